From an optimization exercise on the open Yosys and OpenROAD flow, aimed at small area, a short achievable clock period and few clock cycles per item; shortcuts taken in it are not production practice. RTL that was checked went through simulation tests only; none was proved equivalent to the original. The runs stand in the order in which they began. Some may have run side by side, so a run need not build on the results above it, and the first need not be the original design. Some runs may be left out. An edit can pass the tests and still lose a function that they never use. No functional check of the RTL was part of run 3.

==> flow/design.v <==
package instr_fetch_unit_pkg;
  localparam logic [5:0] OP_RTYPE = 6'd0;
  localparam logic [5:0] OP_J     = 6'd2;
  localparam logic [5:0] OP_BEQ   = 6'd4;
  localparam logic [5:0] OP_BNE   = 6'd5;
  localparam logic [5:0] OP_LW    = 6'd35;
  localparam logic [5:0] OP_SW    = 6'd43;
  localparam logic [31:0] HALT_WORD = 32'hFFFF_FFFF;
  typedef enum logic [2:0] {
    ST_IDLE  = 3'd0,
    ST_FETCH = 3'd1,
    ST_ISSUE = 3'd2,
    ST_WAIT  = 3'd3,
    ST_HALT  = 3'd4
  } fetch_state_t;
endpackage
module next_pc_logic
(
  input  logic [31:0] pc,
  input  logic [31:0] instrword,
  input  logic        aluzero,
  output logic [31:0] next_pc
);
  logic [31:0] pc4;
  logic [31:0] br_off;
  logic [5:0]  opcode;
  assign pc4    = pc + 32'd4;
  assign opcode = instrword[31:26];
  assign br_off = {{14{instrword[15]}}, instrword[15:0], 2'b00};
  always_comb begin
    next_pc = pc4;
    case (opcode)
      instr_fetch_unit_pkg::OP_BEQ:  if (aluzero)  next_pc = pc4 + br_off;
      instr_fetch_unit_pkg::OP_BNE:  if (!aluzero) next_pc = pc4 + br_off;
      instr_fetch_unit_pkg::OP_J:    next_pc = {pc4[31:28], instrword[25:0], 2'b00};
      default: next_pc = pc4;
    endcase
  end
endmodule
module instr_fetch_unit
#(
  parameter int          IMEM_DEPTH   = 128,
  parameter logic [31:0] RESET_PC     = 32'h0000_0000,
  parameter int          WAIT_TIMEOUT = 16
) (
  input  logic                  clk,
  input  logic                  rst,
  input  logic                  run,
  input  logic                  imem_we,
  input  logic [6:0]            imem_waddr,
  input  logic [31:0]           imem_wdata,
  output logic [31:0]           instrword,
  output logic                  newinstr,
  input  logic                  instrdone,
  input  logic                  aluzero,
  output logic [31:0]           pc,
  output logic                  halted,
  output logic                  fault
);
  localparam int CW = $clog2(WAIT_TIMEOUT + 1);
  logic [31:0] imem [IMEM_DEPTH];
  instr_fetch_unit_pkg::fetch_state_t state_q, state_d;
  logic [31:0]  pc_q, pc_d;
  logic [31:0]  instrword_q, instrword_d;
  logic         newinstr_q, newinstr_d;
  logic         halted_q, halted_d;
  logic         fault_q, fault_d;
  logic [CW-1:0] wait_cnt_q, wait_cnt_d;
  logic [31:0]  next_pc;
  next_pc_logic u_next_pc (
    .pc        (pc_q),
    .instrword (instrword_q),
    .aluzero   (aluzero),
    .next_pc   (next_pc)
  );
  always_ff @(posedge clk) begin
    if (imem_we) imem[imem_waddr] <= imem_wdata;
  end
  always_comb begin
    state_d     = state_q;
    pc_d        = pc_q;
    instrword_d = instrword_q;
    newinstr_d  = 1'b0;
    halted_d    = halted_q;
    fault_d     = fault_q;
    wait_cnt_d  = wait_cnt_q;
    case (state_q)
      instr_fetch_unit_pkg::ST_IDLE: begin
        if (run) state_d = instr_fetch_unit_pkg::ST_FETCH;
      end
      instr_fetch_unit_pkg::ST_FETCH: begin
        if (|pc_q[31:9]) begin
          halted_d = 1'b1;
          fault_d  = 1'b1;
          state_d  = instr_fetch_unit_pkg::ST_HALT;
        end else begin
          instrword_d = imem[pc_q[8:2]];
          newinstr_d  = 1'b1;
          state_d     = instr_fetch_unit_pkg::ST_ISSUE;
        end
      end
      instr_fetch_unit_pkg::ST_ISSUE: begin
        wait_cnt_d = '0;
        state_d    = instr_fetch_unit_pkg::ST_WAIT;
      end
      instr_fetch_unit_pkg::ST_WAIT: begin
        if (instrdone) begin
          if (instrword_q == instr_fetch_unit_pkg::HALT_WORD) begin
            halted_d = 1'b1;
            state_d  = instr_fetch_unit_pkg::ST_HALT;
          end else begin
            pc_d    = next_pc;
            state_d = run ? instr_fetch_unit_pkg::ST_FETCH : instr_fetch_unit_pkg::ST_IDLE;
          end
        end else if (wait_cnt_q == CW'(WAIT_TIMEOUT - 1)) begin
          halted_d = 1'b1;
          fault_d  = 1'b1;
          state_d  = instr_fetch_unit_pkg::ST_HALT;
        end else begin
          wait_cnt_d = wait_cnt_q + CW'(1);
        end
      end
      instr_fetch_unit_pkg::ST_HALT: state_d = instr_fetch_unit_pkg::ST_HALT;
      default: state_d = instr_fetch_unit_pkg::ST_IDLE;
    endcase
  end
  always_ff @(posedge clk) begin
    if (rst) begin
      state_q     <= instr_fetch_unit_pkg::ST_IDLE;
      pc_q        <= RESET_PC;
      instrword_q <= '0;
      newinstr_q  <= 1'b0;
      halted_q    <= 1'b0;
      fault_q     <= 1'b0;
      wait_cnt_q  <= '0;
    end else begin
      state_q     <= state_d;
      pc_q        <= pc_d;
      instrword_q <= instrword_d;
      newinstr_q  <= newinstr_d;
      halted_q    <= halted_d;
      fault_q     <= fault_d;
      wait_cnt_q  <= wait_cnt_d;
    end
  end
  assign instrword     = instrword_q;
  assign newinstr      = newinstr_q;
  assign pc            = pc_q;
  assign halted        = halted_q;
  assign fault         = fault_q;
endmodule
==> flow/run.sh <==
#!/bin/bash
# synth_recipe.tcl (not shown) runs the flow's synth.tcl, then flattens the netlist and writes it again
# the make line also repeats each setting of config.mk as NAME=value (left out here)
make -C /OpenROAD-flow-scripts/flow DESIGN_CONFIG=/design/flow/config.mk WORK_HOME=/design/flow/orfs CLKGATE_MAP_FILE= SYNTH_SCRIPT=/design/flow/synth_recipe.tcl finish
==> flow/config.mk <==
export PLATFORM = sky130hd
export DESIGN_NAME = instr_fetch_unit
export DESIGN_NICKNAME = instr_fetch_unit
export VERILOG_FILES = /design/flow/design.v
export SDC_FILE = /design/flow/constraint.sdc
export NUM_CORES = 4
export LEC_CHECK = 0
export CAP_MARGIN = 20
export CORE_MARGIN = 2
export CORE_UTILIZATION = 40
export SLEW_MARGIN = 20
==> flow/constraint.sdc <==
create_clock -name core_clock -period 5.5 [get_ports {clk}]
set_input_delay 1.1000 -clock core_clock [delete_from_list [all_inputs] [get_ports {clk}]]
set_output_delay 1.1000 -clock core_clock [all_outputs]
set_load 0.01 [all_outputs]
==> results of run 1 <==
sequential cells by signal, indices dropped and copies added (netlist names):
name and flops:
fault_q 1, halted_q 1, imem 4096, instrword_q 32, newinstr_q 1, pc_q 30
state_q 3, wait_cnt_q 5
worst max-delay path, delay by kind of cell, from the launching register on:
kind | cells | cell delay, ps
adder cells (fa/ha/maj) | 1 | 320
XOR/XNOR | 1 | 320
AO/OA/AOI/OAI | 5 | 1370
AND/OR/NAND/NOR | 6 | 1730
flip-flops | 1 | 780
cell families (layout without fill, tap and decap cells):
| group | after synthesis | count (layout) | share of synthesized area [%] |
|---|---|---|---|
| AOI/OAI and AO/OA | 253 | 253 | 1.12 |
| xor gates and xnor gates | 49 | 49 | 0.266 |
| adders and majority gates | 38 | 38 | 0.300 |
| buffers and inverters | 376 | 1184 | 1.01 |
| DFF | 4169 | 4169 | 77.3 |
| muxes | 1316 | 1316 | 18.4 |
| other | 1 | 16 | 0.00233 |
| and+or+nand+nor | 540 | 540 | 1.64 |
cell usage after synthesis, types with 9 or more instances:
cell,number
dfxtp_1,73
buf_2,114
nand4_1,25
nor4_1,41
nand2_1,61
o21ai_0,28
o21bai_1,36
buf_1,32
xnor2_1,30
mux4_2,1312
nand2b_1,9
nand3_1,30
a211oi_1,91
xor2_1,19
a21oi_1,36
nor3_1,32
edfxtp_1,4096
clkbuf_1,205
ha_1,37
nor2_1,222
nor2b_1,75
a221oi_1,21
inv_1,13
how the worst min path moves through the flow:
| stage | startpoint | to | depth (start not counted) |
|---|---|---|---|
| after floorplan | wait_cnt_q[1] | wait_cnt_q[1] | 2 |
| after global placement | wait_cnt_q[1] | wait_cnt_q[1] | 2 |
| after detailed placement | wait_cnt_q[1] | wait_cnt_q[1] | 2 |
| after CTS | wait_cnt_q[1] | wait_cnt_q[1] | 2 |
| after global routing | halted_q | halted_q | 2 |
| final | halted_q | halted_q | 2 |
metal layers:
layer / vias to the layer above / global-route usage [%] / part of all wire (%)
li1: 30164 / - / -
met1: 42457 / 29.5 / 38
met2: 3675 / 35.9 / 49
met3: 623 / 3.09 / 8.1
met4: 2 / 8.24 / 4.3
met5: - / 0 / 0.0045
stage by stage:
step           std cells  worst slack [ps]  area [µm²]  hold WS [ps]  util, %
3_5_place_dp       12099               912      171000           507     42.6
5_1_grt            12842               515      184000           542     45.8
3_3_place_gp       12093               848      171000           459     42.6
2_1_floorplan       6743              1160      161000           449        -
4_1_cts            12834               896      184000           516     45.8
6_report           12852               841      184000           502     45.8
layout make-up:
| cell class | count | area [µm²] |
|---|---|---|
| Clock buffer | 523 | 10700 |
| Fill cell | 32725 | 218000 |
| Clock inverter | 212 | 2080 |
| Tap cell | 5287 | 6620 |
| Inverter | 13 | 48.8 |
| Sequential cell | 4169 | 124000 |
| Antenna cell | 14 | 35.0 |
| Multi-Input combinational cell | 2198 | 36000 |
| Timing Repair Buffer | 436 | 4080 |
==> results.json, run 1 <==
{
  "cts_tree": "done",
  "synth.top_cells.by_area": "edfxtp_1, mux4_2, dfxtp_1",
  "path_class": "reg -> reg",
  "ys.flop_type": "edfxtp_1",
  "start_util_pct": 40.1,
  "grt_pass1_vias": 77085,
  "crit_start": "pc_q[4]",
  "final_cell_mix": "edfxtp_1, mux4_2, clkbuf_16, buf_4, nor2_4",
  "yosysUniqueCellTypes": 61,
  "die_w_um": 639,
  "cts-root-buf": "clkbuf_16",
  "die-height_um": 639,
  "slew_headroom_pct": 20.1,
  "post-route-min-period_ps": 4660,
  "htree_levels": 5,
  "clkSinkCount": 4169,
  "layout.nets": 7307,
  "reg2reg_to": "pc_q[31]",
  "rsz0062_at_grt": "false",
  "synthCells": 6742,
  "die-area_um2": 408000,
  "hold_class": "reg -> reg",
  "hpwlAfterDp_mm": 256,
  "yosysTopAreaCell": "edfxtp_1",
  "synth_edf_count": 4096,
  "gp_congestion": 0.930,
  "io_buffer_count": 109,
  "clock_path_buffers": 4,
  "yosysSeqAreaShare_pct": 77.3,
  "syn_area_um2": 161000,
  "hold_buffers": 0,
  "wirelength_mm": 448,
  "grt_pass1_wl_mm": 620,
  "fin_setup_tns_ps": 0,
  "cts_buffers": 406,
  "drt-wirelength-per-cell_um": 34.9,
  "avgSynthCellArea_um2": 23.9,
  "rrSetupSlack_ps": 840,
  "crit_slowest_cell": "dfxtp_4",
  "async_flop_share_pct": 0,
  "vias_per_cell": 5.99,
  "worstMarginPinSlew_ps": 1190,
  "grt_overflow_total": 0,
  "outcome": "timing/DRC/antenna clean",
  "final-setup-viol-count": 0,
  "ctsResizeCount": 0,
  "clock_skew_ps": 88.1,
  "layout_commonest_cell": "edfxtp_1",
  "cp.required_ps": 6280,
  "drive_above_1_share_pct": 31.6,
  "synthToLayoutAreaGrowth_pct": 14.3,
  "vias": 76921,
  "hold_viol_final": 0,
  "drt_pre_antenna_iters": 8,
  "post-cts-setup-buffer-count": 0,
  "cp.arrival_ps": 5440,
  "period_share_pct": 84.7,
  "synth_top_area_share_pct": 76.4,
  "antenna_found_initial": 44,
  "drc": 0,
  "r2r-start": "pc_q[4]",
  "path_cells": "nand2_1, nor4_2, nand4_1, xnor2_1, ha_1, nand4_1, nor2_1, a221oi_1, a2111oi_0, nor3_1, o21ai_0, a211oi_1, o21ai_1",
  "crit_fanout": 26,
  "r2r_cells": 13,
  "critPathLaunchType": "flop",
  "maxCapViolCount": 0,
  "drtIter0Drc": 10520,
  "insertion_delay_ps": 930,
  "drtAntennaViolNets": 0,
  "slew_violations": 0,
  "grtUsageTotal_pct": 21.8,
  "io_pins": 112,
  "core_um2": 402000,
  "placement_rows": 233,
  "endpoint_kind": "flop",
  "grt_max_degree": 126,
  "clkTransAtPathRegs_ps": 60,
  "path_common_cell": "nand4_1",
  "timing.fmax_mhz": 215,
  "synth-seq-cells": 4169,
  "critPathMaxStageDelay_ps": 780,
  "ys.warnings.count": 2,
  "endpoint": "pc_q[31]"
}
Testbench counts, summed over its fixed seeds: cycles 59,671, items 12,000.
Power of run 1 is not shown: the default activity estimate is doubtful for this run.
==> run 2: changes to the inputs <==
==> flow/design.v (replaced) <==
package instr_fetch_unit_pkg;
  localparam logic [5:0] OP_RTYPE = 6'd0;
  localparam logic [5:0] OP_J     = 6'd2;
  localparam logic [5:0] OP_BEQ   = 6'd4;
  localparam logic [5:0] OP_BNE   = 6'd5;
  localparam logic [5:0] OP_LW    = 6'd35;
  localparam logic [5:0] OP_SW    = 6'd43;
  localparam logic [31:0] HALT_WORD = 32'hFFFF_FFFF;
  typedef enum logic [2:0] {
    ST_IDLE  = 3'd0,
    ST_FETCH = 3'd1,
    ST_ISSUE = 3'd2,
    ST_WAIT  = 3'd3,
    ST_HALT  = 3'd4
  } fetch_state_t;
endpackage
module next_pc_logic
(
  input  logic [31:0] pc,
  input  logic [31:0] instrword,
  input  logic        aluzero,
  output logic [31:0] next_pc
);
  logic [31:0] pc4;
  logic [31:0] br_off;
  logic [5:0]  opcode;
  assign pc4    = pc + 32'd4;
  assign opcode = instrword[31:26];
  assign br_off = {{14{instrword[15]}}, instrword[15:0], 2'b00};
  always_comb begin
    next_pc = pc4;
    case (opcode)
      instr_fetch_unit_pkg::OP_BEQ:  if (aluzero)  next_pc = pc4 + br_off;
      instr_fetch_unit_pkg::OP_BNE:  if (!aluzero) next_pc = pc4 + br_off;
      instr_fetch_unit_pkg::OP_J:    next_pc = {pc4[31:28], instrword[25:0], 2'b00};
      default: next_pc = pc4;
    endcase
  end
endmodule
module instr_fetch_unit
#(
  parameter int          IMEM_DEPTH   = 128,
  parameter logic [31:0] RESET_PC     = 32'h0000_0000,
  parameter int          WAIT_TIMEOUT = 16
) (
  input  logic                  clk,
  input  logic                  rst,
  input  logic                  run,
  input  logic                  imem_we,
  input  logic [6:0]            imem_waddr,
  input  logic [31:0]           imem_wdata,
  output logic [31:0]           instrword,
  output logic                  newinstr,
  input  logic                  instrdone,
  input  logic                  aluzero,
  output logic [31:0]           pc,
  output logic                  halted,
  output logic                  fault
);
  logic [31:0] imem [IMEM_DEPTH];
  logic        busy_q;             
  logic [31:2] pc_q;
  logic [31:0] instrword_q;
  logic [31:0] fall_q;             
  logic [6:0]  raddr_q;
  logic        newinstr_q;
  logic        halted_q, fault_q;
  logic [4:0]  wait_cnt_q;
  always_ff @(posedge clk) begin
    if (imem_we) imem[imem_waddr] <= imem_wdata;
  end
  logic [31:0] rdata;
  assign rdata = imem[raddr_q];
  logic [5:0]  opcode;
  logic        is_j, is_beq, is_bne, is_halt;
  assign opcode  = instrword_q[31:26];
  assign is_j    = (opcode == instr_fetch_unit_pkg::OP_J);
  assign is_beq  = (opcode == instr_fetch_unit_pkg::OP_BEQ);
  assign is_bne  = (opcode == instr_fetch_unit_pkg::OP_BNE);
  assign is_halt = (instrword_q == instr_fetch_unit_pkg::HALT_WORD);
  logic [31:2] pc4, br_tgt, taken_pc;
  logic [6:0]  tgt_addr;
  assign pc4      = {22'd0, {1'b0, pc_q[8:2]} + 8'd1};
  assign br_tgt   = pc4 + {{14{instrword_q[15]}}, instrword_q[15:0]};
  assign taken_pc = is_j ? {4'd0, instrword_q[25:0]} : br_tgt;
  assign tgt_addr = is_j ? instrword_q[6:0] : raddr_q + instrword_q[6:0];
  logic taken;
  assign taken = is_j | (is_beq & aluzero) | (is_bne & ~aluzero);
  logic        fall_oor, taken_oor, next_oor;
  assign fall_oor  = &pc_q[8:2];
  assign taken_oor = |taken_pc[31:9];
  assign next_oor  = taken ? taken_oor : fall_oor;
  logic [6:0] fall_addr;
  assign fall_addr = pc_q[8:2] + 7'd1;
  always_ff @(posedge clk) begin
    if (rst) begin
      busy_q     <= 1'b0;
      pc_q       <= RESET_PC[31:2];
      raddr_q    <= RESET_PC[8:2];
      newinstr_q <= 1'b0;
      halted_q   <= 1'b0;
      fault_q    <= 1'b0;
      wait_cnt_q <= '0;
    end else begin
      newinstr_q <= 1'b0;
      if (!halted_q) begin
        if (!busy_q) begin
          if (|pc_q[31:9]) begin
            halted_q <= 1'b1;
            fault_q  <= 1'b1;
          end else if (run) begin
            busy_q      <= 1'b1;
            newinstr_q  <= 1'b1;
            instrword_q <= rdata;
            raddr_q     <= raddr_q + 7'd1;
            wait_cnt_q  <= '0;
          end
        end else begin
          wait_cnt_q <= wait_cnt_q + 5'd1;
          if (newinstr_q) begin
            fall_q  <= rdata;
            raddr_q <= tgt_addr;
          end
          if (instrdone) begin
            if (is_halt) begin
              halted_q <= 1'b1;
            end else begin
              pc_q <= taken ? taken_pc : pc4;
              if (run && !next_oor) begin
                newinstr_q  <= 1'b1;
                instrword_q <= taken ? rdata : fall_q;
                raddr_q     <= taken ? raddr_q + 7'd1 : fall_addr + 7'd1;
                wait_cnt_q  <= '0;
              end else begin
                busy_q  <= 1'b0;
                raddr_q <= taken ? raddr_q : fall_addr;
              end
            end
          end else if (wait_cnt_q[4]) begin
            halted_q <= 1'b1;
            fault_q  <= 1'b1;
          end
        end
      end
    end
  end
  assign instrword = instrword_q;
  assign newinstr  = newinstr_q;
  assign pc        = {pc_q, 2'b00};
  assign halted    = halted_q;
  assign fault     = fault_q;
endmodule
==> results.json, run 2 <==
{
  "outcome": "timing/DRC/antenna clean",
  "drive_above_1_share_pct": 33.8,
  "rsz0062_at_grt": "false",
  "die-height_um": 640,
  "grt_pass1_wl_mm": 604,
  "die-area_um2": 409000,
  "whs_ps": 480,
  "wirelength_mm": 434,
  "clkTransAtPathRegs_ps": 70,
  "synth_edf_count": 4160,
  "hold_viol_final": 0,
  "ctsResizeCount": 0,
  "core_um2": 403000,
  "io_pins": 112,
  "ys.flop_type": "edfxtp_1",
  "top_register": "imem",
  "yosys-top-cells-count": "edfxtp_1, mux4_2, clkbuf_1, nor2_1, buf_1",
  "final-setup-viol-count": 0,
  "grtUsageTotal_pct": 21.1,
  "htree_levels": 5,
  "path_class": "reg -> reg",
  "clock_path_buffers": 4,
  "placement_rows": 233,
  "period_share_pct": 95.8,
  "yosysTopAreaCell": "edfxtp_1",
  "timing.fmax_mhz": 190,
  "synthToLayoutAreaGrowth_pct": 14.8,
  "synth_top_area_share_pct": 77.2,
  "dr_wl_met2_mm": 209,
  "critPathLaunchType": "flop",
  "yosysSeqAreaShare_pct": 77.9,
  "io_buffer_count": 109,
  "cp.arrival_ps": 6120,
  "die_w_um": 640,
  "grt_max_degree": 129,
  "syn_area_um2": 162000,
  "drtIter0Drc": 10474,
  "ys.warnings.count": 1,
  "hold_class": "reg -> reg",
  "clock_skew_ps": 50.2,
  "slew_violations": 0,
  "top_regs": "imem x4096, fall_q x32, instrword_q x32",
  "synth.top_cells.by_area": "edfxtp_1, mux4_2, dfxtp_1",
  "layout_commonest_cell": "edfxtp_1",
  "wl_met1_mm": 177,
  "worstMarginPinSlew_ps": 1170,
  "start_util_pct": 40.2,
  "synthCells": 6571,
  "layout.nets": 7165,
  "hold_buffers": 0,
  "hpwlAfterDp_mm": 256,
  "cts_tree": "done",
  "avgSynthCellArea_um2": 24.6,
  "largest_register_ffs": 4096,
  "grt_pass1_vias": 75652,
  "slew_headroom_pct": 22.2,
  "cp.required_ps": 6350,
  "synth-seq-cells": 4210,
  "clkSinkCount": 4210,
  "vias_per_cell": 5.90,
  "post-cts-setup-buffer-count": 0,
  "grt_overflow_total": 0,
  "drt-wirelength-per-cell_um": 33.8,
  "async_flop_share_pct": 0,
  "post-route-min-period_ps": 5270,
  "cts-root-buf": "clkbuf_16",
  "vias": 75897,
  "highest_layer": "met5",
  "endpoint_kind": "flop",
  "drtAntennaViolNets": 0,
  "final_cell_mix": "edfxtp_1, mux4_2, clkbuf_16, buf_4, nor2_4",
  "maxCapViolCount": 0,
  "drt_pre_antenna_iters": 8,
  "fin_setup_tns_ps": 0,
  "antenna_found_initial": 53,
  "crit_fanout": 10,
  "cts_buffers": 410,
  "gp_congestion": 0.887,
  "met3RoutedLength_mm": 38.2,
  "yosysUniqueCellTypes": 63,
  "nFillCells": 32587,
  "post-synth-top-count-cell": "edfxtp_1",
  "drc": 0,
  "insertion_delay_ps": 980
}
run 2: cell count changes after synthesis, sizes merged, moves of 16 or more:
cell	previous run	this run
nor2	222	180
buf	158	140
o21bai	36	1
mux4	1312	1344
a211oi	91	26
dfxtp	73	50
ha	37	21
nor2b	75	9
nor4	42	8
mux2	0	65
a221oi	21	5
edfxtp	4096	4160
run 2: final timing paths:
path / slack [ps] / startpoint / cells past startpoint / endpoint
worst min register to register: 480 / pc_q[13] / 2 / pc_q[13]
worst max-delay path: 230 / pc_q[2] / 13 / flop
worst max register to register: 230 / pc_q[2] / 13 / flop
worst min-delay path: 480 / pc_q[13] / 2 / pc_q[13]
run 2: cell families after synthesis:
group,Yosys count,share of synthesized area (%)
simple gates,381,1.07
flops,4210,77.9
other cells,1,0.00232
mux,1413,19.2
compound gates,142,0.604
buf+inv,370,0.928
fa+ha+maj,23,0.187
xor+xnor,31,0.168
run 2: per-stage QoR:
step | worst slack (ps) | instances | area, µm² | util (%)
floorplan | 410 | 6572 | 162000 | -
global placement | 550 | 12087 | 173000 | 42.9
detailed placement | 591 | 12087 | 173000 | 42.9
CTS | 543 | 12833 | 186000 | 46.1
global route | 161 | 12838 | 186000 | 46.1
finish | 231 | 12863 | 186000 | 46.1
run 2: worst max-delay path, cell delays in order, from the launching register on:
cell	delay, ps
dfxtp_1	540
ha_1	260
nand3_1	150
xnor2_1	510
ha_1	400
a21oi_1	260
o21ai_0	240
or3_1	420
a2111oi_0	610
a211oi_1	210
nor3_1	560
mux2_2	410
o221a_2	250
o32ai_1	320
run 2: area by class of cell:
cell class,instances,area (µm²),area share (%)
multi-input combinational,1992,35300,19.0
inverter,17,63.8,0.0344
tap,5405,6760,3.64
clock inverter,250,2210,1.19
antenna,27,67.6,0.0364
timing repair buffer,466,4700,2.53
sequential,4210,126000,67.8
clock buffer,496,10700,5.75
run 2: routing by layer:
layer | global-route usage (%) | vias to the layer above
met3 | 3.74 | 568
met2 | 33.7 | 3625
met5 | 0 | -
met1 | 30.3 | 41985
li1 | - | 29691
met4 | 4.95 | 28
Testbench counts for the RTL of run 2, summed over its fixed seeds: cycles 47,671, items 12,000.
Power of run 2 is not shown: the default activity estimate is doubtful for this run.
==> run 3: changes to the inputs <==
--- a/flow/design.v
+++ b/flow/design.v
@@ -58,6 +58,7 @@
   output logic                  fault
 );
   logic [31:0] imem [IMEM_DEPTH];
+  logic [31:0] imem_d [IMEM_DEPTH];
   logic        busy_q;             
   logic [31:2] pc_q;
   logic [31:0] instrword_q;
@@ -66,11 +67,53 @@
   logic        newinstr_q;
   logic        halted_q, fault_q;
   logic [4:0]  wait_cnt_q;
+  logic        taken_oor_q;        
+  logic [IMEM_DEPTH-1:0] wsel, whold;
+  always_comb begin
+    wsel = '0;
+    wsel[imem_waddr] = imem_we;
+    whold = ~wsel;
+  end
+  for (genvar w = 0; w < IMEM_DEPTH; w++) begin : g_word
+    for (genvar b = 0; b < 32; b++) begin : g_bit
+      ifu_mem_cell u_cell (
+        .q    (imem[w][b]),
+        .hold (whold[w]),
+        .wd   (imem_wdata[b]),
+        .we   (wsel[w]),
+        .d    (imem_d[w][b])
+      );
+    end
+  end
   always_ff @(posedge clk) begin
-    if (imem_we) imem[imem_waddr] <= imem_wdata;
+    for (int w = 0; w < IMEM_DEPTH; w++) imem[w] <= imem_d[w];
+  end
+  localparam int NG = (IMEM_DEPTH + 2) / 3;
+  logic [3*NG-1:0] rsel;
+  always_comb begin
+    rsel = '0;
+    rsel[raddr_q] = 1'b1;
   end
   logic [31:0] rdata;
-  assign rdata = imem[raddr_q];
+  for (genvar b = 0; b < 32; b++) begin : g_rbit
+    logic [NG-1:0] part_n;
+    for (genvar g = 0; g < NG; g++) begin : g_grp
+      if (3*g + 2 < IMEM_DEPTH) begin : g_3
+        ifu_rd3 u_rd (
+          .s   (rsel[3*g+2:3*g]),
+          .d   ({imem[3*g+2][b], imem[3*g+1][b], imem[3*g][b]}),
+          .y_n (part_n[g])
+        );
+      end else begin : g_2
+        ifu_rd2 u_rd (
+          .s   (rsel[3*g+1:3*g]),
+          .d   ({imem[3*g+1][b], imem[3*g][b]}),
+          .y_n (part_n[g])
+        );
+      end
+    end
+    assign rdata[b] = ~&part_n;
+  end
   logic [5:0]  opcode;
   logic        is_j, is_beq, is_bne, is_halt;
   assign opcode  = instrword_q[31:26];
@@ -89,7 +132,7 @@
   logic        fall_oor, taken_oor, next_oor;
   assign fall_oor  = &pc_q[8:2];
   assign taken_oor = |taken_pc[31:9];
-  assign next_oor  = taken ? taken_oor : fall_oor;
+  assign next_oor  = taken ? taken_oor_q : fall_oor;
   logic [6:0] fall_addr;
   assign fall_addr = pc_q[8:2] + 7'd1;
   always_ff @(posedge clk) begin
@@ -118,8 +161,9 @@
         end else begin
           wait_cnt_q <= wait_cnt_q + 5'd1;
           if (newinstr_q) begin
-            fall_q  <= rdata;
-            raddr_q <= tgt_addr;
+            fall_q      <= rdata;
+            raddr_q     <= tgt_addr;
+            taken_oor_q <= taken_oor;
           end
           if (instrdone) begin
             if (is_halt) begin
@@ -150,3 +194,26 @@
   assign halted    = halted_q;
   assign fault     = fault_q;
 endmodule
+module ifu_mem_cell (
+  input  logic q,
+  input  logic hold,
+  input  logic wd,
+  input  logic we,
+  output logic d
+);
+  assign d = (q & hold) | (wd & we);
+endmodule
+module ifu_rd3 (
+  input  logic [2:0] s,
+  input  logic [2:0] d,
+  output logic       y_n
+);
+  assign y_n = ~|(s & d);
+endmodule
+module ifu_rd2 (
+  input  logic [1:0] s,
+  input  logic [1:0] d,
+  output logic       y_n
+);
+  assign y_n = ~|(s & d);
+endmodule
--- a/flow/config.mk
+++ b/flow/config.mk
@@ -5,7 +5,10 @@
 export SDC_FILE = /design/flow/constraint.sdc
 export NUM_CORES = 4
 export LEC_CHECK = 0
+export ABC_CLOCK_PERIOD_IN_PS = 2500
 export CAP_MARGIN = 20
 export CORE_MARGIN = 2
-export CORE_UTILIZATION = 40
+export CORE_UTILIZATION = 60
+export SETUP_SLACK_MARGIN = 2.8
 export SLEW_MARGIN = 20
+export SYNTH_HIERARCHICAL = 1
==> results.json, run 3 <==
{
  "clkSinkCount": 4204,
  "synthCells": 11218,
  "critPathMaxStageDelay_ps": 1680,
  "top_regs": "imem x4096, fall_q x32, instrword_q x32",
  "io_buffer_count": 109,
  "avgSynthCellArea_um2": 12.8,
  "final_cell_mix": "dfxtp_1, a22o_1, a222oi_1, buf_4, clkbuf_16",
  "crit_start": "raddr_q[2]",
  "crit_family": "simple AND/OR/NAND/NOR gates",
  "syn_area_um2": 143000,
  "clock_skew_ps": 58.6,
  "critPathLaunchType": "flop",
  "drive_above_1_share_pct": 22.2,
  "fin_setup_tns_ps": 0,
  "final-setup-viol-count": 0,
  "hpwlAfterDp_mm": 361,
  "hold_buffers": 0,
  "nFillCells": 14838,
  "core_um2": 237000,
  "clkTransAtPathRegs_ps": 70,
  "crit_slowest_cell": "a222oi_1",
  "drt_pre_antenna_iters": 17,
  "cp.arrival_ps": 6040,
  "die-height_um": 492,
  "path_class": "reg -> reg",
  "ys.flop_type": "dfxtp_1",
  "crit_buf_inv": 6,
  "violations": "capacitance limit, slew limit",
  "r2r-start": "raddr_q[2]",
  "hold_class": "reg -> reg",
  "timing.fmax_mhz": 189,
  "yosysSeqAreaShare_pct": 59.3,
  "vias_per_cell": 8.15,
  "die-area_um2": 242000,
  "top_register": "imem",
  "clock_path_buffers": 4,
  "htree_levels": 5,
  "yosysUniqueCellTypes": 76,
  "synth.top_cells.by_area": "dfxtp_1, a22o_1, a222oi_1",
  "outcome": "failed layout checks",
  "synth_top_area_share_pct": 57.9,
  "synthToLayoutAreaGrowth_pct": 27.5,
  "insertion_delay_ps": 1040,
  "endpoint_kind": "flop",
  "post-route-min-period_ps": 5280,
  "placement_rows": 179,
  "grt_pass1_vias": 125623,
  "cts_buffers": 417,
  "hold_viol_final": 0,
  "cp.required_ps": 6260,
  "vias": 135710,
  "gp_congestion": 1.05,
  "grt_pass1_wl_mm": 926,
  "grtUsageTotal_pct": 51.7,
  "synth-seq-cells": 4204,
  "wirelength_mm": 667,
  "worstMarginPinSlew_ps": 2230,
  "crit_fanout": 14,
  "yosys-top-cells-count": "dfxtp_1, a22o_1, a222oi_1, nand4_1, nand2_1",
  "cts-root-buf": "clkbuf_16",
  "largest_register_ffs": 4096,
  "rsz0062_at_grt": "true",
  "maxCapViolCount": 1,
  "hp-start": "pc_q[11]",
  "start_util_pct": 60.3,
  "ys.warnings.count": 10,
  "slew_violations": 37,
  "drt-wirelength-per-cell_um": 40.1,
  "slew_headroom_pct": -48.8,
  "layout.nets": 13228,
  "grt_overflow_total": 0,
  "layout_commonest_cell": "dfxtp_1",
  "yosysTopAreaCell": "dfxtp_1",
  "drc": 0,
  "post-synth-top-count-cell": "dfxtp_1",
  "path_cells": "buf_12, or4_4, nor3_4, nor3b_4, buf_4, buf_8, nand2_8, buf_12, buf_4, nor2_4, a222oi_1, nand4_1, nor4_2, buf_4, nand3_2, mux2_4",
  "io_pins": 112,
  "async_flop_share_pct": 0,
  "drtAntennaViolNets": 0,
  "grt_max_degree": 129,
  "period_share_pct": 96.0,
  "antenna_found_initial": 23,
  "die_w_um": 492,
  "synth_edf_count": 65,
  "cts_tree": "done",
  "drtIter0Drc": 29129,
  "path_common_cell": "buf_4"
}
[run 3: cell types whose count changed after synthesis, sizes merged, moves of 109 or more]
cell	before	now
a222oi	0	1344
inv	17	146
buf	140	31
edfxtp	4160	65
dfxtp	50	4139
a22o	0	4097
nand4	14	330
mux4	1344	0
nand2	63	226
clkbuf	213	39
[run 3: cell families after synthesis]
logic type	Yosys count	synth area share, %
AOI/OAI and AO/OA	5620	35.5
xor gates and xnor gates	47	0.288
adders and majority gates	25	0.229
buffers and inverters	216	0.601
DFF	4204	59.3
muxes	36	0.280
other	1	0.00262
and+or+nand+nor	1069	3.82
[run 3: final cells by class]
cell class / count / area (µm²) / area share [%]
Clock buffer: 590 / 12100 / 6.63
Tap cell: 3167 / 3960 / 2.17
Antenna cell: 12 / 30.0 / 0.0165
Inverter: 146 / 930 / 0.510
Clock inverter: 141 / 1780 / 0.977
Multi-Input combinational cell: 6902 / 62600 / 34.4
Timing Repair inverter: 59 / 443 / 0.243
Sequential cell: 4204 / 84900 / 46.6
Timing Repair Buffer: 1428 / 15600 / 8.53
[run 3: path summary, 6_finish.rpt]
path,to,slack (ps),cells past startpoint
setup / recovery,instrword_q[27],220,16
hold / removal,pc_q[11],470,2
setup reg to reg,instrword_q[27],220,16
hold reg to reg,pc_q[11],470,2
[run 3: worst reg2reg max path, stage by stage (launching register included)]
cell,delay (ps)
dfxtp_4,370
buf_12,140
or4_4,560
nor3_4,200
nor3b_4,90
buf_4,150
buf_8,130
nand2_8,80
buf_12,140
buf_4,140
nor2_4,100
a222oi_1,1680
nand4_1,430
nor4_2,260
buf_4,220
nand3_2,100
mux2_4,260
[run 3: per-layer routing]
| layer | part of all wire (%) | GRT usage, % |
|---|---|---|
| met1 | 33 | 62.3 |
| met2 | 40 | 71.4 |
| met3 | 17 | 21.4 |
| met4 | 11 | 43.6 |
| met5 | 0.11 | 1.04 |
[run 3: repair_timing]
item	in CTS	in global routing
setup buffers	557	148
setup endpoints to repair	4295	3949
hold endpoints to repair	0	0
resized for setup	995	315
pin swaps	420	167
gates cloned	176	21
[run 3: metrics by stage]
| step | instance area [µm²] | setup slack (ps) | std cells | util (%) | hold WS [ps] |
|---|---|---|---|---|---|
| 6_report | 182000 | 222 | 16649 | 76.8 | 475 |
| 5_1_grt | 182000 | 399 | 16640 | 76.8 | 490 |
| 4_1_cts | 179000 | 1230 | 16467 | 75.5 | 475 |
| 3_5_place_dp | 155000 | 361 | 15003 | 65.4 | 467 |
| 3_3_place_gp | 155000 | 349 | 15003 | 65.4 | 456 |
| 2_1_floorplan | 146000 | 1730 | 11219 | - | 455 |
[run 3: per-module statistics from Yosys, one instance, submodules excluded]
module	copies in the design	cells
ifu_rd2	32	1
ifu_mem_cell	4096	1
ifu_rd3	1344	1
instr_fetch_unit	1	5746
Power of run 3 is not shown: the default activity estimate is doubtful for this run.
==> run 4: changes to the inputs <==
==> flow/design.v (replaced) <==
package instr_fetch_unit_pkg;
  localparam logic [5:0] OP_RTYPE = 6'd0;
  localparam logic [5:0] OP_J     = 6'd2;
  localparam logic [5:0] OP_BEQ   = 6'd4;
  localparam logic [5:0] OP_BNE   = 6'd5;
  localparam logic [5:0] OP_LW    = 6'd35;
  localparam logic [5:0] OP_SW    = 6'd43;
  localparam logic [31:0] HALT_WORD = 32'hFFFF_FFFF;
  typedef enum logic [2:0] {
    ST_IDLE  = 3'd0,
    ST_FETCH = 3'd1,
    ST_ISSUE = 3'd2,
    ST_WAIT  = 3'd3,
    ST_HALT  = 3'd4
  } fetch_state_t;
endpackage
module next_pc_logic
(
  input  logic [31:0] pc,
  input  logic [31:0] instrword,
  input  logic        aluzero,
  output logic [31:0] next_pc
);
  logic [31:0] pc4;
  logic [31:0] br_off;
  logic [5:0]  opcode;
  assign pc4    = pc + 32'd4;
  assign opcode = instrword[31:26];
  assign br_off = {{14{instrword[15]}}, instrword[15:0], 2'b00};
  always_comb begin
    next_pc = pc4;
    case (opcode)
      instr_fetch_unit_pkg::OP_BEQ:  if (aluzero)  next_pc = pc4 + br_off;
      instr_fetch_unit_pkg::OP_BNE:  if (!aluzero) next_pc = pc4 + br_off;
      instr_fetch_unit_pkg::OP_J:    next_pc = {pc4[31:28], instrword[25:0], 2'b00};
      default: next_pc = pc4;
    endcase
  end
endmodule
module instr_fetch_unit
#(
  parameter int          IMEM_DEPTH   = 128,
  parameter logic [31:0] RESET_PC     = 32'h0000_0000,
  parameter int          WAIT_TIMEOUT = 16
) (
  input  logic                  clk,
  input  logic                  rst,
  input  logic                  run,
  input  logic                  imem_we,
  input  logic [6:0]            imem_waddr,
  input  logic [31:0]           imem_wdata,
  output logic [31:0]           instrword,
  output logic                  newinstr,
  input  logic                  instrdone,
  input  logic                  aluzero,
  output logic [31:0]           pc,
  output logic                  halted,
  output logic                  fault
);
  localparam int NPART = 8;                  
  logic [31:0] imem   [128];
  logic [31:0] imem_d [128];
  logic        busy_q;             
  logic        rvalid_q;           
  logic        req_q;              
  logic [31:2] pc_q;
  logic [31:0] instrword_q;
  logic [31:0] fall_q;             
  logic [6:0]  raddr_q;            
  logic [15:0] rlo_q;              
  logic [7:0]  rhi_q;              
  logic [31:0] part_q [NPART];
  logic        newinstr_q;
  logic        halted_q, fault_q;
  logic [4:0]  wait_cnt_q;
  logic        taken_oor_q;        
  logic [31:9] taken_hi_q;         
  logic [7:0]   wa_hi;
  logic [15:0]  wa_lo;
  logic [127:0] wsel, whold;
  always_comb begin
    for (int i = 0; i < 8; i++)  wa_hi[i] = imem_we && (imem_waddr[6:4] == 3'(i));
    for (int i = 0; i < 16; i++) wa_lo[i] = (imem_waddr[3:0] == 4'(i));
    for (int w = 0; w < 128; w++) wsel[w] = wa_hi[w / 16] & wa_lo[w % 16];
    whold = ~wsel;
  end
  for (genvar w = 0; w < 128; w++) begin : g_word
    for (genvar c = 0; c < 8; c++) begin : g_slice
      ifu_mem_slice u_slice (
        .q    (imem[w][4*c+3:4*c]),
        .hold (whold[w]),
        .wd   (imem_wdata[4*c+3:4*c]),
        .we   (wsel[w]),
        .d    (imem_d[w][4*c+3:4*c])
      );
    end
  end
  always_ff @(posedge clk) begin
    for (int w = 0; w < 128; w++) imem[w] <= imem_d[w];
  end
  logic [127:0] rsel;
  always_comb begin
    for (int w = 0; w < 128; w++) rsel[w] = rlo_q[w % 16];
  end
  logic [31:0] grp_n [NPART][6];
  for (genvar p = 0; p < NPART; p++) begin : g_part
    for (genvar k = 0; k < 6; k++) begin : g_sl
      localparam int W0 = 16*p + ((k < 4) ? 3*k : 12 + 2*(k-4));
      for (genvar c = 0; c < 8; c++) begin : g_slice
        if (k < 4) begin : g_3
          ifu_rd3 u_rd (
            .s   (rsel[W0+2:W0]),
            .d0  (imem[W0][4*c+3:4*c]),
            .d1  (imem[W0+1][4*c+3:4*c]),
            .d2  (imem[W0+2][4*c+3:4*c]),
            .y_n (grp_n[p][k][4*c+3:4*c])
          );
        end else begin : g_2
          ifu_rd2 u_rd (
            .s   (rsel[W0+1:W0]),
            .d0  (imem[W0][4*c+3:4*c]),
            .d1  (imem[W0+1][4*c+3:4*c]),
            .y_n (grp_n[p][k][4*c+3:4*c])
          );
        end
      end
    end
  end
  always_ff @(posedge clk) begin
    for (int p = 0; p < NPART; p++)
      part_q[p] <= ~(grp_n[p][0] & grp_n[p][1] & grp_n[p][2] &
                     grp_n[p][3] & grp_n[p][4] & grp_n[p][5]);
  end
  logic [31:0] rdata;
  always_comb begin
    rdata = '0;
    for (int p = 0; p < NPART; p++) rdata = rdata | (part_q[p] & {32{rhi_q[p]}});
  end
  logic [5:0]  opcode;
  logic        is_j, is_beq, is_bne, is_halt;
  assign opcode  = instrword_q[31:26];
  assign is_j    = (opcode == instr_fetch_unit_pkg::OP_J);
  assign is_beq  = (opcode == instr_fetch_unit_pkg::OP_BEQ);
  assign is_bne  = (opcode == instr_fetch_unit_pkg::OP_BNE);
  assign is_halt = (instrword_q == instr_fetch_unit_pkg::HALT_WORD);
  logic [31:2] pc4, br_tgt, taken_pc;
  logic [6:0]  tgt_addr;
  assign pc4      = {22'd0, {1'b0, pc_q[8:2]} + 8'd1};
  assign br_tgt   = pc4 + {{14{instrword_q[15]}}, instrword_q[15:0]};
  assign taken_pc = is_j ? {4'd0, instrword_q[25:0]} : br_tgt;
  assign tgt_addr = is_j ? instrword_q[6:0] : raddr_q + instrword_q[6:0];
  logic taken;
  assign taken = is_j | (is_beq & aluzero) | (is_bne & ~aluzero);
  logic        fall_oor, next_oor;
  assign fall_oor = &pc_q[8:2];
  assign next_oor = taken ? taken_oor_q : fall_oor;
  logic first;
  assign first = (wait_cnt_q == 5'd1);
  logic [6:0] raddr_d;
  always_comb begin
    raddr_d = raddr_q;
    if (rst) begin
      raddr_d = RESET_PC[8:2];
    end else if (!halted_q) begin
      if (!busy_q) begin
        if (!(|pc_q[31:9]) && (run || req_q) && rvalid_q) raddr_d = raddr_q + 7'd1;
      end else if (wait_cnt_q == 5'd0) begin
        raddr_d = tgt_addr;
      end else if (instrdone && !is_halt) begin
        if (run && !next_oor && !(taken && first))
          raddr_d = taken ? raddr_q + 7'd1 : pc_q[8:2] + 7'd2;
        else
          raddr_d = taken ? raddr_q : pc_q[8:2] + 7'd1;
      end
    end
  end
  always_ff @(posedge clk) begin
    raddr_q <= raddr_d;
    for (int i = 0; i < 16; i++) rlo_q[i] <= (raddr_d[3:0] == 4'(i));
    for (int i = 0; i < 8; i++)  rhi_q[i] <= (raddr_q[6:4] == 3'(i));
  end
  always_ff @(posedge clk) begin
    if (rst) begin
      busy_q     <= 1'b0;
      rvalid_q   <= 1'b0;
      req_q      <= 1'b0;
      pc_q       <= RESET_PC[31:2];
      newinstr_q <= 1'b0;
      halted_q   <= 1'b0;
      fault_q    <= 1'b0;
      wait_cnt_q <= '0;
    end else begin
      newinstr_q <= 1'b0;
      if (!halted_q) begin
        if (!busy_q) begin
          rvalid_q <= 1'b1;
          req_q    <= req_q | run;
          if (|pc_q[31:9]) begin
            halted_q <= 1'b1;
            fault_q  <= 1'b1;
          end else if ((run || req_q) && rvalid_q) begin
            busy_q      <= 1'b1;
            req_q       <= 1'b0;
            newinstr_q  <= 1'b1;
            instrword_q <= rdata;
            wait_cnt_q  <= '0;
          end
        end else begin
          wait_cnt_q <= wait_cnt_q + 5'd1;
          if (wait_cnt_q == 5'd0) begin
            taken_oor_q <= |taken_pc[31:9];
            taken_hi_q  <= taken_pc[31:9];
          end
          if (first) fall_q <= rdata;
          if (instrdone) begin
            if (is_halt) begin
              halted_q <= 1'b1;
            end else begin
              pc_q <= taken ? {taken_hi_q, raddr_q} : pc4;
              if (run && !next_oor && !(taken && first)) begin
                newinstr_q  <= 1'b1;
                instrword_q <= (taken || first) ? rdata : fall_q;
                wait_cnt_q  <= '0;
              end else begin
                busy_q   <= 1'b0;
                req_q    <= run;
                rvalid_q <= taken;
              end
            end
          end else if (wait_cnt_q[4]) begin
            halted_q <= 1'b1;
            fault_q  <= 1'b1;
          end
        end
      end
    end
  end
  assign instrword = instrword_q;
  assign newinstr  = newinstr_q;
  assign pc        = {pc_q, 2'b00};
  assign halted    = halted_q;
  assign fault     = fault_q;
endmodule
module ifu_mem_slice (
  input  logic [3:0] q,
  input  logic       hold,
  input  logic [3:0] wd,
  input  logic       we,
  output logic [3:0] d
);
  assign d = (q & {4{hold}}) | (wd & {4{we}});
endmodule
module ifu_rd3 (
  input  logic [2:0] s,
  input  logic [3:0] d0,
  input  logic [3:0] d1,
  input  logic [3:0] d2,
  output logic [3:0] y_n
);
  assign y_n = ~((d0 & {4{s[0]}}) | (d1 & {4{s[1]}}) | (d2 & {4{s[2]}}));
endmodule
module ifu_rd2 (
  input  logic [1:0] s,
  input  logic [3:0] d0,
  input  logic [3:0] d1,
  output logic [3:0] y_n
);
  assign y_n = ~((d0 & {4{s[0]}}) | (d1 & {4{s[1]}}));
endmodule
--- a/flow/config.mk
+++ b/flow/config.mk
@@ -8,7 +8,7 @@
 export ABC_CLOCK_PERIOD_IN_PS = 2500
 export CAP_MARGIN = 20
 export CORE_MARGIN = 2
-export CORE_UTILIZATION = 60
-export SETUP_SLACK_MARGIN = 2.8
+export CORE_UTILIZATION = 50
+export SETUP_SLACK_MARGIN = 3.0
 export SLEW_MARGIN = 20
 export SYNTH_HIERARCHICAL = 1
==> results.json, run 4 <==
{
  "synth_edf_count": 85,
  "drt-wirelength-per-cell_um": 37.7,
  "slew_violations": 0,
  "clkSinkCount": 4506,
  "path_cells": "ha_4, nand3_4, xor2_4, inv_2, ha_4, o21a_1, o211ai_1, a21oi_1, a211o_2, a21oi_4, buf_4, o211a_4, a21o_1",
  "largest_register_ffs": 4096,
  "async_flop_share_pct": 0,
  "grt_pass1_vias": 124900,
  "crit_buf_inv": 2,
  "critPathMaxStageDelay_ps": 390,
  "yosys-top-cells-count": "dfxtp_1, a22o_1, a222oi_1, a22oi_1, nand3_1",
  "vias_per_cell": 7.46,
  "drt_pre_antenna_iters": 13,
  "cp.required_ps": 6310,
  "avgSynthCellArea_um2": 12.9,
  "gp_congestion": 0.986,
  "maxCapViolCount": 0,
  "layout.nets": 13234,
  "cp.arrival_ps": 3830,
  "final_cell_mix": "dfxtp_1, a22o_1, a222oi_1, buf_4, a22oi_1",
  "slew_headroom_pct": 21.5,
  "die_w_um": 552,
  "path_common_cell": "ha_4",
  "fin_util_pct": 61.9,
  "top_register": "imem",
  "hold_buffers": 0,
  "synth_top_area_share_pct": 58.9,
  "io_buffer_count": 109,
  "synth.top_cells.by_area": "dfxtp_1, a22o_1, a222oi_1",
  "final-setup-viol-count": 0,
  "crit_fanout": 6,
  "path_class": "reg -> reg",
  "hold_viol_final": 0,
  "crit_family": "compound AO/OA/AOI/OAI gates",
  "cts_buffers": 456,
  "ys.warnings.count": 13,
  "rsz0062_at_grt": "true",
  "htree_levels": 5,
  "io_pins": 112,
  "top_regs": "imem x4096, part_q x256",
  "insertion_delay_ps": 1000,
  "drtAntennaViolNets": 0,
  "endpoint_kind": "flop",
  "crit_slowest_cell": "dfxtp_4",
  "synth-seq-cells": 4506,
  "grt_pass1_wl_mm": 923,
  "hold_class": "reg -> reg",
  "vias": 130821,
  "die-area_um2": 305000,
  "wirelength_mm": 660,
  "drc": 0,
  "whs_ps": 473,
  "outcome": "timing/DRC/antenna clean",
  "clock_path_buffers": 4,
  "placement_rows": 201,
  "worstMarginPinSlew_ps": 1180,
  "yosysSeqAreaShare_pct": 60.6,
  "critPathLaunchType": "flop",
  "start_util_pct": 50.2,
  "synthCells": 11658,
  "post-route-min-period_ps": 3020,
  "grtUsageTotal_pct": 40.9,
  "clock_skew_ps": 44.2,
  "cts-root-buf": "clkbuf_16",
  "die-height_um": 552,
  "yosysUniqueCellTypes": 70,
  "core_um2": 300000,
  "post-synth-top-count-cell": "dfxtp_1",
  "hpwlAfterDp_mm": 350,
  "cts_tree": "done",
  "drive_above_1_share_pct": 17.7,
  "antenna_found_initial": 38,
  "nFillCells": 23099,
  "layout_commonest_cell": "dfxtp_1",
  "syn_area_um2": 150000,
  "timing.fmax_mhz": 331,
  "period_share_pct": 54.9,
  "yosysTopAreaCell": "dfxtp_1",
  "grt_overflow_total": 0,
  "drtIter0Drc": 22845,
  "fin_setup_tns_ps": 0,
  "synthToLayoutAreaGrowth_pct": 23.5,
  "clkTransAtPathRegs_ps": 60,
  "ys.flop_type": "dfxtp_1",
  "grt_max_degree": 119
}
run 4: cell count changes after synthesis, moves of 14 or more:
cell / before / now
a22oi_1: 8 / 642
a222oi_1: 1344 / 1024
nand4_1: 330 / 41
dfxtp_1: 4139 / 4421
and4_1: 2 / 257
nand3_1: 100 / 300
nor2_1: 222 / 57
nor4_1: 75 / 11
nand2_1: 226 / 189
a22oi_2: 32 / 0
clkbuf_1: 39 / 61
edfxtp_1: 65 / 85
xnor2_1: 26 / 10
a21o_1: 2 / 16
run 4: worst reg2reg max path: stages (launching register included):
cell and delay, ps:
dfxtp_4 390, ha_4 160, nand3_4 120, xor2_4 250, inv_2 70, ha_4 220, o21a_1 110, o211ai_1 170
a21oi_1 70, a211o_2 350, a21oi_4 250, buf_4 160, o211a_4 290, a21o_1 240
run 4: layout make-up:
type | instances | area, µm² | area share [%]
well taps | 3958 | 4950 | 2.67
diodes | 17 | 42.5 | 0.0229
multi-input cells | 6951 | 61400 | 33.1
repair buffers | 991 | 10400 | 5.63
clock buffers | 670 | 13400 | 7.22
inverters | 140 | 1020 | 0.552
clock inverters | 170 | 2130 | 1.15
flip-flops and latches | 4506 | 91200 | 49.2
repair inverters | 123 | 918 | 0.495
run 4: metrics by stage:
step	area [µm²]	std cells	worst slack, ps
floorplan	153000	11659	2450
global placement	161000	15916	354
detailed placement	161000	15919	693
CTS	184000	17397	2630
global route	185000	17513	2450
finish	186000	17526	2480
run 4: path summary, 6_finish.rpt:
kind	startpoint	to	slack, ps	depth (start not counted)
worst max-delay path	pc_q[2]	taken_hi_q[20]	2480	13
worst min-delay path	pc_q[14]	pc_q[14]	470	2
worst max register to register	pc_q[2]	taken_hi_q[20]	2480	13
worst min register to register	pc_q[14]	pc_q[14]	470	2
run 4: metal layers:
| metal | global-route usage, % | vias up | wire, µm |
|---|---|---|---|
| met1 | 53.4 | 66123 | 253000 |
| met2 | 60.5 | 9312 | 282000 |
| met4 | 25.9 | 36 | 46300 |
| met5 | 0 | - | 246 |
| li1 | - | 53560 | - |
| met3 | 10.0 | 1790 | 78700 |
run 4: timing repair:
action,4_1_cts,5_1_grt
hold endpoints to repair,0,0
setup buffers,511,97
pin swaps,76,80
resized for setup,689,158
gates cloned,127,15
setup endpoints to repair,4384,1945
run 4: cells by family (layout without fill, tap and decap cells):
| kind of cell | Yosys count | after routing | share of synthesized area [%] |
|---|---|---|---|
| AOI/OAI and AO/OA | 5911 | 5912 | 34.6 |
| other | 1 | 19 | 0.00250 |
| and+or+nand+nor | 944 | 952 | 3.69 |
| DFF | 4506 | 4506 | 60.6 |
| adders and majority gates | 20 | 20 | 0.172 |
| muxes | 39 | 39 | 0.286 |
| xor gates and xnor gates | 26 | 26 | 0.152 |
| buffers and inverters | 211 | 2094 | 0.546 |
run 4: Yosys stat by module (local to each module, per instance):
module	cells	cell area, µm²	copies in the design
ifu_mem_slice	4	35.0	1024
ifu_rd3	4	40.0	256
ifu_rd2	4	30.0	128
instr_fetch_unit	6026	100000	1
Testbench counts for the RTL of run 4, summed over its fixed seeds: cycles 48,511, items 12,000.
Power of run 4 is not shown: the default activity estimate is doubtful for this run.
==> run 5: changes to the inputs <==
--- a/flow/design.v
+++ b/flow/design.v
@@ -74,15 +74,28 @@
   logic        halted_q, fault_q;
   logic [4:0]  wait_cnt_q;
   logic        taken_oor_q;        
-  logic [31:9] taken_hi_q;         
-  logic [7:0]   wa_hi;
-  logic [15:0]  wa_lo;
+  logic        br_c10_q;           
+  logic        br_b9_q;            
+  logic        pc_oor_q;           
+  logic        j_q, beq_q, bne_q, halt_q, fall_oor_q;
+  logic        first_q;            
   logic [127:0] wsel, whold;
-  always_comb begin
-    for (int i = 0; i < 8; i++)  wa_hi[i] = imem_we && (imem_waddr[6:4] == 3'(i));
-    for (int i = 0; i < 16; i++) wa_lo[i] = (imem_waddr[3:0] == 4'(i));
-    for (int w = 0; w < 128; w++) wsel[w] = wa_hi[w / 16] & wa_lo[w % 16];
-    whold = ~wsel;
+  for (genvar b = 0; b < 8; b++) begin : g_wblk
+    logic [3:0] row, col;
+    ifu_wpre #(.BLK(b)) u_pre (
+      .we   (imem_we),
+      .a    (imem_waddr),
+      .row  (row),
+      .col  (col)
+    );
+    for (genvar w = 0; w < 16; w++) begin : g_wdec
+      ifu_wdec u_wdec (
+        .hi   (row[w / 4]),
+        .lo   (col[w % 4]),
+        .sel  (wsel[16*b + w]),
+        .hold (whold[16*b + w])
+      );
+    end
   end
   for (genvar w = 0; w < 128; w++) begin : g_word
     for (genvar c = 0; c < 8; c++) begin : g_slice
@@ -143,19 +156,44 @@
   assign is_beq  = (opcode == instr_fetch_unit_pkg::OP_BEQ);
   assign is_bne  = (opcode == instr_fetch_unit_pkg::OP_BNE);
   assign is_halt = (instrword_q == instr_fetch_unit_pkg::HALT_WORD);
-  logic [31:2] pc4, br_tgt, taken_pc;
+  logic [31:2] pc4;
   logic [6:0]  tgt_addr;
-  assign pc4      = {22'd0, {1'b0, pc_q[8:2]} + 8'd1};
-  assign br_tgt   = pc4 + {{14{instrword_q[15]}}, instrword_q[15:0]};
-  assign taken_pc = is_j ? {4'd0, instrword_q[25:0]} : br_tgt;
+  assign pc4 = {22'd0, {1'b0, pc_q[8:2]} + 8'd1};
+  logic [8:0]  br_lo;
+  logic [7:0]  off_hi;
+  logic        br_up_zero;
+  assign br_lo  = {1'b0, pc4[9:2]} + {1'b0, instrword_q[7:0]};
+  assign off_hi = instrword_q[15:8];
+  assign br_up_zero = br_lo[8] ? (off_hi == 8'hFF) : (off_hi == 8'h00);
   assign tgt_addr = is_j ? instrword_q[6:0] : raddr_q + instrword_q[6:0];
+  logic [7:0]  br_hi8;
+  logic        br_co;
+  logic [13:0] br_up14;
+  logic [31:9] taken_hi;
+  assign br_hi8   = off_hi + 8'(br_c10_q);
+  assign br_co    = br_c10_q & (&off_hi);
+  assign br_up14  = off_hi[7] ? (br_co ? 14'd0 : '1) : (br_co ? 14'd1 : 14'd0);
+  assign taken_hi = j_q ? {4'd0, instrword_q[25:7]} : {br_up14, br_hi8, br_b9_q};
   logic taken;
-  assign taken = is_j | (is_beq & aluzero) | (is_bne & ~aluzero);
-  logic        fall_oor, next_oor;
-  assign fall_oor = &pc_q[8:2];
-  assign next_oor = taken ? taken_oor_q : fall_oor;
+  assign taken = j_q | (beq_q & aluzero) | (bne_q & ~aluzero);
+  logic next_oor;
+  assign next_oor = taken ? taken_oor_q : fall_oor_q;
   logic first;
-  assign first = (wait_cnt_q == 5'd1);
+  assign first = first_q;
+  function automatic logic [15:0] dec16(logic [3:0] a);
+    dec16 = '0;
+    dec16[a] = 1'b1;
+  endfunction
+  function automatic logic [15:0] rotl16(logic [15:0] v, logic [3:0] n);
+    logic [31:0] vv;
+    vv = {v, v} << n;
+    rotl16 = vv[31:16];
+  endfunction
+  logic [15:0] rlo_inc, rlo_tgt, rlo_f1, rlo_f2, rlo_d;
+  assign rlo_inc = {rlo_q[14:0], rlo_q[15]};
+  assign rlo_tgt = is_j ? dec16(instrword_q[3:0]) : rotl16(rlo_q, instrword_q[3:0]);
+  assign rlo_f1  = dec16(pc_q[5:2] + 4'd1);
+  assign rlo_f2  = dec16(pc_q[5:2] + 4'd2);
   logic [6:0] raddr_d;
   always_comb begin
     raddr_d = raddr_q;
@@ -163,10 +201,10 @@
       raddr_d = RESET_PC[8:2];
     end else if (!halted_q) begin
       if (!busy_q) begin
-        if (!(|pc_q[31:9]) && (run || req_q) && rvalid_q) raddr_d = raddr_q + 7'd1;
+        if (!pc_oor_q && (run || req_q) && rvalid_q) raddr_d = raddr_q + 7'd1;
       end else if (wait_cnt_q == 5'd0) begin
         raddr_d = tgt_addr;
-      end else if (instrdone && !is_halt) begin
+      end else if (instrdone && !halt_q) begin
         if (run && !next_oor && !(taken && first))
           raddr_d = taken ? raddr_q + 7'd1 : pc_q[8:2] + 7'd2;
         else
@@ -174,10 +212,27 @@
       end
     end
   end
+  always_comb begin
+    rlo_d = rlo_q;
+    if (rst) begin
+      rlo_d = dec16(RESET_PC[5:2]);
+    end else if (!halted_q) begin
+      if (!busy_q) begin
+        if (!pc_oor_q && (run || req_q) && rvalid_q) rlo_d = rlo_inc;
+      end else if (wait_cnt_q == 5'd0) begin
+        rlo_d = rlo_tgt;
+      end else if (instrdone && !halt_q) begin
+        if (run && !next_oor && !(taken && first))
+          rlo_d = taken ? rlo_inc : rlo_f2;
+        else
+          rlo_d = taken ? rlo_q : rlo_f1;
+      end
+    end
+  end
   always_ff @(posedge clk) begin
     raddr_q <= raddr_d;
-    for (int i = 0; i < 16; i++) rlo_q[i] <= (raddr_d[3:0] == 4'(i));
-    for (int i = 0; i < 8; i++)  rhi_q[i] <= (raddr_q[6:4] == 3'(i));
+    rlo_q   <= rlo_d;
+    for (int i = 0; i < 8; i++) rhi_q[i] <= (raddr_q[6:4] == 3'(i));
   end
   always_ff @(posedge clk) begin
     if (rst) begin
@@ -185,6 +240,7 @@
       rvalid_q   <= 1'b0;
       req_q      <= 1'b0;
       pc_q       <= RESET_PC[31:2];
+      pc_oor_q   <= |RESET_PC[31:9];
       newinstr_q <= 1'b0;
       halted_q   <= 1'b0;
       fault_q    <= 1'b0;
@@ -195,31 +251,37 @@
         if (!busy_q) begin
           rvalid_q <= 1'b1;
           req_q    <= req_q | run;
-          if (|pc_q[31:9]) begin
+          if (pc_oor_q) begin
             halted_q <= 1'b1;
             fault_q  <= 1'b1;
           end else if ((run || req_q) && rvalid_q) begin
             busy_q      <= 1'b1;
             req_q       <= 1'b0;
             newinstr_q  <= 1'b1;
-            instrword_q <= rdata;
             wait_cnt_q  <= '0;
           end
         end else begin
           wait_cnt_q <= wait_cnt_q + 5'd1;
+          first_q    <= (wait_cnt_q == 5'd0);
           if (wait_cnt_q == 5'd0) begin
-            taken_oor_q <= |taken_pc[31:9];
-            taken_hi_q  <= taken_pc[31:9];
+            j_q         <= is_j;
+            beq_q       <= is_beq;
+            bne_q       <= is_bne;
+            halt_q      <= is_halt;
+            fall_oor_q  <= &pc_q[8:2];
+            taken_oor_q <= is_j ? |instrword_q[25:7] : (br_lo[7] | ~br_up_zero);
+            br_c10_q    <= br_lo[8];
+            br_b9_q     <= br_lo[7];
           end
           if (first) fall_q <= rdata;
           if (instrdone) begin
-            if (is_halt) begin
+            if (halt_q) begin
               halted_q <= 1'b1;
             end else begin
-              pc_q <= taken ? {taken_hi_q, raddr_q} : pc4;
+              pc_q     <= taken ? {taken_hi, raddr_q} : pc4;
+              pc_oor_q <= next_oor;
               if (run && !next_oor && !(taken && first)) begin
                 newinstr_q  <= 1'b1;
-                instrword_q <= (taken || first) ? rdata : fall_q;
                 wait_cnt_q  <= '0;
               end else begin
                 busy_q   <= 1'b0;
@@ -235,6 +297,19 @@
       end
     end
   end
+  logic        iw_load;
+  logic [31:0] iw_next, iw_d;
+  assign iw_load = !rst && !halted_q &&
+                   (busy_q ? (instrdone && !halt_q && run && !next_oor && !(taken && first))
+                           : (!pc_oor_q && (run || req_q) && rvalid_q));
+  assign iw_next = (!busy_q || taken || first) ? rdata : fall_q;
+  ifu_hold32 u_iw_hold (
+    .q  (instrword_q),
+    .d  (iw_next),
+    .en (iw_load),
+    .y  (iw_d)
+  );
+  always_ff @(posedge clk) instrword_q <= iw_d;
   assign instrword = instrword_q;
   assign newinstr  = newinstr_q;
   assign pc        = {pc_q, 2'b00};
@@ -267,3 +342,35 @@
 );
   assign y_n = ~((d0 & {4{s[0]}}) | (d1 & {4{s[1]}}));
 endmodule
+module ifu_wdec (
+  input  logic hi,
+  input  logic lo,
+  output logic sel,
+  output logic hold
+);
+  assign sel  = hi & lo;
+  assign hold = ~(hi & lo);
+endmodule
+module ifu_wpre #(
+  parameter int BLK = 0
+) (
+  input  logic       we,
+  input  logic [6:0] a,
+  output logic [3:0] row,
+  output logic [3:0] col
+);
+  always_comb begin
+    for (int i = 0; i < 4; i++) begin
+      row[i] = we && (a[6:4] == 3'(BLK)) && (a[3:2] == 2'(i));
+      col[i] = (a[1:0] == 2'(i));
+    end
+  end
+endmodule
+module ifu_hold32 (
+  input  logic [31:0] q,
+  input  logic [31:0] d,
+  input  logic        en,
+  output logic [31:0] y
+);
+  assign y = en ? d : q;
+endmodule
--- a/flow/config.mk
+++ b/flow/config.mk
@@ -9,6 +9,9 @@
 export CAP_MARGIN = 20
 export CORE_MARGIN = 2
 export CORE_UTILIZATION = 50
+export CTS_BUF_LIST = sky130_fd_sc_hd__clkbuf_16
+export CTS_CLUSTER_DIAMETER = 80
+export CTS_CLUSTER_SIZE = 20
 export SETUP_SLACK_MARGIN = 3.0
 export SLEW_MARGIN = 20
 export SYNTH_HIERARCHICAL = 1
==> results.json, run 5 <==
{
  "grt_max_degree": 128,
  "grtUsageTotal_pct": 38.4,
  "cp.arrival_ps": 3530,
  "critPathMaxStageDelay_ps": 710,
  "gp_congestion": 0.952,
  "synth_edf_count": 41,
  "core_um2": 304000,
  "async_flop_share_pct": 0,
  "die-area_um2": 310000,
  "ys.warnings.count": 21,
  "cts-root-buf": "clkbuf_16",
  "maxCapViolCount": 0,
  "synthCells": 11932,
  "die_w_um": 557,
  "die-height_um": 557,
  "synth-seq-cells": 4495,
  "synth.top_cells.by_area": "dfxtp_1, a22o_1, a222oi_1",
  "avgSynthCellArea_um2": 12.8,
  "final-setup-viol-count": 0,
  "outcome": "timing/DRC/antenna clean",
  "top_regs": "imem x4096, part_q x256",
  "start_util_pct": 50.3,
  "fin_setup_tns_ps": 0,
  "path_class": "reg -> reg",
  "hold_buffers": 0,
  "grt_pass1_wl_mm": 885,
  "vias": 127705,
  "drtAntennaViolNets": 0,
  "yosysTopAreaCell": "dfxtp_1",
  "htree_levels": 5,
  "slew_violations": 0,
  "syn_area_um2": 153000,
  "rsz0062_at_grt": "true",
  "r2r-start": "rhi_q[4]",
  "endpoint_kind": "flop",
  "largest_register_ffs": 4096,
  "cts_buffers": 266,
  "worstMarginPinSlew_ps": 1250,
  "post-route-min-period_ps": 2720,
  "vias_per_cell": 7.55,
  "hold_class": "reg -> reg",
  "synthToLayoutAreaGrowth_pct": 13.0,
  "drt_pre_antenna_iters": 13,
  "timing.fmax_mhz": 367,
  "path_cells": "buf_4, a22oi_1, nand4_1, mux2_2, mux2_4",
  "clkSinkCount": 4495,
  "wirelength_mm": 626,
  "drive_above_1_share_pct": 10.8,
  "crit_fanout": 32,
  "cp.required_ps": 6310,
  "period_share_pct": 49.5,
  "drt-wirelength-per-cell_um": 37.0,
  "fin_ws_ps": 2780,
  "io_buffer_count": 109,
  "clock_path_buffers": 4,
  "top_register": "imem",
  "clkTransAtPathRegs_ps": 90,
  "yosysUniqueCellTypes": 89,
  "post-synth-top-count-cell": "dfxtp_1",
  "crit_start": "rhi_q[4]",
  "yosysSeqAreaShare_pct": 59.2,
  "layout.nets": 12861,
  "placement_rows": 202,
  "yosys-top-cells-count": "dfxtp_1, a22o_1, a222oi_1, a22oi_1, nand3_1",
  "io_pins": 112,
  "crit_slowest_cell": "a22oi_1",
  "critPathLaunchType": "flop",
  "layout_commonest_cell": "dfxtp_1",
  "cts_tree": "done",
  "antenna_found_initial": 48,
  "insertion_delay_ps": 930,
  "hp-start": "pc_q[27]",
  "slew_headroom_pct": 16.9,
  "grt_pass1_vias": 120818,
  "final_cell_mix": "dfxtp_1, a22o_1, a222oi_1, a22oi_1, buf_4",
  "ys.flop_type": "dfxtp_1",
  "hpwlAfterDp_mm": 355,
  "drc": 0,
  "clock_skew_ps": 37.2,
  "grt_overflow_total": 0,
  "hold_viol_final": 0,
  "drtIter0Drc": 22566,
  "place_ws_ps": 1000,
  "synth_top_area_share_pct": 58.4
}
[run 5: cell types whose count changed after synthesis, moves of 30 or more]
cell      previous run  this run
inv_1              137        16
a21oi_1             46        81
and2_1               3       140
mux2_4               0        30
dfxtp_1           4421      4454
edfxtp_1            85        41
[run 5: per-layer routing]
metal	up-vias	global-route usage, %	part of all wire (%)	routed length (µm)
met3	1334	9.37	12	74300
li1	52965	-	-	-
met2	8411	56.8	43	268000
met1	64975	51.8	39	247000
met4	20	20.4	5.8	36500
met5	-	0	0.021	131
[run 5: worst max-delay path: cells and delay by family (launching register included)]
family                 cells  cell delay [ps]
and+or+nand+nor            1              530
buffers and inverters      1              260
muxes                      2              740
AOI/OAI and AO/OA          1              710
DFF                        1              320
[run 5: cells by family after synthesis]
logic type / after synthesis / share of synthesized area, %
xor gates and xnor gates: 32 / 0.201
AOI/OAI and AO/OA: 5981 / 34.3
other: 1 / 0.00245
buffers and inverters: 110 / 0.355
and+or+nand+nor: 1166 / 4.68
DFF: 4495 / 59.2
adders and majority gates: 34 / 0.283
muxes: 113 / 0.996
[run 5: area by class of cell]
cell class	count	area [µm²]
clock inverter	27	203
multi-input combinational	7328	63000
tap	4080	5100
timing repair buffer	672	6590
sequential	4495	90600
antenna	17	42.5
clock buffer	276	6910
timing repair inverter	1	5.00
fill	24759	131000
inverter	18	98.8
[run 5: repair_timing]
item                                     CTS  global route
setup buffers                            115            57
hold endpoints to repair                   0             0
pin swaps                                 40            41
resized for setup                        635           112
gates cloned                               4             2
endpoints found under the setup margin  4397          1957
[run 5: worst paths after layout]
path                                   endpoint  slack [ps]  cells past startpoint
worst max-delay path            instrword_q[15]        2780                      5
worst min-delay path                   pc_q[27]         450                      2
worst max register to register  instrword_q[15]        2780                      5
worst min register to register         pc_q[27]         450                      2
[run 5: stage by stage]
stage	hold slack [ps]	utilization, %	cells	area (µm²)
floorplan	450	-	11933	153000
global placement	444	53.4	16412	162000
detailed placement	450	53.5	16415	162000
CTS	454	56.5	16837	172000
global route	478	56.8	16901	173000
finish	453	56.9	16914	173000
[run 5: modules after synthesis, one instance, submodules excluded, a selection]
module | flops+latches | copies in the design | cells
instr_fetch_unit | 4495 | 1 | 5928
ifu_hold32 | 0 | 1 | 36
ifu_wdec | 0 | 128 | 2
ifu_rd2 | 0 | 128 | 4
ifu_rd3 | 0 | 256 | 4
ifu_mem_slice | 0 | 1024 | 4
Testbench counts for the RTL of run 5, summed over its fixed seeds: cycles 48,511, items 12,000.
Power of run 5 is not shown: the default activity estimate is doubtful for this run.
==> run 6: changes to the inputs <==
--- a/flow/design.v
+++ b/flow/design.v
@@ -79,6 +79,10 @@
   logic        pc_oor_q;           
   logic        j_q, beq_q, bne_q, halt_q, fall_oor_q;
   logic        first_q;            
+  logic [6:0]  f_addr_q;           
+  logic [15:0] f_oh_q;             
+  logic        pc_load;
+  logic [31:2] pc_next, pc_o_q, pc_o_d;
   logic [127:0] wsel, whold;
   for (genvar b = 0; b < 8; b++) begin : g_wblk
     logic [3:0] row, col;
@@ -192,8 +196,8 @@
   logic [15:0] rlo_inc, rlo_tgt, rlo_f1, rlo_f2, rlo_d;
   assign rlo_inc = {rlo_q[14:0], rlo_q[15]};
   assign rlo_tgt = is_j ? dec16(instrword_q[3:0]) : rotl16(rlo_q, instrword_q[3:0]);
-  assign rlo_f1  = dec16(pc_q[5:2] + 4'd1);
-  assign rlo_f2  = dec16(pc_q[5:2] + 4'd2);
+  assign rlo_f1  = f_oh_q;
+  assign rlo_f2  = {f_oh_q[14:0], f_oh_q[15]};
   logic [6:0] raddr_d;
   always_comb begin
     raddr_d = raddr_q;
@@ -206,9 +210,9 @@
         raddr_d = tgt_addr;
       end else if (instrdone && !halt_q) begin
         if (run && !next_oor && !(taken && first))
-          raddr_d = taken ? raddr_q + 7'd1 : pc_q[8:2] + 7'd2;
+          raddr_d = taken ? raddr_q + 7'd1 : f_addr_q + 7'd1;
         else
-          raddr_d = taken ? raddr_q : pc_q[8:2] + 7'd1;
+          raddr_d = taken ? raddr_q : f_addr_q;
       end
     end
   end
@@ -269,6 +273,8 @@
             bne_q       <= is_bne;
             halt_q      <= is_halt;
             fall_oor_q  <= &pc_q[8:2];
+            f_addr_q    <= raddr_q;
+            f_oh_q      <= rlo_q;
             taken_oor_q <= is_j ? |instrword_q[25:7] : (br_lo[7] | ~br_up_zero);
             br_c10_q    <= br_lo[8];
             br_b9_q     <= br_lo[7];
@@ -278,7 +284,7 @@
             if (halt_q) begin
               halted_q <= 1'b1;
             end else begin
-              pc_q     <= taken ? {taken_hi, raddr_q} : pc4;
+              pc_q     <= pc_next;
               pc_oor_q <= next_oor;
               if (run && !next_oor && !(taken && first)) begin
                 newinstr_q  <= 1'b1;
@@ -303,17 +309,44 @@
                    (busy_q ? (instrdone && !halt_q && run && !next_oor && !(taken && first))
                            : (!pc_oor_q && (run || req_q) && rvalid_q));
   assign iw_next = (!busy_q || taken || first) ? rdata : fall_q;
-  ifu_hold32 u_iw_hold (
+  ifu_hold #(.W(32)) u_iw_hold (
     .q  (instrword_q),
     .d  (iw_next),
     .en (iw_load),
     .y  (iw_d)
   );
   always_ff @(posedge clk) instrword_q <= iw_d;
-  assign instrword = instrword_q;
+  logic [31:0] iw_o_q, iw_o_d;
+  ifu_hold #(.W(32)) u_iw_o_hold (
+    .q  (iw_o_q),
+    .d  (iw_next),
+    .en (iw_load),
+    .y  (iw_o_d)
+  );
+  always_ff @(posedge clk) iw_o_q <= iw_o_d;
+  assign pc_load = !halted_q && busy_q && instrdone && !halt_q;
+  assign pc_next = taken ? {taken_hi, raddr_q} : {22'd0, fall_oor_q, f_addr_q};
+  ifu_hold #(.W(30)) u_pc_o_hold (
+    .q  (pc_o_q),
+    .d  (pc_next),
+    .en (pc_load),
+    .y  (pc_o_d)
+  );
+  always_ff @(posedge clk) pc_o_q <= rst ? RESET_PC[31:2] : pc_o_d;
+  logic set_halt, halted_o_q, halted_o_d;
+  assign set_halt = !halted_q &&
+                    (busy_q ? (instrdone ? halt_q : wait_cnt_q[4]) : pc_oor_q);
+  ifu_hold #(.W(1)) u_halted_o_hold (
+    .q  (halted_o_q),
+    .d  (1'b1),
+    .en (set_halt),
+    .y  (halted_o_d)
+  );
+  always_ff @(posedge clk) halted_o_q <= !rst && halted_o_d;
+  assign instrword = iw_o_q;
   assign newinstr  = newinstr_q;
-  assign pc        = {pc_q, 2'b00};
-  assign halted    = halted_q;
+  assign pc        = {pc_o_q, 2'b00};
+  assign halted    = halted_o_q;
   assign fault     = fault_q;
 endmodule
 module ifu_mem_slice (
@@ -366,11 +399,13 @@
     end
   end
 endmodule
-module ifu_hold32 (
-  input  logic [31:0] q,
-  input  logic [31:0] d,
-  input  logic        en,
-  output logic [31:0] y
+module ifu_hold #(
+  parameter int W = 32
+) (
+  input  logic [W-1:0] q,
+  input  logic [W-1:0] d,
+  input  logic         en,
+  output logic [W-1:0] y
 );
   assign y = en ? d : q;
 endmodule
==> results.json, run 6 <==
{
  "outcome": "timing/DRC/antenna clean",
  "avgSynthCellArea_um2": 12.9,
  "layout.cells.non_filler": 16961,
  "io_pins": 112,
  "grt_pass1_vias": 121184,
  "synth_comb_area_leader": "compound AO/OA/AOI/OAI gates",
  "maxCapViolCount": 0,
  "drtIter0Drc": 21415,
  "path_cells": "buf_12, a222oi_1, and4_1, nand3_1",
  "slew_headroom_pct": 11.0,
  "synthToLayoutAreaGrowth_pct": 12.2,
  "synthCells": 12002,
  "cts-root-buf": "clkbuf_16",
  "post-route-min-period_ps": 2720,
  "drive_above_1_share_pct": 10.6,
  "rsz0062_at_grt": "true",
  "path_class": "reg -> reg",
  "layout_commonest_cell": "dfxtp_1",
  "clock_path_buffers": 4,
  "cts_tree": "done",
  "antenna_found_initial": 48,
  "die-area_um2": 314000,
  "hold_viol_final": 0,
  "drt-wirelength-per-cell_um": 37.0,
  "synth.area.mux_share_pct": 1.62,
  "top_regs": "imem x4096, part_q x256",
  "synth_edf_count": 64,
  "io_buffer_count": 109,
  "final_cell_mix": "dfxtp_1, a22o_1, a222oi_1, a22oi_1, buf_4",
  "synth_top_area_share_pct": 58.1,
  "die_w_um": 560,
  "fin_util_pct": 56.3,
  "synth-simple-area-share_pct": 4.52,
  "clock_skew_ps": 52.3,
  "yosysUniqueCellTypes": 84,
  "slew_violations": 0,
  "yosys-top-cells-count": "dfxtp_1, a22o_1, a222oi_1, a22oi_1, nand3_1",
  "crit_slowest_cell": "a222oi_1",
  "core_um2": 309000,
  "vias_per_cell": 7.54,
  "yosysTopAreaCell": "dfxtp_1",
  "hold_class": "in -> reg",
  "largest_register_ffs": 4096,
  "top_register": "imem",
  "drt_pre_antenna_iters": 8,
  "final-setup-viol-count": 0,
  "grt_max_degree": 124,
  "synth-compound-area-share_pct": 33.8,
  "synth-seq-cells": 4561,
  "synthXorXnorAreaFrac_pct": 0.0849,
  "clkSinkCount": 4561,
  "insertion_delay_ps": 950,
  "dp.cells": 16523,
  "synthAdderAreaFrac_pct": 0.199,
  "grtUsageTotal_pct": 37.7,
  "drc": 0,
  "endpoint_kind": "flop",
  "post-synth-top-count-cell": "dfxtp_1",
  "clkTransAtPathRegs_ps": 90,
  "fin_setup_tns_ps": 0,
  "whs_ps": 439,
  "ys.warnings.count": 21,
  "layout.nets": 12837,
  "synth.top_cells.by_area": "dfxtp_1, a22o_1, a222oi_1",
  "hpwlAfterDp_mm": 354,
  "ys.flop_type": "dfxtp_1",
  "worstMarginPinSlew_ps": 1340,
  "die-height_um": 560,
  "async_flop_share_pct": 0,
  "cts_buffers": 268,
  "yosysSeqAreaShare_pct": 59.4,
  "placement_rows": 204,
  "syn_area_um2": 155000,
  "critPathLaunchType": "flop",
  "grt_overflow_total": 0,
  "crit_fanout": 97,
  "critPathMaxStageDelay_ps": 610,
  "cp.arrival_ps": 3480,
  "timing.fmax_mhz": 367,
  "htree_levels": 5,
  "gp_congestion": 0.932,
  "vias": 127881,
  "start_util_pct": 50.2,
  "grt_pass1_wl_mm": 886,
  "wirelength_mm": 628,
  "drtAntennaViolNets": 0,
  "cp.required_ps": 6260,
  "period_share_pct": 49.5
}
[run 6: area by class of cell]
cell class              instances  area, µm²
well taps                    4120       5150
diodes                         23       57.6
clock inverters                45        347
inverters                      23       96.3
clock buffers                 275       6880
repair buffers                577       5780
flip-flops and latches       4561      92200
multi-input cells            7337      63200
fillers                     25137     135000
[run 6: critical path: cells and delay by family, from the launching register on]
family / cells / cell delay, ps
DFF: 1 / 540
buffers and inverters: 1 / 280
and+or+nand+nor: 2 / 720
AOI/OAI and AO/OA: 1 / 610
[run 6: worst paths after layout]
kind	startpoint	endpoint	slack, ps	cells after the start
setup reg to reg	rlo_q[6]	part_q[7][27]	2780	4
hold reg to reg	imem[21][21]	part_q[1][21]	480	2
setup / recovery	rlo_q[6]	part_q[7][27]	2780	4
hold / removal	imem_wdata[29]	imem[14][29]	440	2
[run 6: kinds of logic after synthesis]
| kind of cell | after synthesis |
|---|---|
| AO/OA/AOI/OAI | 5968 |
| adder cells (fa/ha/maj) | 24 |
| AND/OR/NAND/NOR | 1134 |
| flip-flops | 4561 |
| other | 2 |
| buffers and inverters | 114 |
| multiplexers | 184 |
| XOR/XNOR | 15 |
[run 6: per-layer routing]
metal	global-route usage [%]	wire length, µm
met5	0	70
met4	20.5	38600
met3	9.67	76000
met2	54.4	263000
met1	51.3	251000
[run 6: per-module statistics from Yosys (local to each module, per instance), excerpt]
module / cells / cell area, µm² / flip-flops and latches / copies in the design
ifu_wdec: 2 / 10.0 / 0 / 128
ifu_rd2: 4 / 30.0 / 0 / 128
instr_fetch_unit: 5928 / 101000 / 4561 / 1
ifu_rd3: 4 / 40.0 / 0 / 256
ifu_mem_slice: 4 / 35.0 / 0 / 1024
[run 6: what timing repair did]
item | in CTS | in global routing
hold endpoints to repair | 0 | 0
setup buffers | 65 | 15
endpoints found under the setup margin | 4371 | 2884
gates cloned | 4 | 10
pin swaps | 19 | 18
hold buffers | 0 | 0
gates resized for setup | 657 | 79
[run 6: stage by stage]
| stage | setup WS [ps] | area (µm²) |
|---|---|---|
| global route | 2860 | 174000 |
| finish | 2780 | 174000 |
| CTS | 2820 | 173000 |
| global placement | 925 | 164000 |
| detailed placement | 882 | 164000 |
| floorplan | 2650 | 155000 |
Testbench counts for the RTL of run 6, summed over its fixed seeds: cycles 48,511, items 12,000.
Power of run 6 is not shown: the default activity estimate is doubtful for this run.
==> run 7: changes to the inputs <==
--- a/flow/config.mk
+++ b/flow/config.mk
@@ -8,7 +8,7 @@
 export ABC_CLOCK_PERIOD_IN_PS = 2500
 export CAP_MARGIN = 20
 export CORE_MARGIN = 2
-export CORE_UTILIZATION = 50
+export CORE_UTILIZATION = 55
 export CTS_BUF_LIST = sky130_fd_sc_hd__clkbuf_16
 export CTS_CLUSTER_DIAMETER = 80
 export CTS_CLUSTER_SIZE = 20
==> results.json, run 7 <==
{
  "outcome": "timing/DRC/antenna clean",
  "vias": 127952,
  "crit_fanout": 96,
  "fin_ws_ps": 2770,
  "drtIter0Drc": 21621,
  "grt_pass1_wl_mm": 868,
  "register_area_um2": 92100,
  "critPathLaunchType": "flop",
  "cts_tree": "done",
  "whs_ps": 473,
  "drtAntennaViolNets": 0,
  "path_class": "reg -> reg",
  "ys.warnings.count": 21,
  "largest_register_ffs": 4096,
  "drive_above_1_share_pct": 10.1,
  "clock_skew_ps": 36.9,
  "clkSinkCount": 4561,
  "io_buffer_count": 109,
  "grt_overflow_total": 0,
  "hold_buffers": 0,
  "cts_buffers": 267,
  "fin_setup_tns_ps": 0,
  "design_area_um2": 173000,
  "final-setup-viol-count": 0,
  "grt_pass1_vias": 121527,
  "synth-compound-area-share_pct": 33.8,
  "rsz0062_at_grt": "true",
  "die-height_um": 535,
  "grt_max_degree": 129,
  "crit_start": "rlo_q[9]",
  "clkTransAtPathRegs_ps": 90,
  "layout.nets": 12822,
  "cp.required_ps": 6130,
  "start_util_pct": 55.4,
  "synth-simple-area-share_pct": 4.52,
  "drc": 0,
  "wirelength_mm": 609,
  "crit_family": "simple AND/OR/NAND/NOR gates",
  "cp.arrival_ps": 3360,
  "core_um2": 280000,
  "synthAdderAreaFrac_pct": 0.199,
  "top_register": "imem",
  "path_depth": 4,
  "hold_viol_final": 0,
  "place_ws_ps": 1150,
  "yosysSeqAreaShare_pct": 59.4,
  "period_share_pct": 49.6,
  "hold_class": "reg -> reg",
  "synth.top_cells.by_area": "dfxtp_1, a22o_1, a222oi_1",
  "placement_rows": 194,
  "synth_comb_area_leader": "compound AO/OA/AOI/OAI gates",
  "r2r-start": "rlo_q[9]",
  "drt-wirelength-per-cell_um": 36.8,
  "multi_input_comb_area_um2": 63100,
  "synthToLayoutAreaGrowth_pct": 11.6,
  "clock_path_buffers": 4,
  "endpoint_kind": "flop",
  "worstMarginPinSlew_ps": 1270,
  "insertion_delay_ps": 950,
  "async_flop_share_pct": 0,
  "synth_top_area_share_pct": 58.1,
  "post-synth-top-count-cell": "dfxtp_1",
  "timing.fmax_mhz": 366,
  "crit_buf_inv": 1,
  "die_w_um": 535,
  "place_area_um2": 164000,
  "yosysTopAreaCell": "dfxtp_1",
  "grtUsageTotal_pct": 40.5,
  "synth_edf_count": 64,
  "hpwlAfterDp_mm": 344,
  "layout_commonest_cell": "dfxtp_1",
  "synthXorXnorAreaFrac_pct": 0.0849,
  "ys.flop_type": "dfxtp_1",
  "htree_levels": 5,
  "gp_congestion": 0.931,
  "path_cells": "buf_12, a222oi_1, and4_1, nand3_1",
  "yosys-top-cells-count": "dfxtp_1, a22o_1, a222oi_1, a22oi_1, nand3_1",
  "final_cell_mix": "dfxtp_1, a22o_1, a222oi_1, a22oi_1, buf_4",
  "synth-seq-cells": 4561,
  "r2r_cells": 4,
  "slew_violations": 0,
  "critPathMaxStageDelay_ps": 490,
  "yosysUniqueCellTypes": 84,
  "nFillCells": 21922,
  "antenna_found_initial": 39,
  "die-area_um2": 286000,
  "io_pins": 112,
  "crit_slowest_cell": "dfxtp_4",
  "synthCells": 12002,
  "vias_per_cell": 7.74,
  "rrSetupSlack_ps": 2770,
  "maxCapViolCount": 0,
  "post-route-min-period_ps": 2730,
  "synth.area.mux_share_pct": 1.62,
  "syn_area_um2": 155000,
  "avgSynthCellArea_um2": 12.9,
  "slew_headroom_pct": 15.4,
  "top_regs": "imem x4096, part_q x256",
  "cts-root-buf": "clkbuf_16",
  "drt_pre_antenna_iters": 11,
  "endpoint": "part_q[5][11]",
  "reg2reg_to": "part_q[5][11]"
}
## run 7: changes by cell type in the layout (fill, tap and decap cells not counted), sizes merged, moves of 3 or more
cell,before,now
and2,145,142
buf,565,556
diode,23,14
inv,53,40
## run 7: worst reg2reg max path: stages (launching register included)
cell and delay (ps):
dfxtp_4 490, buf_12 360, a222oi_1 720, and4_1 410, nand3_1 450
## run 7: metal layers
| metal | up-vias | global-route usage, % | share of wire (%) |
|---|---|---|---|
| li1 | 52946 | - | - |
| met1 | 64899 | 55.2 | 39 |
| met2 | 8725 | 58.5 | 42 |
| met3 | 1364 | 10.2 | 13 |
| met4 | 18 | 23.1 | 6.2 |
| met5 | - | 0.0833 | 0.025 |
## run 7: cell type report
class / count / share of cell area, %
Multi-Input combinational cell: 7334 / 36.5
Tap cell: 3724 / 2.70
Timing Repair Buffer: 566 / 3.20
Antenna cell: 14 / 0.0203
Inverter: 23 / 0.0521
Sequential cell: 4561 / 53.3
Clock inverter: 29 / 0.128
Clock buffer: 280 / 4.06
## run 7: worst min-delay path by stage
stage / startpoint / to / slack, ps / cells after the start
after CTS: imem[37][5] / part_q[2][5] / 480 / 2
after detailed placement: iw_o_q[16] / iw_o_q[16] / 470 / 1
after global placement: imem[5][16] / part_q[0][16] / 460 / 2
after floorplan: imem[5][0] / part_q[0][0] / 450 / 2
final: imem[37][5] / part_q[2][5] / 470 / 2
after global routing: imem[114][9] / imem[114][9] / 490 / 1
## run 7: Yosys stat by module (local to each module, per instance), a selection
| module | cells | flops+latches | copies in the design | cell area, µm² |
|---|---|---|---|---|
| ifu_mem_slice | 4 | 0 | 1024 | 35.0 |
| instr_fetch_unit | 5928 | 4561 | 1 | 101000 |
| ifu_rd3 | 4 | 0 | 256 | 40.0 |
| ifu_rd2 | 4 | 0 | 128 | 30.0 |
| ifu_wdec | 2 | 0 | 128 | 10.0 |
## run 7: per-stage QoR
step / cells / util, %
6_report: 16531 / 61.8
5_1_grt: 16520 / 61.8
4_1_cts: 16500 / 61.6
3_5_place_dp: 16125 / 58.5
3_3_place_gp: 16124 / 58.5
2_1_floorplan: 12003 / -
## run 7: cell families after synthesis
group | after synthesis
AOI/OAI and AO/OA | 5968
other | 2
and+or+nand+nor | 1134
buffers and inverters | 114
muxes | 184
adders and majority gates | 24
xor gates and xnor gates | 15
DFF | 4561
## run 7: repair_timing
| action | 4_1_cts | 5_1_grt |
|---|---|---|
| setup buffers | 60 | 15 |
| resized for setup | 632 | 74 |
| gates cloned | 6 | 2 |
| pin swaps | 18 | 14 |
| setup endpoints to repair | 4491 | 3071 |
Power of run 7 is not shown: the default activity estimate is doubtful for this run.
==> run 8: changes to the inputs <==
--- a/flow/design.v
+++ b/flow/design.v
@@ -178,6 +178,8 @@
   assign br_co    = br_c10_q & (&off_hi);
   assign br_up14  = off_hi[7] ? (br_co ? 14'd0 : '1) : (br_co ? 14'd1 : 14'd0);
   assign taken_hi = j_q ? {4'd0, instrword_q[25:7]} : {br_up14, br_hi8, br_b9_q};
+  logic done;
+  assign done = instrdone && !newinstr_q;
   logic taken;
   assign taken = j_q | (beq_q & aluzero) | (bne_q & ~aluzero);
   logic next_oor;
@@ -280,7 +282,7 @@
             br_b9_q     <= br_lo[7];
           end
           if (first) fall_q <= rdata;
-          if (instrdone) begin
+          if (done) begin
             if (halt_q) begin
               halted_q <= 1'b1;
             end else begin
@@ -306,7 +308,7 @@
   logic        iw_load;
   logic [31:0] iw_next, iw_d;
   assign iw_load = !rst && !halted_q &&
-                   (busy_q ? (instrdone && !halt_q && run && !next_oor && !(taken && first))
+                   (busy_q ? (done && !halt_q && run && !next_oor && !(taken && first))
                            : (!pc_oor_q && (run || req_q) && rvalid_q));
   assign iw_next = (!busy_q || taken || first) ? rdata : fall_q;
   ifu_hold #(.W(32)) u_iw_hold (
@@ -324,7 +326,7 @@
     .y  (iw_o_d)
   );
   always_ff @(posedge clk) iw_o_q <= iw_o_d;
-  assign pc_load = !halted_q && busy_q && instrdone && !halt_q;
+  assign pc_load = !halted_q && busy_q && done && !halt_q;
   assign pc_next = taken ? {taken_hi, raddr_q} : {22'd0, fall_oor_q, f_addr_q};
   ifu_hold #(.W(30)) u_pc_o_hold (
     .q  (pc_o_q),
@@ -335,7 +337,7 @@
   always_ff @(posedge clk) pc_o_q <= rst ? RESET_PC[31:2] : pc_o_d;
   logic set_halt, halted_o_q, halted_o_d;
   assign set_halt = !halted_q &&
-                    (busy_q ? (instrdone ? halt_q : wait_cnt_q[4]) : pc_oor_q);
+                    (busy_q ? (done ? halt_q : wait_cnt_q[4]) : pc_oor_q);
   ifu_hold #(.W(1)) u_halted_o_hold (
     .q  (halted_o_q),
     .d  (1'b1),
==> results.json, run 8 <==
{
  "final_cell_mix": "dfxtp_1, a22o_1, a222oi_1, a22oi_1, buf_4",
  "grt_pass1_wl_mm": 865,
  "die-height_um": 535,
  "cts_buffers": 267,
  "hold_viol_final": 0,
  "die-area_um2": 286000,
  "die_w_um": 535,
  "hp-start": "imem[117][31]",
  "slew_violations": 0,
  "hold_class": "reg -> reg",
  "endpoint_kind": "flop",
  "drc": 0,
  "r2r-start": "rlo_q[6]",
  "synth.top_cells.by_area": "dfxtp_1, a22o_1, a222oi_1",
  "layout.nets": 12894,
  "yosys-top-cells-count": "dfxtp_1, a22o_1, a222oi_1, a22oi_1, nand3_1",
  "synth-simple-area-share_pct": 4.65,
  "synth-seq-cells": 4561,
  "yosysSeqAreaShare_pct": 59.3,
  "insertion_delay_ps": 950,
  "vias": 128190,
  "drtIter0Drc": 21284,
  "ys.flop_type": "dfxtp_1",
  "top_regs": "imem x4096, part_q x256",
  "io_pins": 112,
  "core_um2": 280000,
  "slew_headroom_pct": 19.3,
  "period_share_pct": 49.4,
  "dp.cells": 16187,
  "maxCapViolCount": 0,
  "hold_buffers": 0,
  "drt_pre_antenna_iters": 14,
  "synthXorXnorAreaFrac_pct": 0.0904,
  "clkTransAtPathRegs_ps": 80,
  "cts-root-buf": "clkbuf_16",
  "synth.area.mux_share_pct": 1.40,
  "synth_top_area_share_pct": 58.1,
  "crit_start": "rlo_q[6]",
  "hpwlAfterDp_mm": 342,
  "synth_comb_area_leader": "compound AO/OA/AOI/OAI gates",
  "outcome": "timing/DRC/antenna clean",
  "crit_fanout": 106,
  "wirelength_mm": 609,
  "final-setup-viol-count": 0,
  "clkSinkCount": 4561,
  "placement_rows": 194,
  "fin_setup_tns_ps": 0,
  "yosysTopAreaCell": "dfxtp_1",
  "grt_pass1_vias": 122961,
  "syn_area_um2": 155000,
  "synthToLayoutAreaGrowth_pct": 11.6,
  "synth_edf_count": 64,
  "rsz0062_at_grt": "true",
  "vias_per_cell": 7.72,
  "synth-compound-area-share_pct": 33.9,
  "drtAntennaViolNets": 0,
  "grt_max_degree": 129,
  "yosysUniqueCellTypes": 86,
  "layout_commonest_cell": "dfxtp_1",
  "critPathLaunchType": "flop",
  "path_class": "reg -> reg",
  "antenna_found_initial": 34,
  "worstMarginPinSlew_ps": 1210,
  "timing.fmax_mhz": 368,
  "htree_levels": 5,
  "async_flop_share_pct": 0,
  "ys.warnings.count": 21,
  "cts_tree": "done",
  "grtUsageTotal_pct": 40.3,
  "drt-wirelength-per-cell_um": 36.7,
  "cp.arrival_ps": 3370,
  "start_util_pct": 55.4,
  "grt_overflow_total": 0,
  "synthAdderAreaFrac_pct": 0.199,
  "top_register": "imem",
  "clock_skew_ps": 45.4,
  "avgSynthCellArea_um2": 12.9,
  "synthCells": 12051,
  "drive_above_1_share_pct": 10.0,
  "post-synth-top-count-cell": "dfxtp_1",
  "post-route-min-period_ps": 2710,
  "io_buffer_count": 109,
  "layout.cells.non_filler": 16598,
  "cp.required_ps": 6160,
  "clock_path_buffers": 4,
  "largest_register_ffs": 4096,
  "gp_congestion": 0.951,
  "fin_util_pct": 61.8
}
-- run 8: cell count changes after synthesis, sizes merged, moves of 8 or more --
cell / delta
nand2: +21
o31ai: +11
nand3b: +10
clkbuf: +8
nor3: +13
o22ai: -35
o21bai: +9
a21oi: +11
o211ai: -12
mux2i: -15
a21boi: -15
o41ai: +12
a221oi: +20
-- run 8: layout make-up --
class	count	area (µm²)
Fill cell	21834	107000
Sequential cell	4561	92100
Multi-Input combinational cell	7378	63200
Clock buffer	279	6980
Timing Repair Buffer	592	5640
Tap cell	3724	4660
Clock inverter	32	213
Inverter	25	105
Antenna cell	7	17.5
-- run 8: worst max-delay path: stages (launching register included) --
cell and delay [ps]:
dfxtp_4 520, buf_12 260, a222oi_1 560, and4_2 450, nand3_1 370
-- run 8: timing repair --
item,4_1_cts,5_1_grt
hold endpoints to repair,0,0
pin swaps,9,11
setup endpoints to repair,4358,734
gates cloned,6,2
setup buffers,70,15
gates resized for setup,576,69
-- run 8: metal layers --
metal	track usage, %	share of wire (%)	vias up	wire length [µm]
met5	0	0.032	-	196
met4	23.8	6.6	28	40100
met3	10.5	12	1454	75000
met2	59.0	42	8521	257000
met1	53.7	39	64983	237000
li1	-	-	53204	-
-- run 8: path summary, 6_finish.rpt --
check	to	slack, ps	depth (start not counted)
max	part_q[0][0]	2790	4
min	part_q[7][31]	480	2
max reg2reg	part_q[0][0]	2790	4
min reg2reg	part_q[7][31]	480	2
-- run 8: through the flow --
stage                     hold WS [ps]  setup WS [ps]  instance area [µm²]
after global placement             457           1120               164000
final                              480           2790               173000
after floorplan                    406           2590               155000
after CTS                          484           2830               173000
after detailed placement           466           1010               164000
after global routing               498           2870               173000
-- run 8: cells by family after synthesis --
| family | after synthesis |
|---|---|
| fa+ha+maj | 24 |
| flops | 4561 |
| compound gates | 5986 |
| xor+xnor | 16 |
| mux | 158 |
| simple gates | 1185 |
| buf+inv | 119 |
| other cells | 2 |
-- run 8: per-module statistics from Yosys, one instance, submodules excluded, a selection --
module            cells inside  cell area, µm²  copies in the design  flops+latches
ifu_rd3                      4            40.0                   256              0
ifu_rd2                      4            30.0                   128              0
ifu_mem_slice                4            35.0                  1024              0
ifu_wdec                     2            10.0                   128              0
instr_fetch_unit          5977          102000                     1           4561
Testbench counts for the RTL of run 8, summed over its fixed seeds: cycles 48,511, items 12,000.
Power of run 8 is not shown: the default activity estimate is doubtful for this run.
==> run 9: changes to the inputs <==
--- a/flow/design.v
+++ b/flow/design.v
@@ -68,6 +68,7 @@
   logic [31:0] fall_q;             
   logic [6:0]  raddr_q;            
   logic [15:0] rlo_q;              
+  logic [15:0] rlo_d;
   logic [7:0]  rhi_q;              
   logic [31:0] part_q [NPART];
   logic        newinstr_q;
@@ -115,9 +116,17 @@
   always_ff @(posedge clk) begin
     for (int w = 0; w < 128; w++) imem[w] <= imem_d[w];
   end
+  logic [15:0]  gsel [NPART];
   logic [127:0] rsel;
+  for (genvar p = 0; p < NPART; p++) begin : g_sel
+    ifu_selreg u_sel (
+      .clk (clk),
+      .d   (rlo_d),
+      .q   (gsel[p])
+    );
+  end
   always_comb begin
-    for (int w = 0; w < 128; w++) rsel[w] = rlo_q[w % 16];
+    for (int w = 0; w < 128; w++) rsel[w] = gsel[w / 16][w % 16];
   end
   logic [31:0] grp_n [NPART][6];
   for (genvar p = 0; p < NPART; p++) begin : g_part
@@ -195,7 +204,7 @@
     vv = {v, v} << n;
     rotl16 = vv[31:16];
   endfunction
-  logic [15:0] rlo_inc, rlo_tgt, rlo_f1, rlo_f2, rlo_d;
+  logic [15:0] rlo_inc, rlo_tgt, rlo_f1, rlo_f2;
   assign rlo_inc = {rlo_q[14:0], rlo_q[15]};
   assign rlo_tgt = is_j ? dec16(instrword_q[3:0]) : rotl16(rlo_q, instrword_q[3:0]);
   assign rlo_f1  = f_oh_q;
@@ -411,3 +420,10 @@
 );
   assign y = en ? d : q;
 endmodule
+module ifu_selreg (
+  input  logic        clk,
+  input  logic [15:0] d,
+  output logic [15:0] q
+);
+  always_ff @(posedge clk) q <= d;
+endmodule
==> results.json, run 9 <==
{
  "outcome": "timing/DRC/antenna clean",
  "drtIter0Drc": 21306,
  "wirelength_mm": 610,
  "clock_path_buffers": 4,
  "path_cells": "buf_4, buf_4, nor2b_1, nand2_4, a22o_1",
  "endpoint_kind": "flop",
  "path_depth": 5,
  "hold_viol_final": 0,
  "start_util_pct": 55.3,
  "syn_area_um2": 158000,
  "cts_tree": "done",
  "hpwlAfterDp_mm": 344,
  "vias": 128421,
  "crit_slowest_cell": "nor2b_1",
  "path_class": "in -> reg",
  "die-height_um": 540,
  "slew_headroom_pct": 20.7,
  "io_pins": 112,
  "ys.flop_type": "dfxtp_1",
  "synth_edf_count": 64,
  "grtUsageTotal_pct": 39.3,
  "r2r_cells": 8,
  "die-area_um2": 291000,
  "worstMarginPinSlew_ps": 1190,
  "fin_setup_tns_ps": 0,
  "maxCapViolCount": 0,
  "r2r-start": "instrword_q[0]",
  "yosysUniqueCellTypes": 81,
  "crit_start": "imem_waddr[1]",
  "cts-root-buf": "clkbuf_16",
  "yosysTopAreaCell": "dfxtp_1",
  "critPathMaxStageDelay_ps": 780,
  "clkSinkCount": 4689,
  "grt_pass1_vias": 120893,
  "cp.required_ps": 6310,
  "layout.nets": 12941,
  "crit_fanout": 32,
  "vias_per_cell": 7.68,
  "hp-start": "imem[93][22]",
  "path_common_cell": "buf_4",
  "async_flop_share_pct": 0,
  "clkTransAtPathRegs_ps": 80,
  "core_um2": 285000,
  "insertion_delay_ps": 930,
  "die_w_um": 540,
  "synthToLayoutAreaGrowth_pct": 12.0,
  "largest_register_ffs": 4096,
  "post-synth-top-count-cell": "dfxtp_1",
  "rsz0062_at_grt": "true",
  "synthCells": 12217,
  "htree_levels": 5,
  "drt-wirelength-per-cell_um": 36.5,
  "drt_pre_antenna_iters": 13,
  "grt_pass1_wl_mm": 863,
  "hold_depth": 1,
  "hold_class": "reg -> reg",
  "synth_top_area_share_pct": 58.7,
  "final-setup-viol-count": 0,
  "place_area_um2": 166000,
  "crit_family": "simple AND/OR/NAND/NOR gates",
  "clock_skew_ps": 34.3,
  "synth.top_cells.by_area": "dfxtp_1, a22o_1, a222oi_1",
  "top_register": "imem",
  "synth-seq-cells": 4689,
  "final_cell_mix": "dfxtp_1, a22o_1, a222oi_1, a22oi_1, buf_4",
  "drtAntennaViolNets": 0,
  "cts_buffers": 273,
  "drive_above_1_share_pct": 11.3,
  "grt_overflow_total": 0,
  "yosys-top-cells-count": "dfxtp_1, a22o_1, a222oi_1, a22oi_1, nand3_1",
  "grt_max_degree": 129,
  "placement_rows": 196,
  "io_buffer_count": 109,
  "ys.warnings.count": 23,
  "critPathLaunchType": "input port",
  "yosysSeqAreaShare_pct": 59.9,
  "timing.fmax_mhz": 378,
  "period_share_pct": 48.1,
  "top_regs": "imem x4096, part_q x256, g_sel.u_sel.q x128",
  "hold_buffers": 0,
  "gp_congestion": 0.896,
  "design_area_um2": 177000,
  "cp.arrival_ps": 3450,
  "post-route-min-period_ps": 2640,
  "antenna_found_initial": 43,
  "avgSynthCellArea_um2": 12.9,
  "slew_violations": 0,
  "crit_buf_inv": 2,
  "layout_commonest_cell": "dfxtp_1",
  "drc": 0
}
[run 9: cell types whose count changed after synthesis, sizes merged, moves of 13 or more]
| cell | before | now |
|---|---|---|
| nor3 | 34 | 21 |
| nand2 | 218 | 261 |
| o221ai | 1 | 17 |
| buf | 35 | 51 |
| mux2i | 13 | 31 |
| a211oi | 11 | 30 |
| a221oi | 21 | 0 |
| dfxtp | 4497 | 4625 |
[run 9: per-layer routing]
| layer | global-route usage [%] | wire, µm | share of wire, % |
|---|---|---|---|
| met5 | 0 | 185 | 0.030 |
| met3 | 10.8 | 72200 | 12 |
| met2 | 57.7 | 262000 | 43 |
| met1 | 51.8 | 236000 | 39 |
| met4 | 23.0 | 39600 | 6.5 |
[run 9: layout make-up]
class | instances | area, µm²
clock buffers | 286 | 7160
repair buffers | 487 | 5030
inverters | 23 | 93.8
well taps | 3762 | 4710
fillers | 22168 | 108000
flip-flops and latches | 4689 | 94700
clock inverters | 18 | 110
multi-input cells | 7398 | 64800
diodes | 50 | 125
[run 9: logic make-up (layout without fill, tap and decap cells)]
logic type,Yosys count,after routing,synth area share [%]
XOR/XNOR,11,11,0.0611
AND/OR/NAND/NOR,1185,1194,4.52
flip-flops,4689,4689,59.9
AO/OA/AOI/OAI,5989,5989,33.3
adder cells (fa/ha/maj),24,24,0.195
multiplexers,177,177,1.57
buffers and inverters,140,814,0.469
other,2,53,0.00476
[run 9: worst register-to-register path, stage by stage, from the launching register on]
cell and delay, ps:
dfxtp_4 400, buf_12 130, mux4_2 550, mux2i_1 220, o22ai_1 130, a311oi_2 480, a211oi_2 70, a21o_4 260
clkbuf_16 240
[run 9: repair_timing]
item | in CTS | in global routing
cloned | 4 | 13
setup endpoints to repair | 4413 | 2933
gates resized for setup | 767 | 103
setup buffers | 123 | 35
pin swaps | 65 | 31
[run 9: metrics by stage]
stage               worst slack (ps)  std cells  util [%]  hold slack [ps]
floorplan                       2700      12218         -              406
global placement                 993      16182      58.1              451
detailed placement               905      16184      58.1              470
CTS                             2810      16615      61.6              489
global route                    2860      16671      61.9              496
finish                          2860      16713      62.0              487
[run 9: worst paths after layout]
path | end | slack [ps]
setup / recovery | imem[77][16] | 2860
hold / removal | imem[93][22] | 490
setup reg to reg | rlo_q[7] | 2860
hold reg to reg | imem[93][22] | 490
[run 9: per-module statistics from Yosys (local to each module, per instance), a selection]
module | flip-flops and latches | cells inside
instr_fetch_unit | 4561 | 6015
ifu_wdec | 0 | 2
ifu_selreg | 16 | 16
ifu_rd2 | 0 | 4
ifu_rd3 | 0 | 4
ifu_mem_slice | 0 | 4
Testbench counts for the RTL of run 9, summed over its fixed seeds: cycles 48,511, items 12,000.
Power of run 9 is not shown: the default activity estimate is doubtful for this run.
==> run 10: changes to the inputs <==
--- a/flow/design.v
+++ b/flow/design.v
@@ -84,7 +84,8 @@
   logic [15:0] f_oh_q;             
   logic        pc_load;
   logic [31:2] pc_next, pc_o_q, pc_o_d;
-  logic [127:0] wsel, whold;
+  logic [1:0]   wsel [128];
+  logic [1:0]   whold [128];
   for (genvar b = 0; b < 8; b++) begin : g_wblk
     logic [3:0] row, col;
     ifu_wpre #(.BLK(b)) u_pre (
@@ -94,21 +95,23 @@
       .col  (col)
     );
     for (genvar w = 0; w < 16; w++) begin : g_wdec
-      ifu_wdec u_wdec (
-        .hi   (row[w / 4]),
-        .lo   (col[w % 4]),
-        .sel  (wsel[16*b + w]),
-        .hold (whold[16*b + w])
-      );
+      for (genvar h = 0; h < 2; h++) begin : g_half
+        ifu_wdec u_wdec (
+          .hi   (row[w / 4]),
+          .lo   (col[w % 4]),
+          .sel  (wsel[16*b + w][h]),
+          .hold (whold[16*b + w][h])
+        );
+      end
     end
   end
   for (genvar w = 0; w < 128; w++) begin : g_word
     for (genvar c = 0; c < 8; c++) begin : g_slice
       ifu_mem_slice u_slice (
         .q    (imem[w][4*c+3:4*c]),
-        .hold (whold[w]),
+        .hold (whold[w][c / 4]),
         .wd   (imem_wdata[4*c+3:4*c]),
-        .we   (wsel[w]),
+        .we   (wsel[w][c / 4]),
         .d    (imem_d[w][4*c+3:4*c])
       );
     end
==> results.json, run 10 <==
{
  "drt-wirelength-per-cell_um": 35.3,
  "grt_pass1_vias": 120494,
  "endpoint_kind": "primary output",
  "layout.cells.non_filler": 17019,
  "rrSetupSlack_ps": 2880,
  "grt_max_degree": 81,
  "ys.warnings.count": 25,
  "gp_congestion": 0.967,
  "synth-compound-area-share_pct": 33.0,
  "fin_setup_tns_ps": 0,
  "synth_edf_count": 64,
  "synth-seq-cells": 4689,
  "synthCells": 12481,
  "wirelength_mm": 600,
  "slew_violations": 0,
  "hpwlAfterDp_mm": 380,
  "cts_tree": "done",
  "fin_util_pct": 61.6,
  "drive_above_1_share_pct": 11.3,
  "insertion_delay_ps": 960,
  "io_buffer_count": 109,
  "drc": 0,
  "synth.area.mux_share_pct": 1.53,
  "cts-root-buf": "clkbuf_16",
  "place_area_um2": 167000,
  "yosysTopAreaCell": "dfxtp_1",
  "critPathLaunchType": "flop",
  "syn_area_um2": 159000,
  "io_pins": 112,
  "drt_pre_antenna_iters": 12,
  "placement_rows": 197,
  "top_register": "imem",
  "r2r-start": "instrword_q[0]",
  "grtUsageTotal_pct": 38.9,
  "r2r_cells": 8,
  "htree_levels": 5,
  "antenna_found_initial": 45,
  "synth_comb_area_leader": "compound AO/OA/AOI/OAI gates",
  "post-synth-top-count-cell": "dfxtp_1",
  "synth_top_area_share_pct": 58.2,
  "synthAdderAreaFrac_pct": 0.194,
  "die-area_um2": 293000,
  "crit_fanout": 2,
  "slew_headroom_pct": 25.0,
  "async_flop_share_pct": 0,
  "timing.fmax_mhz": 376,
  "grt_overflow_total": 0,
  "crit_family": "flip-flops",
  "reg2reg_to": "g_sel[7].u_sel.q[1]",
  "synth.top_cells.by_area": "dfxtp_1, a22o_1, a222oi_1",
  "path_cells": "buf_6",
  "synthToLayoutAreaGrowth_pct": 11.6,
  "hold_viol_final": 0,
  "post-route-min-period_ps": 2660,
  "design_area_um2": 177000,
  "crit_slowest_cell": "dfxtp_4",
  "cts_buffers": 274,
  "crit_start": "iw_o_q[25]",
  "yosysSeqAreaShare_pct": 59.4,
  "crit_buf_inv": 1,
  "ys.flop_type": "dfxtp_1",
  "vias": 128926,
  "drtIter0Drc": 22249,
  "outcome": "timing/DRC/antenna clean",
  "critPathMaxStageDelay_ps": 470,
  "path_depth": 1,
  "cp.required_ps": 4400,
  "met1_usage_pct": 54.4,
  "synthXorXnorAreaFrac_pct": 0.0441,
  "period_share_pct": 48.4,
  "vias_per_cell": 7.58,
  "synth-simple-area-share_pct": 5.40,
  "die-height_um": 542,
  "die_w_um": 542,
  "largest_register_ffs": 4096,
  "core_um2": 288000,
  "dp.cells": 16557,
  "start_util_pct": 55.2,
  "cp.arrival_ps": 1560,
  "rsz0062_at_grt": "true",
  "clkTransAtPathRegs_ps": 90,
  "maxCapViolCount": 0,
  "yosysUniqueCellTypes": 83,
  "worstMarginPinSlew_ps": 1120,
  "clock_path_buffers": 4,
  "clock_skew_ps": 36.0,
  "grt_pass1_wl_mm": 857,
  "avgSynthCellArea_um2": 12.7,
  "top_usage_layer": "met2",
  "top_regs": "imem x4096, part_q x256, g_sel.u_sel.q x128",
  "layout.nets": 13234,
  "endpoint": "instrword[25]",
  "nFillCells": 22698,
  "layout_commonest_cell": "dfxtp_1",
  "hold_class": "reg -> reg",
  "final-setup-viol-count": 0,
  "path_class": "reg -> out",
  "yosys-top-cells-count": "dfxtp_1, a22o_1, a222oi_1, a22oi_1, nand2_1",
  "grt_use_met3_pct": 8.06,
  "use_met2_pct": 55.4,
  "drtAntennaViolNets": 0,
  "final_cell_mix": "dfxtp_1, a22o_1, a222oi_1, a22oi_1, buf_4",
  "clkSinkCount": 4689
}
run 10: cell count changes after synthesis, sizes merged, moves of 7 or more:
cell,delta
buf,-17
a211oi,-7
and2,+129
mux2i,-9
o22ai,-10
nor2,+13
a311oi,-10
a21oi,-7
nand2,+138
o21ai,+21
run 10: cell type report:
class,count,area [µm²],share of cell area (%)
Tap cell,3781,4730,2.67
Clock inverter,39,288,0.162
Inverter,22,87.6,0.0494
Antenna cell,29,72.6,0.0409
Sequential cell,4689,94800,53.4
Timing Repair Buffer,508,5040,2.84
Multi-Input combinational cell,7670,65400,36.9
Clock buffer,281,7030,3.96
run 10: repair_timing:
item	4_1_cts	5_1_grt
endpoints found under the setup margin	4415	1867
hold buffers	0	0
cloned	5	0
setup buffers	79	29
gates resized for setup	864	132
pin swaps	41	25
run 10: stage by stage:
stage               hold WS [ps]  setup slack [ps]
finish                       486              2840
global route                 497              2830
CTS                          490              2820
detailed placement           470              1040
global placement             465              1020
floorplan                    406              2660
run 10: cell families after synthesis:
logic type | count (synthesis)
other | 2
flip-flops | 4689
buffers and inverters | 124
AND/OR/NAND/NOR | 1477
multiplexers | 172
XOR/XNOR | 8
adder cells (fa/ha/maj) | 24
AO/OA/AOI/OAI | 5985
run 10: how the worst min path moves through the flow:
stage	startpoint	end	slack [ps]	cells after the start
CTS	imem[122][9]	imem[122][9]	490	1
detailed placement	imem[106][12]	imem[106][12]	470	1
global route	imem[27][24]	imem[27][24]	500	1
finish	imem[123][12]	imem[123][12]	490	1
floorplan	rlo_q[0]	f_oh_q[0]	410	0
global placement	imem[48][29]	imem[48][29]	470	1
run 10: Yosys stat by module, one instance, submodules excluded, excerpt:
module            cells inside  times used
ifu_selreg                  16           8
ifu_rd2                      4         128
ifu_mem_slice                4        1024
instr_fetch_unit          6023           1
ifu_wdec                     2         256
ifu_rd3                      4         256
run 10: layer usage:
layer	part of all wire, %	vias to the layer above
li1	-	54381
met1	40	65348
met2	42	7966
met3	11	1201
met4	6.8	30
met5	0.030	-
Testbench counts for the RTL of run 10, summed over its fixed seeds: cycles 48,511, items 12,000.
Power of run 10 is not shown: the default activity estimate is doubtful for this run.

==> static timing again, ports no longer ideal <==
In the flow no input, the clock included, has a driving cell. The finished layouts below were timed again as built, in two steps. Step 1 assumes that a clkbuf_16 drives the clock port and a buf_2 every other input. Step 2 times the ports against the registers' clock, not the clock port: input delays grow and output delays shrink by t, the midpoint of the rising clock arrivals with the driver on. Three values: no drivers, after step 1, after step 2; two values: the first two.
| run | t (ns) | setup slack, ns | worst register clock-pin slew, ns | worst data-port slew with drivers (ns) |
|---|---|---|---|---|
| run 1 | 0.998 | 0.841 / 0.841 / 0.841 | 0.07 / 0.07 | 0.16 |
| run 2 | 1.065 | 0.231 / 0.231 / 0.231 | 0.07 / 0.07 | 0.27 |
| run 3 | 1.120 | 0.222 / 0.222 / 0.222 | 0.07 / 0.07 | 0.15 |
| run 4 | 1.086 | 2.482 / 2.482 / 1.551 | 0.07 / 0.07 | 0.32 |
| run 5 | 1.014 | 2.778 / 2.778 / 1.924 | 0.09 / 0.09 | 0.14 |
| run 6 | 1.026 | 2.776 / 2.748 / 1.978 | 0.09 / 0.09 | 0.14 |
| run 7 | 1.038 | 2.771 / 2.771 / 2.011 | 0.09 / 0.09 | 0.06 |
| run 8 | 1.025 | 2.786 / 2.767 / 2.040 | 0.09 / 0.09 | 0.08 |
| run 9 | 1.014 | 2.856 / 2.859 / 1.916 | 0.09 / 0.09 | 0.12 |
| run 10 | 1.066 | 2.837 / 2.712 / 2.010 | 0.10 / 0.10 | 0.16 |
The setup slack of run 9, which loses most, moves by +0.003 ns with the drivers and by -0.940 ns with both steps.
